Background: an optimization exercise with open tools, aiming at small area. Do not read the settings as production practice.
Function was checked by simulation only, so behaviour that the tests miss may differ from the original.
Order is by start time. A run may have started before the one above it ended, and the first run may already hold edits.
The series may have gaps, and a smaller design here may also do less where the tests do not look.
Power and IR drop assume default switching activity.

$ cat run.sh
#!/bin/bash
# synth_recipe.tcl (not shown) runs the flow's synth.tcl, then flattens the netlist and writes it again
# the make line also repeats each setting of config.mk as NAME=value (left out here)
make -C /OpenROAD-flow-scripts/flow DESIGN_CONFIG=/design/flow/config.mk WORK_HOME=/design/flow/orfs CLKGATE_MAP_FILE= SYNTH_SCRIPT=/design/flow/synth_recipe.tcl finish
$ cat constraint.sdc
create_clock -name core_clock -period 6.0 [get_ports {clk}]
set_input_delay 1.2000 -clock core_clock [delete_from_list [all_inputs] [get_ports {clk}]]
set_output_delay 1.2000 -clock core_clock [all_outputs]
set_load 0.01 [all_outputs]
$ cat design.v
package mips_pkg;
    localparam int REG_ADDR_W = 5;
    localparam int REG_DATA_W = 32;
    typedef logic [REG_ADDR_W-1:0] reg_addr_t;
    typedef logic [REG_DATA_W-1:0] word_t;
    localparam reg_addr_t REG_ZERO = 5'd0;
    localparam reg_addr_t REG_RA   = 5'd31;
endpackage
module mips_reg_read_port
#(
    parameter int DATA_W    = mips_pkg::REG_DATA_W,
    parameter int ADDR_W    = mips_pkg::REG_ADDR_W,
    parameter bit BYPASS_EN = 1'b1
) (
    input  logic                                  rst_n,
    input  logic [ADDR_W-1:0]                     addr,
    input  logic                                  wr_en,
    input  logic [ADDR_W-1:0]                     wr_addr,
    input  logic [DATA_W-1:0]                     wr_data,
    input  logic [(2**ADDR_W)-1:0][DATA_W-1:0]    regs,
    output logic [DATA_W-1:0]                     data
);
    always_comb begin
        data = '0;
        if (rst_n && addr != ADDR_W'(mips_pkg::REG_ZERO)) begin
            if (BYPASS_EN && wr_en && wr_addr == addr) begin
                data = wr_data;
            end else begin
                data = regs[addr];
            end
        end
    end
endmodule
module mips_reg_file
#(
    parameter int DATA_W    = mips_pkg::REG_DATA_W,
    parameter int ADDR_W    = mips_pkg::REG_ADDR_W,
    parameter bit BYPASS_EN = 1'b1
) (
    input  logic              clk,
    input  logic              rst_n,
    input  logic              regWrite,
    input  logic [ADDR_W-1:0] writeReg,
    input  logic [DATA_W-1:0] writeData,
    input  logic [ADDR_W-1:0] readReg1,
    input  logic [ADDR_W-1:0] readReg2,
    output logic [DATA_W-1:0] readData1,
    output logic [DATA_W-1:0] readData2,
    input  logic [ADDR_W-1:0] dbgAddr,
    output logic [DATA_W-1:0] dbgData,
    output logic [15:0]       writeCount
);
    localparam int NUM_REGS = 2**ADDR_W;
    logic [DATA_W-1:0]                  mem [1:NUM_REGS-1];
    logic [NUM_REGS-1:0][DATA_W-1:0]    regs;
    logic                               commit;
    assign commit = regWrite && (writeReg != ADDR_W'(mips_pkg::REG_ZERO));
    always_ff @(posedge clk or negedge rst_n) begin
        if (!rst_n) begin
            for (int i = 1; i < NUM_REGS; i++) begin
                mem[i] <= '0;
            end
            writeCount <= '0;
        end else if (commit) begin
            mem[writeReg] <= writeData;
            writeCount    <= writeCount + 16'd1;
        end
    end
    always_comb begin
        regs = '0;
        for (int i = 1; i < NUM_REGS; i++) begin
            regs[i] = mem[i];
        end
    end
    mips_reg_read_port #(
        .DATA_W    (DATA_W),
        .ADDR_W    (ADDR_W),
        .BYPASS_EN (BYPASS_EN)
    ) u_rd1 (
        .rst_n   (rst_n),
        .addr    (readReg1),
        .wr_en   (regWrite),
        .wr_addr (writeReg),
        .wr_data (writeData),
        .regs    (regs),
        .data    (readData1)
    );
    mips_reg_read_port #(
        .DATA_W    (DATA_W),
        .ADDR_W    (ADDR_W),
        .BYPASS_EN (BYPASS_EN)
    ) u_rd2 (
        .rst_n   (rst_n),
        .addr    (readReg2),
        .wr_en   (regWrite),
        .wr_addr (writeReg),
        .wr_data (writeData),
        .regs    (regs),
        .data    (readData2)
    );
    assign dbgData = regs[dbgAddr];
endmodule
$ cat config.mk
export PLATFORM = sky130hd
export DESIGN_NAME = mips_reg_file
export DESIGN_NICKNAME = mips_reg_file
export VERILOG_FILES = /design/flow/design.v
export SDC_FILE = /design/flow/constraint.sdc
export NUM_CORES = 4
export LEC_CHECK = 0
export CAP_MARGIN = 20
export CORE_MARGIN = 2
export CORE_UTILIZATION = 40
export SLEW_MARGIN = 20
==> flow_summary.toml, run 1 <==
[setup_path]
crit_path_max_incr_delay_ps = 810
cp_common_cell = "clkdlybuf4s50_1"
worst-path-buf-inv = 3
critPathKind = "input port to output port"
critPathMaxFanout = 26
rrSetupSlack_ps = 4210
worst_r2r_endpoint = "writeCount[13]"
arrival_ps = 4740
cp.required_ps = 4800
startpoint_type = "input port"
reg2reg_from = "writeCount[4]"
worstPathCellList = "clkdlybuf4s50_1 > xor2_1 > nor3_1 > buf_4 > nand3_4 > a31oi_1 > clkdlybuf4s50_1"
ff2ff_path_depth = 4
crit_family = "buffers and inverters"
cpMaxStageDelayCell = "a31oi_1"
end_kind = "output port"
cp.depth = 7

[synthesis]
ys_types = 58
synth-seq-cells = 1008
yosys_warnings = 3
synth_cells = 4148
async_flop_share = 1.000
yosysSeqAreaShare = 0.4048
synth_edf_count = 0
synth-main-ff-cell = "dfrtp_1"
syn_nets = 4204
synth_area_leader_cell = "dfrtp_1"
synth.top_cell.area_share = 0.4048
yosys-top-cells-area = "dfrtp_1, mux4_2, mux2_2"
syn_area_mm2 = 0.06232
syn_area_per_cell_um2 = 15.02

[detailed_routing]
dr.pass1.iters = 6
vias = 43010
wirelength_mm = 231.8
via_per_inst = 6.805
dr.first_iter.drc_count = 4830
wl_per_cell_um = 36.68
drcViolationCount = 0
ant_nets = 0

[floorplanning]
dieWidth_um = 398.7
coreArea_mm2 = 0.1544
fp-row-count = 144
die_h_um = 398.7
boundaryPins = 167
dieArea_mm2 = 0.1590
start_util = 0.4036

[power_and_ir_drop]
switching_share = 0.2949
p_clk_frac = 0.327
power_switching_w = 0.006695
p_per_area_mw_per_mm2 = 320.6
ir_drop_mv = 0.2232
power.sequential.fraction = 0.416
pwr-share-comb = 0.258
p_leak_nw = 28.98
intPower_w = 0.01601

[layout]
synthToLayoutAreaGrowth_pct = 13.64
mostFrequentLayoutCell = "mux2_2"
fillers = 13410
fin_util = 0.4586
layout_common_cells = "mux2_2, dfrtp_1, mux4_2"
nNetsFinal = 4235
seq_area_mm2 = 0.02522
drive_gt1_frac = 0.5447
multiInputGateArea_mm2 = 0.03507

[hold_path]
hold_class = "input port to async pin"

[sta]
worst_slew_pin_slew_ps = 1167
slew_violations = 0
fin_crit_ps = 5937
max_freq_mhz = 168.4
period_share = 0.9895
slew_headroom = 0.2217
final-setup-viol-count = 0
skew_ps = 2.709
fin_setup_tns_ps = 0
hold_viol_final = 0
rsz0062_at_grt = "false"

[global_routing]
grt_pass1_vias = 42870
grt_pass1_wl_mm = 331.0
grt_max_degree = 148
grt_overflow_total = 0
antenna_found_initial = 8
grtUsageTotal = 0.2918

[clock_network]
clock_path_buffers = 3
clock-root-buffer = "clkbuf_16"
cts-htree-levels = 3
cts_buffers = 113
cts.repair.resized = 0
clk_pin_slew_ps = 60
clk_latency_ps = 730
hold_buffers = 0
clock-sinks = 1008
post-cts-setup-buffers = 0
cts_tree = "built"

[flow_run]
timing.max_cap.violations = 0

[placement]
io_buffers = 166
place_congestion = 0.8651
dpl.hpwl_mm = 141.8

[status]
status = "finished clean"
-- stage by stage --
| stage | instance area, µm² | hold slack (ps) | setup WS [ps] | cells | power (W) |
|---|---|---|---|---|---|
| 3_3_place_gp | 66900 | 462.5 | 243.8 | 6108 | 0.01517 |
| 5_1_grt | 70810 | 367.4 | 76.51 | 6316 | 0.02357 |
| 3_5_place_dp | 66900 | 482.1 | 193.0 | 6108 | 0.01532 |
| 4_1_cts | 70800 | 335.2 | 193.4 | 6314 | 0.02274 |
| 2_1_floorplan | 62320 | 485.2 | 1703 | 4148 | 0.01328 |
| 6_report | 70820 | 341.5 | 63.14 | 6320 | 0.02270 |
-- how the worst max path moves through the flow --
stage                     start             to  slack [ps]
floorplan            dbgAddr[1]    dbgData[24]        1700
global placement    writeReg[2]  readData2[27]         240
detailed placement  writeReg[2]  readData2[27]         190
CTS                 writeReg[2]  readData2[27]         190
global route        writeReg[2]  readData2[10]          80
finish              writeReg[2]  readData2[27]          60
-- power groups by stage --
stage	clock network [W]	registers [W]	logic (W)
final	0.00742	0.00944	0.00585
after global routing	0.00778	0.00964	0.00615
after CTS	0.00751	0.00939	0.00584
after floorplan	0	0.00908	0.00420
after global placement	0	0.00942	0.00574
after detailed placement	0	0.00951	0.00581
-- flip-flops by register name, indices dropped and copies added (netlist names) --
name	count
mem	992
writeCount	16
-- layout make-up --
cell class | count | share of cell area
multi-input cells | 2653 | 0.4953
flip-flops and latches | 1008 | 0.3562
repair buffers | 393 | 0.05652
clock buffers | 158 | 0.04615
well taps | 2044 | 0.03611
clock inverters | 48 | 0.009011
inverters | 10 | 0.0005300
diodes | 6 | 0.0002120
-- per-layer routing --
layer  wire [µm]  global-route usage  vias up
li1            -                   -    16720
met2      106200              0.4467     2391
met4       10670              0.1234        2
met1       93280              0.4027    23380
met3       21620             0.06265      520
met5          13                   0        -
-- cells by family (layout without fill, tap and decap cells) --
logic type	after synthesis	after routing	share of synthesized area
muxes	1944	1944	0.4822
and+or+nand+nor	281	281	0.02211
adders and majority gates	1	1	0.0002008
xor gates and xnor gates	25	25	0.003514
AOI/OAI and AO/OA	402	402	0.04975
DFF	1008	1008	0.4048
other	0	6	0
buffers and inverters	487	609	0.03747
-- Yosys cell counts, types with 10 or more instances --
library cell / number
a32o_1: 16
mux2_2: 1113
dfrtp_1: 1008
a211oi_1: 20
buf_6: 28
buf_1: 61
buf_4: 31
nand3_1: 26
o211ai_1: 15
a22oi_1: 55
o221ai_1: 17
mux2i_1: 87
a22o_1: 64
a21oi_1: 47
nor2b_1: 53
xnor2_1: 18
mux2_1: 10
o21ai_0: 32
mux4_2: 734
nand2b_1: 27
nand2_1: 51
buf_2: 112
a221oi_1: 68
clkbuf_1: 241
nor2_1: 85
o22ai_1: 18
-- worst register-to-register path, cell delays in order, from the launching register on --
cell     delay (ps)
dfrtp_1         420
nand3_1         180
nor4_1          740
nand3_1         180
xnor2_1         160
==> inputs of run 2 (changes only) <==
==> design.v (replaced) <==
package mips_pkg;
    localparam int REG_ADDR_W = 5;
    localparam int REG_DATA_W = 32;
    typedef logic [REG_ADDR_W-1:0] reg_addr_t;
    typedef logic [REG_DATA_W-1:0] word_t;
    localparam reg_addr_t REG_ZERO = 5'd0;
    localparam reg_addr_t REG_RA   = 5'd31;
endpackage
module mips_reg_read_port
#(
    parameter int DATA_W = mips_pkg::REG_DATA_W,
    parameter int N      = 31,
    parameter bit BYP    = 1'b1
) (
    input  logic [N-1:0]             sel,
    input  logic                     byp,
    input  logic [DATA_W-1:0]        wr_data,
    input  logic [N-1:0][DATA_W-1:0] words,
    output logic [DATA_W-1:0]        data
);
    for (genvar b = 0; b < DATA_W; b++) begin : g_bit
        localparam int M = BYP ? N + 1 : N;
        logic [M-1:0] s, d;
        for (genvar i = 0; i < N; i++) begin : g_in
            assign s[i] = sel[i];
            assign d[i] = words[i][b];
        end
        if (BYP) begin : g_byp
            assign s[N] = byp;
            assign d[N] = wr_data[b];
        end
        mips_reg_mux_bit #(.N(M)) u_bit (.s(s), .d(d), .y(data[b]));
    end
endmodule
module mips_reg_mux_bit
#(
    parameter int N = 32
) (
    input  logic [N-1:0] s,
    input  logic [N-1:0] d,
    output logic         y
);
    localparam int G3 = N / 3;
    localparam int R  = N - 3 * G3;
    localparam int G  = G3 + (R != 0 ? 1 : 0);
    logic [G-1:0] yn;
    for (genvar g = 0; g < G3; g++) begin : g_grp
        mips_reg_aoi3 u_aoi (.s(s[3*g +: 3]), .d(d[3*g +: 3]), .yn(yn[g]));
    end
    if (R == 2) begin : g_r2
        assign yn[G-1] = ~|(s[N-1 -: 2] & d[N-1 -: 2]);
    end else if (R == 1) begin : g_r1
        assign yn[G-1] = ~(s[N-1] & d[N-1]);
    end
    assign y = ~&yn;
endmodule
module mips_reg_aoi3 (
    input  logic [2:0] s,
    input  logic [2:0] d,
    output logic       yn
);
    assign yn = ~|(s & d);
endmodule
module mips_reg_file
#(
    parameter int DATA_W    = mips_pkg::REG_DATA_W,
    parameter int ADDR_W    = mips_pkg::REG_ADDR_W
) (
    input  logic              clk,
    input  logic              rst_n,
    input  logic              regWrite,
    input  logic [ADDR_W-1:0] writeReg,
    input  logic [DATA_W-1:0] writeData,
    input  logic [ADDR_W-1:0] readReg1,
    input  logic [ADDR_W-1:0] readReg2,
    output logic [DATA_W-1:0] readData1,
    output logic [DATA_W-1:0] readData2,
    input  logic [ADDR_W-1:0] dbgAddr,
    output logic [DATA_W-1:0] dbgData,
    output logic [15:0]       writeCount
);
    localparam int NUM_REGS = 2**ADDR_W;
    localparam int N        = NUM_REGS - 1;
    logic [N-1:0][DATA_W-1:0] mem;
    logic [N-1:0]             valid;
    logic [N-1:0]             we;
    logic                     commit;
    assign commit = regWrite && (writeReg != ADDR_W'(mips_pkg::REG_ZERO));
    always_comb begin
        for (int i = 0; i < N; i++) begin
            we[i] = commit && (writeReg == ADDR_W'(i + 1));
        end
    end
    always_ff @(posedge clk) begin
        for (int i = 0; i < N; i++) begin
            if (we[i]) mem[i] <= writeData;
        end
    end
    always_ff @(posedge clk or negedge rst_n) begin
        if (!rst_n) begin
            valid      <= '0;
            writeCount <= '0;
        end else begin
            for (int i = 0; i < N; i++) begin
                if (we[i]) valid[i] <= 1'b1;
            end
            if (commit) writeCount <= writeCount + 16'd1;
        end
    end
    logic [N-1:0] wsel;
    logic [N-1:0] sel1, sel2, seld;
    logic         byp1, byp2;
    assign byp1 = rst_n && regWrite && (writeReg == readReg1) && (readReg1 != '0);
    assign byp2 = rst_n && regWrite && (writeReg == readReg2) && (readReg2 != '0);
    always_comb begin
        for (int i = 0; i < N; i++) begin
            wsel[i] = regWrite && (writeReg == ADDR_W'(i + 1));
            sel1[i] = valid[i] && !wsel[i] && (readReg1 == ADDR_W'(i + 1));
            sel2[i] = valid[i] && !wsel[i] && (readReg2 == ADDR_W'(i + 1));
            seld[i] = valid[i] && (dbgAddr == ADDR_W'(i + 1));
        end
    end
    mips_reg_read_port #(.DATA_W(DATA_W), .N(N)) u_rd1 (
        .sel(sel1), .byp(byp1), .wr_data(writeData), .words(mem), .data(readData1)
    );
    mips_reg_read_port #(.DATA_W(DATA_W), .N(N)) u_rd2 (
        .sel(sel2), .byp(byp2), .wr_data(writeData), .words(mem), .data(readData2)
    );
    mips_reg_read_port #(.DATA_W(DATA_W), .N(N), .BYP(1'b0)) u_rdd (
        .sel(seld), .byp(1'b0), .wr_data(writeData), .words(mem), .data(dbgData)
    );
endmodule
==> flow/run.sh (new file) <==
#!/bin/bash
# The standard layout (standard.sh), with the ports buffered by buf_2 cells
# instead of the flow's default delay buffers. ORFS writes each step's log
# under orfs/logs; standard.sh's own output goes to standard.log.
set -euo pipefail
export BUFFER_PORTS_ARGS="-buffer_cell sky130_fd_sc_hd__buf_2"
bash standard.sh > standard.log 2>&1
==> standard.sh (new file) <==
#!/bin/bash
# synth_recipe.tcl (not shown) runs the flow's synth.tcl, then flattens the netlist and writes it again
# the make line also repeats each setting of config.mk as NAME=value (left out here)
make -C /OpenROAD-flow-scripts/flow DESIGN_CONFIG=/design/flow/config.mk WORK_HOME=/design/flow/orfs CLKGATE_MAP_FILE= SYNTH_SCRIPT=/design/flow/synth_recipe.tcl "${@:-finish}"
--- a/config.mk
+++ b/config.mk
@@ -7,5 +7,13 @@
 export LEC_CHECK = 0
 export CAP_MARGIN = 20
+export CELL_PAD_IN_SITES_DETAIL_PLACEMENT = 1
 export CORE_MARGIN = 2
 export CORE_UTILIZATION = 40
+export CTS_BUF_LIST = sky130_fd_sc_hd__clkbuf_16
+export CTS_CLUSTER_DIAMETER = 100
+export CTS_CLUSTER_SIZE = 20
+export PLACE_DENSITY = 0.5
+export SETUP_SLACK_MARGIN = 0.2
 export SLEW_MARGIN = 20
+export SYNTH_HIERARCHICAL = 1
+export SYNTH_MINIMUM_KEEP_SIZE = 0
removed: run.sh
==> run 2 against run 1 <==
Core utilization increased by 0.34 points. Still clean on timing, DRC and antenna. Largest cell class is now sequential cells. Critical path type unchanged. Cell count shrank 25%. Sequential power shrank 13%. Combinational power shrank 72%.
==> flow_summary.toml, run 2 <==
[placement]
place_congestion = 0.9997
place_inst = 4659
io_buffers = 166
dpl.hpwl_mm = 157.6

[layout]
fillers = 11050
multiInputGateArea_mm2 = 0.01528
drive_gt1_frac = 0.2045
top_regs = "mem: 992 flops, valid: 31 flops, writeCount: 16 flops"
mostFrequentLayoutCell = "edfxtp_1"
synthToLayoutAreaGrowth_pct = 15.03
layout_common_cells = "edfxtp_1, a222oi_1, nand4_1"
layout.cells.non_filler = 4752
seq_area_mm2 = 0.03096
largest_register_ffs = 992
nNetsFinal = 3265
regMostFlops = "mem"

[floorplanning]
die_h_um = 342.2
boundaryPins = 167
coreArea_mm2 = 0.1139
dieWidth_um = 342.2
fp-row-count = 124
dieArea_mm2 = 0.1171
start_util = 0.4017

[power_and_ir_drop]
power_w = 0.01406
intPower_w = 0.01034
power_switching_w = 0.003719
power.sequential.fraction = 0.585
p_leak_nw = 16.80
p_clk_frac = 0.299
pwr-share-comb = 0.115
switching_share = 0.2645
ir_drop_mv = 0.2008
p_per_area_mw_per_mm2 = 267.2

[setup_path]
startpoint_type = "input port"
critPathKind = "input port to output port"
arrival_ps = 4600
end_kind = "output port"
cp.required_ps = 4800
critPathMaxFanout = 32

[clock_network]
cts_tree = "built"
cts.repair.resized = 0
clock-sinks = 1039
hold_buffers = 0
post-cts-setup-buffers = 0
clock_path_buffers = 3
clk_pin_slew_ps = 100
clock-root-buffer = "clkbuf_16"
clk_latency_ps = 730
cts_buffers = 58
cts-htree-levels = 2

[detailed_routing]
wirelength_mm = 257.4
dr.first_iter.drc_count = 11940
drcViolationCount = 0
ant_nets = 0
wl_per_cell_um = 54.17
dr.pass1.iters = 15
via_per_inst = 8.909
vias = 42340

[sta]
worst_slew_pin_slew_ps = 1265
final-setup-viol-count = 0
fin_setup_tns_ps = 0
slew_headroom = 0.1570
hold_slack_ps = 384.3
max_freq_mhz = 172.3
rsz0062_at_grt = "false"
hold_viol_final = 0
period_share = 0.9673
fin_crit_ps = 5804
slew_violations = 0
skew_ps = 26.48

[global_routing]
grt_pass1_vias = 40950
grtUsageTotal = 0.4255
antenna_found_initial = 32
grt_pass1_wl_mm = 341.8
grt_max_degree = 34
grt_overflow_total = 0

[synthesis]
synth_cells = 2796
syn_nets = 2852
yosys_warnings = 7
syn_area_per_cell_um2 = 16.36
syn_area_mm2 = 0.04574

[hold_path]
hold_class = "input port to async pin"

[flow_run]
timing.max_cap.violations = 0

[status]
status = "finished clean"
[run 2: worst paths after layout]
check	startpoint	end	slack [ps]	depth (start not counted)
worst max-delay path	regWrite	readData1[8]	200	11
worst min-delay path	rst_n	writeCount[15]	380	1
worst max register to register	writeCount[2]	writeCount[15]	4480	4
worst min register to register	writeCount[15]	writeCount[15]	480	1
max in group asynchronous	rst_n	valid[30]	4760	2
min in group core_clock	writeCount[15]	writeCount[15]	480	1
[run 2: final cells by class]
cell class,instances,area share
sequential,1039,0.5885
clock inverter,11,0.001379
timing repair buffer,374,0.05460
clock buffer,58,0.02758
antenna,22,0.001046
tap,1512,0.03596
inverter,8,0.0005707
multi-input combinational,1728,0.2904
[run 2: metal layers]
| layer | vias to the layer above | GRT usage | wire (µm) |
|---|---|---|---|
| li1 | 15050 | - | - |
| met1 | 21200 | 0.5242 | 85140 |
| met2 | 4864 | 0.6242 | 109200 |
| met3 | 1198 | 0.1635 | 43250 |
| met4 | 22 | 0.2749 | 19600 |
| met5 | - | 0.004902 | 195 |
[run 2: power by group through the flow]
stage | Clock, W | Sequential (W) | Combinational, W
floorplan | 0 | 0.00835 | 0.000669
global placement | 0 | 0.00838 | 0.00151
detailed placement | 0 | 0.00839 | 0.00154
CTS | 0.00421 | 0.00822 | 0.00154
global route | 0.00442 | 0.00825 | 0.00164
finish | 0.00421 | 0.00823 | 0.00162
[run 2: metrics by stage]
| stage | instance area (µm²) | setup slack (ps) | util |
|---|---|---|---|
| 6_report | 52620 | 196.3 | 0.4620 |
| 5_1_grt | 52590 | 201.8 | 0.4618 |
| 4_1_cts | 52510 | 375.3 | 0.4611 |
| 3_5_place_dp | 50980 | 390.0 | 0.4477 |
| 3_3_place_gp | 50930 | 431.6 | 0.4472 |
| 2_1_floorplan | 45800 | 191.5 | - |
[run 2: critical path, cell delays in order]
cell      delay [ps]
buf_2            250
nor2b_1          320
nand3_1          290
buf_4            280
o21ai_0          380
nor3_2           110
buf_12           220
a222oi_1         300
nand4_1          470
or4_4            600
buf_2            180
==> inputs of run 3 (changes only) <==
--- a/design.v
+++ b/design.v
@@ -20,38 +20,37 @@
 );
     for (genvar b = 0; b < DATA_W; b++) begin : g_bit
-        localparam int M = BYP ? N + 1 : N;
-        logic [M-1:0] s, d;
+        logic [N-1:0] d;
         for (genvar i = 0; i < N; i++) begin : g_in
-            assign s[i] = sel[i];
             assign d[i] = words[i][b];
         end
-        if (BYP) begin : g_byp
-            assign s[N] = byp;
-            assign d[N] = wr_data[b];
-        end
-        mips_reg_mux_bit #(.N(M)) u_bit (.s(s), .d(d), .y(data[b]));
+        mips_reg_mux_bit #(.N(N), .BYP(BYP)) u_bit (
+            .s(sel), .d(d), .byp(byp), .wd(wr_data[b]), .y(data[b])
+        );
     end
 endmodule
 module mips_reg_mux_bit
 #(
-    parameter int N = 32
+    parameter int N   = 31,
+    parameter bit BYP = 1'b1
 ) (
     input  logic [N-1:0] s,
     input  logic [N-1:0] d,
+    input  logic         byp,
+    input  logic         wd,
     output logic         y
 );
     localparam int G3 = N / 3;
     localparam int R  = N - 3 * G3;
-    localparam int G  = G3 + (R != 0 ? 1 : 0);
+    localparam int G  = G3 + R;
     logic [G-1:0] yn;
+    logic         rd;
     for (genvar g = 0; g < G3; g++) begin : g_grp
         mips_reg_aoi3 u_aoi (.s(s[3*g +: 3]), .d(d[3*g +: 3]), .yn(yn[g]));
     end
-    if (R == 2) begin : g_r2
-        assign yn[G-1] = ~|(s[N-1 -: 2] & d[N-1 -: 2]);
-    end else if (R == 1) begin : g_r1
-        assign yn[G-1] = ~(s[N-1] & d[N-1]);
+    for (genvar r = 0; r < R; r++) begin : g_rest
+        assign yn[G3 + r] = ~(s[3*G3 + r] & d[3*G3 + r]);
     end
-    assign y = ~&yn;
+    assign rd = ~&yn;
+    assign y  = (BYP && byp) ? wd : rd;
 endmodule
 module mips_reg_aoi3 (
@@ -108,5 +107,4 @@
         end
     end
-    logic [N-1:0] wsel;
     logic [N-1:0] sel1, sel2, seld;
     logic         byp1, byp2;
@@ -115,7 +113,6 @@
     always_comb begin
         for (int i = 0; i < N; i++) begin
-            wsel[i] = regWrite && (writeReg == ADDR_W'(i + 1));
-            sel1[i] = valid[i] && !wsel[i] && (readReg1 == ADDR_W'(i + 1));
-            sel2[i] = valid[i] && !wsel[i] && (readReg2 == ADDR_W'(i + 1));
+            sel1[i] = valid[i] && (readReg1 == ADDR_W'(i + 1));
+            sel2[i] = valid[i] && (readReg2 == ADDR_W'(i + 1));
             seld[i] = valid[i] && (dbgAddr == ADDR_W'(i + 1));
         end
--- a/config.mk
+++ b/config.mk
@@ -14,5 +14,5 @@
 export CTS_CLUSTER_SIZE = 20
 export PLACE_DENSITY = 0.5
-export SETUP_SLACK_MARGIN = 0.2
+export SETUP_SLACK_MARGIN = 0.1
 export SLEW_MARGIN = 20
 export SYNTH_HIERARCHICAL = 1
==> run 3 against run 2 <==
Count of clock-buffer cells in the layout up 1. Design area rose by 0.74%. Cell count hardly changed. Worst hold slack gained 96 ps. Die area is 0.81% higher. Flip-flop and latch count is the same. Setup slack worse by 160 ps. First-iteration DRC count shrank 5.1%. Area after synthesis up 0.82%. Fmax fell by 2.7%. Via count fell by 4.2%.
==> flow_summary.toml, run 3 <==
[setup_path]
reg2reg_from = "writeCount[0]"
cp-startpoint = "readReg2[2]"
cp.required_ps = 4800
end_kind = "output port"
worst_r2r_endpoint = "writeCount[13]"
arrival_ps = 4770
startpoint_type = "input port"
ff2ff_path_depth = 4
critPathKind = "input port to output port"
rrSetupSlack_ps = 4480
critPathMaxFanout = 28

[layout]
nNetsFinal = 3272
top_regs = "mem: 992 flops, valid: 31 flops, writeCount: 16 flops"
regMostFlops = "mem"
seq_area_mm2 = 0.03096
fillers = 11030
synthToLayoutAreaGrowth_pct = 14.95
drive_gt1_frac = 0.1990
multiInputGateArea_mm2 = 0.01523
layout_common_cells = "edfxtp_1, a222oi_1, nand4_1"
fin_util = 0.4636
largest_register_ffs = 992
mostFrequentLayoutCell = "edfxtp_1"

[global_routing]
grt_pass1_wl_mm = 331.1
grt_max_degree = 34
grt_pass1_vias = 39770
grtUsageTotal = 0.4031
antenna_found_initial = 8
grt_overflow_total = 0

[synthesis]
yosys_warnings = 7
synth_cells = 2808
syn_nets = 2864
syn_area_per_cell_um2 = 16.42
syn_area_mm2 = 0.04611

[floorplanning]
boundaryPins = 167
dieArea_mm2 = 0.1180
start_util = 0.4033
die_h_um = 343.5
coreArea_mm2 = 0.1143
fp-row-count = 124
dieWidth_um = 343.5

[clock_network]
clock_path_buffers = 3
clock-sinks = 1039
cts.repair.resized = 0
clk_pin_slew_ps = 90
clk_latency_ps = 720
cts_buffers = 58
clock-root-buffer = "clkbuf_16"
hold_buffers = 0
cts-htree-levels = 2
post-cts-setup-buffers = 0
cts_tree = "built"

[sta]
fin_crit_ps = 5967
slew_violations = 0
skew_ps = 8.071
hold_slack_ps = 480.2
hold_viol_final = 0
worst_slew_pin_slew_ps = 1304
max_freq_mhz = 167.6
slew_headroom = 0.1305
fin_setup_tns_ps = 0
final-setup-viol-count = 0
period_share = 0.9945
rsz0062_at_grt = "false"

[placement]
place_congestion = 1.015
io_buffers = 166
dpl.hpwl_mm = 150.8

[flow_run]
timing.max_cap.violations = 0

[detailed_routing]
vias = 40550
via_per_inst = 8.527
wl_per_cell_um = 51.43
wirelength_mm = 244.6
drcViolationCount = 0
dr.first_iter.drc_count = 11330
ant_nets = 0
dr.pass1.iters = 14

[power_and_ir_drop]
p_per_area_mw_per_mm2 = 267.7
ir_drop_mv = 0.2655
p_leak_nw = 17.21

[status]
status = "finished clean"

[hold_path]
worstHoldStart = "writeCount[15]"
hold_path_depth = 1
hold_end = "writeCount[15]"
hold_class = "flip-flop to flip-flop"
-- run 3: how the worst max path moves through the flow --
| stage | endpoint | slack, ps | cells after the start |
|---|---|---|---|
| CTS | readData2[7] | 360 | 9 |
| global route | readData2[20] | 150 | 10 |
| floorplan | readData1[0] | 880 | 5 |
| global placement | readData2[7] | 430 | 9 |
| detailed placement | readData2[7] | 350 | 9 |
| finish | readData2[17] | 30 | 10 |
-- run 3: critical path, stage by stage --
cell and delay [ps]:
buf_2 140, nor2_1 130, and2_1 220, and3_2 600, buf_4 350, a222oi_1 600, nand4_1 710, a2111oi_2 460
mux2i_1 140, buf_2 170
-- run 3: area by class of cell --
class / count / share of cell area
Clock inverter: 27 / 0.002219
Multi-Input combinational cell: 1693 / 0.2874
Clock buffer: 59 / 0.02785
Tap cell: 1512 / 0.03569
Sequential cell: 1039 / 0.5842
Antenna cell: 1 / 0.00004721
Timing Repair Buffer: 359 / 0.05807
Inverter: 65 / 0.004603
-- run 3: layer usage --
| metal | vias to the layer above | track usage | wire [µm] |
|---|---|---|---|
| met5 | - | 0.004006 | 116 |
| met4 | 10 | 0.2653 | 19420 |
| met3 | 849 | 0.1139 | 36410 |
| met2 | 4174 | 0.5939 | 104200 |
| met1 | 20540 | 0.5199 | 84420 |
| li1 | 14970 | - | - |
-- run 3: power by group --
group | switching, W | total, W | internal [W]
registers | 0.000160 | 0.00826 | 0.00810
clock network | 0.00251 | 0.00427 | 0.00177
logic | 0.00114 | 0.00166 | 0.000519
total | 0.00381 | 0.0142 | 0.0104
-- run 3: through the flow --
| stage | setup WS, ps | area [µm²] | std cells | total power, W |
|---|---|---|---|---|
| 2_1_floorplan | 881.1 | 46120 | 2808 | 0.009035 |
| 3_3_place_gp | 432.3 | 51270 | 4663 | 0.009965 |
| 3_5_place_dp | 353.7 | 51360 | 4667 | 0.01000 |
| 4_1_cts | 357.5 | 52960 | 4753 | 0.01414 |
| 5_1_grt | 154.4 | 53010 | 4755 | 0.01446 |
| 6_report | 33.14 | 53010 | 4755 | 0.01419 |
==> inputs of run 4 (changes only) <==
--- a/design.v
+++ b/design.v
@@ -20,37 +20,38 @@
 );
     for (genvar b = 0; b < DATA_W; b++) begin : g_bit
-        logic [N-1:0] d;
+        localparam int M = BYP ? N + 1 : N;
+        logic [M-1:0] s, d;
         for (genvar i = 0; i < N; i++) begin : g_in
+            assign s[i] = sel[i];
             assign d[i] = words[i][b];
         end
-        mips_reg_mux_bit #(.N(N), .BYP(BYP)) u_bit (
-            .s(sel), .d(d), .byp(byp), .wd(wr_data[b]), .y(data[b])
-        );
+        if (BYP) begin : g_byp
+            assign s[N] = byp;
+            assign d[N] = wr_data[b];
+        end
+        mips_reg_mux_bit #(.N(M)) u_bit (.s(s), .d(d), .y(data[b]));
     end
 endmodule
 module mips_reg_mux_bit
 #(
-    parameter int N   = 31,
-    parameter bit BYP = 1'b1
+    parameter int N = 32
 ) (
     input  logic [N-1:0] s,
     input  logic [N-1:0] d,
-    input  logic         byp,
-    input  logic         wd,
     output logic         y
 );
     localparam int G3 = N / 3;
     localparam int R  = N - 3 * G3;
-    localparam int G  = G3 + R;
+    localparam int G  = G3 + (R != 0 ? 1 : 0);
     logic [G-1:0] yn;
-    logic         rd;
     for (genvar g = 0; g < G3; g++) begin : g_grp
         mips_reg_aoi3 u_aoi (.s(s[3*g +: 3]), .d(d[3*g +: 3]), .yn(yn[g]));
     end
-    for (genvar r = 0; r < R; r++) begin : g_rest
-        assign yn[G3 + r] = ~(s[3*G3 + r] & d[3*G3 + r]);
+    if (R == 2) begin : g_r2
+        assign yn[G-1] = ~|(s[N-1 -: 2] & d[N-1 -: 2]);
+    end else if (R == 1) begin : g_r1
+        assign yn[G-1] = ~(s[N-1] & d[N-1]);
     end
-    assign rd = ~&yn;
-    assign y  = (BYP && byp) ? wd : rd;
+    assign y = ~&yn;
 endmodule
 module mips_reg_aoi3 (
@@ -107,4 +108,5 @@
         end
     end
+    logic [N-1:0] wsel;
     logic [N-1:0] sel1, sel2, seld;
     logic         byp1, byp2;
@@ -113,6 +115,7 @@
     always_comb begin
         for (int i = 0; i < N; i++) begin
-            sel1[i] = valid[i] && (readReg1 == ADDR_W'(i + 1));
-            sel2[i] = valid[i] && (readReg2 == ADDR_W'(i + 1));
+            wsel[i] = regWrite && (writeReg == ADDR_W'(i + 1));
+            sel1[i] = valid[i] && !wsel[i] && (readReg1 == ADDR_W'(i + 1));
+            sel2[i] = valid[i] && !wsel[i] && (readReg2 == ADDR_W'(i + 1));
             seld[i] = valid[i] && (dbgAddr == ADDR_W'(i + 1));
         end
==> flow/run.sh (replaced) <==
#!/bin/bash
# The standard layout (standard.sh), with the ports buffered by buf_2 cells
# instead of the flow's default delay buffers, and with power recovery after
# global routing, which downsizes gates that have timing slack to spare.
# ORFS writes each step's log under orfs/logs; standard.sh's own output goes
# to standard.log.
set -euo pipefail
export BUFFER_PORTS_ARGS="-buffer_cell sky130_fd_sc_hd__buf_2"
export RECOVER_POWER=100
bash standard.sh > standard.log 2>&1
--- a/config.mk
+++ b/config.mk
@@ -14,5 +14,5 @@
 export CTS_CLUSTER_SIZE = 20
 export PLACE_DENSITY = 0.5
-export SETUP_SLACK_MARGIN = 0.1
+export SETUP_SLACK_MARGIN = 0.2
 export SLEW_MARGIN = 20
 export SYNTH_HIERARCHICAL = 1
==> run 4 against run 3 <==
The layout now fails its checks (max-capacitance violations, max-slew violations, negative setup slack). Worst hold slack better by 1.2 ps. Area after synthesis shrank 0.81%. Via count rose by 4.2%. Fmax down 1.9%. Flip-flop and latch count is the same. Design area fell by 2.0%. Sequential share of layout area grew 1.2 points. Clock power shrank 1%. Critical path depth shrank 2. Global-route usage rose by 2.2 points.
==> flow_summary.toml, run 4 <==
[status]
status = "failed layout checks"
failed_checks = "max-capacitance violations, max-slew violations, negative setup slack"

[placement]
dpl.hpwl_mm = 157.6
place_inst = 4659
io_buffers = 166
place_congestion = 0.9997

[hold_path]
hold_path_depth = 1
hold_end = "writeCount[15]"
hold_class = "flip-flop to flip-flop"
worstHoldStart = "writeCount[15]"

[setup_path]
ff2ff_path_depth = 4
end_kind = "output port"
startpoint_type = "input port"
critPathMaxFanout = 17
rrSetupSlack_ps = 4490
cp.required_ps = 4800
worst_r2r_endpoint = "writeCount[15]"
critPathKind = "input port to output port"
reg2reg_from = "writeCount[2]"
arrival_ps = 4880

[global_routing]
antenna_found_initial = 33
grt_max_degree = 34
grt_pass1_vias = 40950
grt_overflow_total = 0
grt_pass1_wl_mm = 341.8
grtUsageTotal = 0.4255

[synthesis]
syn_area_mm2 = 0.04574
syn_nets = 2852
yosys_warnings = 7
synth_cells = 2796
syn_area_per_cell_um2 = 16.36

[clock_network]
cts_buffers = 58
clock_path_buffers = 3
clk_latency_ps = 730
clk_pin_slew_ps = 100
cts_tree = "built"
clock-root-buffer = "clkbuf_16"
cts-htree-levels = 2
post-cts-setup-buffers = 0
clock-sinks = 1039

[sta]
hold_slack_ps = 481.3
final-setup-viol-count = 4
slew_violations = 1154
rsz0062_at_grt = "false"
worst_slew_pin_slew_ps = 3940
hold_viol_final = 0
max_freq_mhz = 164.4
period_share = 1.014
timing.final.ws_setup_ps = -81.10
skew_ps = 22.90
slew_headroom = -1.627
fin_crit_ps = 6081

[layout]
fillers = 11140
layout_common_cells = "edfxtp_1, a222oi_1, nand4_1"
fin_util = 0.4560
regMostFlops = "mem"
mostFrequentLayoutCell = "edfxtp_1"
drive_gt1_frac = 0.1433
layout.cells.non_filler = 4751
synthToLayoutAreaGrowth_pct = 13.52
top_regs = "mem: 992 flops, valid: 31 flops, writeCount: 16 flops"
largest_register_ffs = 992
nNetsFinal = 3265

[floorplanning]
start_util = 0.4017
dieArea_mm2 = 0.1171
boundaryPins = 167
fp-row-count = 124
coreArea_mm2 = 0.1139
die_h_um = 342.2
dieWidth_um = 342.2

[power_and_ir_drop]
power.sequential.fraction = 0.588
power_switching_w = 0.003717
p_per_area_mw_per_mm2 = 269.6
intPower_w = 0.01028
power_w = 0.01400
switching_share = 0.2655
p_clk_frac = 0.301
pwr-share-comb = 0.110
ir_drop_mv = 0.1992
p_leak_nw = 16.36

[detailed_routing]
dr.pass1.iters = 14
wirelength_mm = 257.6
vias = 42270
via_per_inst = 8.897
dr.first_iter.drc_count = 11660
wl_per_cell_um = 54.22
ant_nets = 0
drcViolationCount = 0

[flow_run]
timing.max_cap.violations = 58
-- run 4: layer usage --
| layer | wire length (µm) | track usage | vias up |
|---|---|---|---|
| li1 | - | - | 15040 |
| met1 | 84810 | 0.5242 | 21180 |
| met2 | 109000 | 0.6242 | 4777 |
| met3 | 43460 | 0.1635 | 1255 |
| met4 | 20020 | 0.2749 | 26 |
| met5 | 288 | 0.004902 | - |
-- run 4: worst max-delay path by stage --
stage	cells after the start	slack [ps]	to	start
after floorplan	6	190	readData1[0]	readReg1[3]
after global placement	11	430	readData2[13]	regWrite
after detailed placement	10	390	readData2[22]	regWrite
after CTS	10	380	readData2[22]	regWrite
after global routing	8	100	dbgData[10]	dbgAddr[3]
final	8	-80	dbgData[3]	dbgAddr[3]
-- run 4: timing repair --
action	4_1_cts	5_1_grt
setup endpoints to repair	0	1
resized for setup	0	1
hold buffers	0	0
-- run 4: final cells by class --
cell class	instances	area [µm²]	area share
flip-flops and latches	1039	30960	0.5963
multi-input cells	1728	14950	0.2878
repair buffers	374	2516	0.04846
well taps	1512	1892	0.03643
clock buffers	58	1451	0.02795
clock inverters	11	72.57	0.001398
diodes	21	52.55	0.001012
inverters	8	30.03	0.0005783
-- run 4: power by group through the flow --
stage | Combinational [W] | Sequential (W) | Clock (W)
CTS | 0.00154 | 0.00822 | 0.00421
global placement | 0.00151 | 0.00838 | 0
global route | 0.00156 | 0.00825 | 0.00442
detailed placement | 0.00154 | 0.00839 | 0
floorplan | 0.000669 | 0.00835 | 0
finish | 0.00155 | 0.00824 | 0.00422
-- run 4: worst max-delay path, stage by stage --
cell and delay (ps):
buf_2 130, nor2b_1 550, and3_1 1440, clkbuf_2 600, a222oi_1 200, nand4_1 210, a2111o_1 140, clkbuf_1 370
-- run 4: metrics by stage --
stage	worst slack, ps	instance area, µm²	setup TNS, ps
global placement	431.6	50930	0
floorplan	191.5	45800	0
detailed placement	390.0	50980	0
global route	101.6	51900	0
CTS	375.3	52510	0
finish	-81.10	51920	-128.8
==> inputs of run 5 (changes only) <==
==> flow/run.sh (replaced) <==
#!/bin/bash
# The standard layout (standard.sh), with the ports buffered by buf_2 cells
# instead of the flow's default delay buffers. ORFS writes each step's log
# under orfs/logs; standard.sh's own output goes to standard.log.
set -euo pipefail
export BUFFER_PORTS_ARGS="-buffer_cell sky130_fd_sc_hd__buf_2"
bash standard.sh > standard.log 2>&1
==> config.mk (replaced) <==
export PLATFORM = sky130hd
export DESIGN_NAME = mips_reg_file
export DESIGN_NICKNAME = mips_reg_file
export VERILOG_FILES = /design/flow/design.v
export SDC_FILE = /design/flow/constraint.sdc
export NUM_CORES = 4
export LEC_CHECK = 0
export CAP_MARGIN = 10
export CELL_PAD_IN_SITES_DETAIL_PLACEMENT = 1
export CORE_MARGIN = 2
export CORE_UTILIZATION = 40
export CTS_BUF_LIST = sky130_fd_sc_hd__clkbuf_8
export CTS_CLUSTER_DIAMETER = 80
export CTS_CLUSTER_SIZE = 12
export PLACE_DENSITY = 0.5
export SETUP_SLACK_MARGIN = 0.2
export SLEW_MARGIN = 10
export SYNTH_HIERARCHICAL = 1
export SYNTH_MINIMUM_KEEP_SIZE = 0
==> run 5 against run 4 <==
The run now finishes clean. Combinational power is 5% higher. Design area is 1.1% higher. Sequential share of layout area is 0.67 points lower. Global-route usage is 0.32 points higher. Cell count is 1.1% higher. Wire length is 0.47% higher. Critical endpoint is now readData1[3].
==> flow_summary.toml, run 5 <==
[status]
status = "finished clean"

[sta]
fin_setup_tns_ps = 0
max_freq_mhz = 172.8
slew_violations = 0
fin_crit_ps = 5787
skew_ps = 20.51
final-setup-viol-count = 0
hold_viol_final = 0
period_share = 0.9644
worst_slew_pin_slew_ps = 1354
rsz0062_at_grt = "false"
slew_headroom = 0.09738

[layout]
top_regs = "mem: 992 flops, valid: 31 flops, writeCount: 16 flops"
layout_common_cells = "edfxtp_1, a222oi_1, nand4_1"
largest_register_ffs = 992
synthToLayoutAreaGrowth_pct = 14.82
drive_gt1_frac = 0.2141
regMostFlops = "mem"
nNetsFinal = 3302
mostFrequentLayoutCell = "edfxtp_1"
layout.cells.non_filler = 4804

[floorplanning]
start_util = 0.4017
boundaryPins = 167
dieArea_mm2 = 0.1171
coreArea_mm2 = 0.1139
fp-row-count = 124
die_h_um = 342.2
dieWidth_um = 342.2

[placement]
place_congestion = 0.9997
io_buffers = 166
place_inst = 4658
dpl.hpwl_mm = 157.7

[detailed_routing]
drcViolationCount = 0
wl_per_cell_um = 53.87
dr.pass1.iters = 14
wirelength_mm = 258.8
dr.first_iter.drc_count = 11970
ant_nets = 0
vias = 42640
via_per_inst = 8.875

[setup_path]
crit_family = "simple AND/OR/NAND/NOR gates"
worst-path-buf-inv = 3
critPathMaxFanout = 32
critPathKind = "input port to output port"
crit_path_max_incr_delay_ps = 630
end_kind = "output port"
cp_common_cell = "buf_2"
startpoint_type = "input port"
cp.required_ps = 4800
worstPathCellList = "buf_2 > nor2b_1 > nand2_1 > o21ai_0 > nor3_2 > buf_4 > a222oi_1 > nand4_1 > or4_4 > buf_2"
cpMaxStageDelayCell = "a222oi_1"
arrival_ps = 4590

[global_routing]
grt_pass1_vias = 41380
grt_pass1_wl_mm = 343.9
grt_overflow_total = 0
antenna_found_initial = 29
grt_max_degree = 34
grtUsageTotal = 0.4288

[power_and_ir_drop]
ir_drop_mv = 0.1699
p_leak_nw = 16.81
p_per_area_mw_per_mm2 = 264.8

[clock_network]
cts-htree-levels = 3
clk_latency_ps = 840
clock_path_buffers = 3
post-cts-setup-buffers = 0
clock-sinks = 1039
clock-root-buffer = "clkbuf_8"
cts_buffers = 97
clk_pin_slew_ps = 90
cts_tree = "built"

[synthesis]
yosys_warnings = 7
syn_area_per_cell_um2 = 16.36
syn_nets = 2852
synth_cells = 2796
syn_area_mm2 = 0.04574

[hold_path]
hold_class = "input port to async pin"

[flow_run]
timing.max_cap.violations = 0
==> run 5: cell count changes in the layout (fill, tap and decap cells not counted), sizes merged <==
cell,previous run,this run
clkinv,4,1
diode,21,23
inv,15,27
clkbuf,191,99
clkinvlp,0,3
buf,241,372
==> run 5: final cells by class <==
cell class                      count  area (µm²)
Antenna cell                       23       57.56
Inverter                            8       30.03
Tap cell                         1512        1892
Sequential cell                  1039       30960
Clock buffer                       99        1363
Fill cell                       11130       61360
Timing Repair Buffer              372        2810
Multi-Input combinational cell   1728       15280
Clock inverter                     23       122.6
==> run 5: worst paths after layout <==
path                                 from        endpoint  slack (ps)  cells past startpoint
setup / recovery                 regWrite    readData1[3]         210                     10
hold reg to reg            writeCount[15]  writeCount[15]         480                      1
min in group core_clock    writeCount[15]  writeCount[15]         480                      1
hold / removal                      rst_n   writeCount[4]         290                      1
setup reg to reg            writeCount[2]  writeCount[15]        4410                      4
max in group asynchronous           rst_n       valid[15]        4830                      2
==> run 5: through the flow <==
stage	cell area (µm²)	utilization	setup WS, ps	hold WS [ps]	power [W]
3_3_place_gp	50930	0.4472	431.6	455.0	0.009890
6_report	52520	0.4612	213.4	285.1	0.01391
4_1_cts	52440	0.4605	363.5	263.0	0.01383
3_5_place_dp	50950	0.4474	388.7	463.5	0.009925
5_1_grt	52500	0.4610	253.1	290.1	0.01416
2_1_floorplan	45800	-	191.5	441.2	0.009019
==> run 5: per-layer routing <==
| layer | up-vias | share of wire | global-route usage |
|---|---|---|---|
| li1 | 15130 | - | - |
| met1 | 21430 | 0.33 | 0.5294 |
| met2 | 4840 | 0.42 | 0.6302 |
| met3 | 1229 | 0.17 | 0.1642 |
| met4 | 10 | 0.078 | 0.2726 |
| met5 | - | 0.00063 | 0.003268 |
==> run 5: where the power goes <==
group          switching (W)  internal [W]
sequential          0.000140       0.00809
clock                0.00256       0.00150
combinational        0.00111      0.000519
==> run 5: repair_timing <==
| item | 4_1_cts | 5_1_grt |
|---|---|---|
| resized for setup | 0 | 2 |
| hold buffers | 0 | 0 |
| hold endpoints to repair | 0 | 0 |
| setup endpoints to repair | 0 | 5 |
==> inputs of run 6 (changes only) <==
--- a/design.v
+++ b/design.v
@@ -43,15 +43,22 @@
     localparam int G3 = N / 3;
     localparam int R  = N - 3 * G3;
-    localparam int G  = G3 + (R != 0 ? 1 : 0);
+    localparam int G  = G3 + R;
     logic [G-1:0] yn;
     for (genvar g = 0; g < G3; g++) begin : g_grp
         mips_reg_aoi3 u_aoi (.s(s[3*g +: 3]), .d(d[3*g +: 3]), .yn(yn[g]));
     end
-    if (R == 2) begin : g_r2
-        assign yn[G-1] = ~|(s[N-1 -: 2] & d[N-1 -: 2]);
-    end else if (R == 1) begin : g_r1
-        assign yn[G-1] = ~(s[N-1] & d[N-1]);
+    for (genvar r = 0; r < R; r++) begin : g_rest
+        assign yn[G3 + r] = ~(s[3*G3 + r] & d[3*G3 + r]);
     end
-    assign y = ~&yn;
+    mips_reg_nand_tree #(.N(G)) u_red (.a(yn), .y(y));
+endmodule
+module mips_reg_nand_tree
+#(
+    parameter int N = 11
+) (
+    input  logic [N-1:0] a,
+    output logic         y
+);
+    assign y = ~&a;
 endmodule
 module mips_reg_aoi3 (
@@ -87,8 +94,22 @@
     logic                     commit;
     assign commit = regWrite && (writeReg != ADDR_W'(mips_pkg::REG_ZERO));
-    always_comb begin
-        for (int i = 0; i < N; i++) begin
-            we[i] = commit && (writeReg == ADDR_W'(i + 1));
-        end
+    logic [3:0] wlo_n, rlo1, rlo2, rlod;
+    logic [7:0] whi_n, rhi1, rhi2, rhid;
+    for (genvar k = 0; k < 4; k++) begin : g_lo
+        assign wlo_n[k] = !(regWrite && (writeReg[1:0] == 2'(k)));
+        assign rlo1[k]  = (readReg1[1:0] == 2'(k));
+        assign rlo2[k]  = (readReg2[1:0] == 2'(k));
+        assign rlod[k]  = (dbgAddr[1:0] == 2'(k));
+    end
+    for (genvar k = 0; k < 8; k++) begin : g_hi
+        assign whi_n[k] = !(writeReg[4:2] == 3'(k));
+        assign rhi1[k]  = (readReg1[4:2] == 3'(k));
+        assign rhi2[k]  = (readReg2[4:2] == 3'(k));
+        assign rhid[k]  = (dbgAddr[4:2] == 3'(k));
+    end
+    logic [N-1:0] wsel;
+    for (genvar i = 0; i < N; i++) begin : g_we
+        assign wsel[i] = !(wlo_n[(i + 1) % 4] || whi_n[(i + 1) / 4]);
+        assign we[i]   = wsel[i];
     end
     always_ff @(posedge clk) begin
@@ -108,16 +129,20 @@
         end
     end
-    logic [N-1:0] wsel;
     logic [N-1:0] sel1, sel2, seld;
     logic         byp1, byp2;
     assign byp1 = rst_n && regWrite && (writeReg == readReg1) && (readReg1 != '0);
     assign byp2 = rst_n && regWrite && (writeReg == readReg2) && (readReg2 != '0);
-    always_comb begin
-        for (int i = 0; i < N; i++) begin
-            wsel[i] = regWrite && (writeReg == ADDR_W'(i + 1));
-            sel1[i] = valid[i] && !wsel[i] && (readReg1 == ADDR_W'(i + 1));
-            sel2[i] = valid[i] && !wsel[i] && (readReg2 == ADDR_W'(i + 1));
-            seld[i] = valid[i] && (dbgAddr == ADDR_W'(i + 1));
-        end
+    for (genvar i = 0; i < N; i++) begin : g_sel
+        localparam int LO = (i + 1) % 4;
+        localparam int HI = (i + 1) / 4;
+        mips_reg_sel u_sel1 (
+            .valid(valid[i]), .lo(rlo1[LO]), .hi(rhi1[HI]),
+            .wlo_n(wlo_n[LO]), .whi_n(whi_n[HI]), .sel(sel1[i])
+        );
+        mips_reg_sel u_sel2 (
+            .valid(valid[i]), .lo(rlo2[LO]), .hi(rhi2[HI]),
+            .wlo_n(wlo_n[LO]), .whi_n(whi_n[HI]), .sel(sel2[i])
+        );
+        assign seld[i] = valid[i] && rlod[LO] && rhid[HI];
     end
     mips_reg_read_port #(.DATA_W(DATA_W), .N(N)) u_rd1 (
@@ -131,2 +156,12 @@
     );
 endmodule
+module mips_reg_sel (
+    input  logic valid,
+    input  logic lo,
+    input  logic hi,
+    input  logic wlo_n,
+    input  logic whi_n,
+    output logic sel
+);
+    assign sel = valid && lo && hi && (wlo_n || whi_n);
+endmodule
==> run 6 against run 5 <==
Fmax increased by 0.85%. Clock power increased by 2%. First-iteration DRC count increased by 3.3%. Non-clock buffer count decreased by 18. Sequential power about the same. Via count decreased by 0.16%. Design area decreased by 1.3%. Area after synthesis decreased by 0.21%. Count of clock-buffer cells in the layout increased by 2. Largest power group unchanged. Highest routed layer unchanged.
==> flow_summary.toml, run 6 <==
[layout]
nNetsFinal = 3332
layout_common_cells = "edfxtp_1, a222oi_1, nand4_1"
mostFrequentLayoutCell = "edfxtp_1"
layout.cells.non_filler = 4817
fin_area_mm2 = 0.05184
top_regs = "mem: 992 flops, valid: 31 flops, writeCount: 16 flops"
largest_register_ffs = 992
synthToLayoutAreaGrowth_pct = 13.58
drive_gt1_frac = 0.1899
regMostFlops = "mem"

[setup_path]
reg2reg_from = "writeCount[0]"
worstPathCellList = "buf_2 > or3b_2 > o2111a_2 > buf_4 > a222oi_1 > nand4_1 > or3_1 > buf_2"
startpoint_type = "input port"
ff2ff_path_depth = 3
crit_family = "simple AND/OR/NAND/NOR gates"
arrival_ps = 4540
end_kind = "output port"
cp.required_ps = 4800
critPathMaxFanout = 20
crit_path_max_incr_delay_ps = 720
rrSetupSlack_ps = 4430
cpMaxStageDelayCell = "o2111a_2"
worst_r2r_endpoint = "writeCount[7]"
worst-path-buf-inv = 3
cp.depth = 8
cp_common_cell = "buf_2"
critPathKind = "input port to output port"

[detailed_routing]
vias = 42570
ant_nets = 0
wirelength_mm = 245.6
via_per_inst = 8.837
dr.first_iter.drc_count = 12360
wl_per_cell_um = 50.99
drcViolationCount = 0
dr.pass1.iters = 15

[global_routing]
grt_pass1_wl_mm = 329.5
grt_max_degree = 48
grt_pass1_vias = 41220
grt_overflow_total = 0
antenna_found_initial = 19
grtUsageTotal = 0.4049

[power_and_ir_drop]
ir_drop_mv = 0.1855
p_leak_nw = 16.35
p_per_area_mw_per_mm2 = 264.8

[hold_path]
hold_class = "flip-flop to flip-flop"
hold_path_depth = 1
hold_end = "writeCount[15]"
worstHoldStart = "writeCount[15]"

[floorplanning]
coreArea_mm2 = 0.1128
boundaryPins = 167
die_h_um = 341.8
dieWidth_um = 341.8
fp-row-count = 123
start_util = 0.4046
dieArea_mm2 = 0.1168

[clock_network]
cts-htree-levels = 3
cts_buffers = 98
clock-root-buffer = "clkbuf_8"
hold_buffers = 0
cts_tree = "built"
clk_pin_slew_ps = 80
clk_latency_ps = 800
clock_path_buffers = 3
clock-sinks = 1039
cts.repair.resized = 0
post-cts-setup-buffers = 0

[synthesis]
syn_area_per_cell_um2 = 16.09
yosys_warnings = 7
synth_cells = 2837
syn_area_mm2 = 0.04564
syn_nets = 2893

[sta]
final-setup-viol-count = 0
skew_ps = 5.471
period_share = 0.9563
fin_setup_tns_ps = 0
worst_slew_pin_slew_ps = 1452
max_freq_mhz = 174.3
slew_violations = 0
slew_headroom = 0.03179
rsz0062_at_grt = "false"
hold_viol_final = 0
fin_crit_ps = 5738

[placement]
place_congestion = 0.9563
place_area_mm2 = 0.05026
place_inst = 4676
io_buffers = 166
dpl.hpwl_mm = 150.7

[status]
status = "finished clean"

[flow_run]
timing.max_cap.violations = 0
-- run 6: final cells by class --
| type | instances | area [µm²] |
|---|---|---|
| antenna | 16 | 40.04 |
| clock buffer | 101 | 1390 |
| clock inverter | 24 | 153.9 |
| fill | 11030 | 60960 |
| inverter | 4 | 15.01 |
| multi-input combinational | 1779 | 14960 |
| sequential | 1039 | 30960 |
| tap | 1500 | 1877 |
| timing repair buffer | 354 | 2442 |
-- run 6: worst max-delay path by stage --
stage                            from            end  slack, ps
after floorplan           readReg2[3]   readData2[0]        400
after global placement    writeReg[2]  readData2[25]        490
after detailed placement  writeReg[2]  readData1[25]        420
after CTS                 writeReg[2]  readData1[25]        420
after global routing      writeReg[3]  readData1[22]        310
final                     writeReg[2]  readData1[25]        260
-- run 6: power breakdown --
group	internal (W)	leakage, nW	switching [W]
logic	0.000426	6.02	0.000912
registers	0.00809	9.49	0.000156
clock network	0.00157	0.848	0.00257
total	0.0101	16.4	0.00364
-- run 6: per-stage QoR --
step           setup slack (ps)  utilization  total power [W]  hold WS (ps)
6_report                  262.4       0.4596          0.01373         470.4
3_5_place_dp              422.9       0.4455         0.009676         464.4
4_1_cts                   421.5       0.4592          0.01366         475.3
3_3_place_gp              488.5       0.4455         0.009642         449.3
5_1_grt                   309.1       0.4593          0.01400         487.3
2_1_floorplan             397.6            -         0.008922         478.4
-- run 6: metal layers --
metal	up-vias	track usage	wire (µm)
met3	1122	0.1576	42010
met1	21350	0.5206	84490
met4	2	0.2415	17320
met5	-	0	8
met2	4878	0.5771	101800
li1	15220	-	-
-- run 6: worst register-to-register path, delay by kind of cell, from the launching register on --
family / cells / cell delay (ps)
XOR/XNOR: 1 / 150
AND/OR/NAND/NOR: 2 / 850
flip-flops: 1 / 450
==> inputs of run 7 (changes only) <==
--- a/config.mk
+++ b/config.mk
@@ -13,5 +13,5 @@
 export CTS_CLUSTER_DIAMETER = 80
 export CTS_CLUSTER_SIZE = 12
-export PLACE_DENSITY = 0.5
+export PLACE_DENSITY = 0.55
 export SETUP_SLACK_MARGIN = 0.2
 export SLEW_MARGIN = 10
==> run 7 against run 6 <==
Critical endpoint is now readData1[8]. Die area unchanged. Highest routed layer unchanged. Wire length decreased by 3.5%. Still clean on timing, DRC and antenna. Area after synthesis unchanged. Largest cell class unchanged. Sequential share of layout area increased by 0.26 points.
==> flow_summary.toml, run 7 <==
[clock_network]
cts_buffers = 97
clock-root-buffer = "clkbuf_8"
cts.repair.resized = 0
cts-htree-levels = 3
clk_pin_slew_ps = 80
post-cts-setup-buffers = 0
clock_path_buffers = 3
clock-sinks = 1039
hold_buffers = 0
clk_latency_ps = 770
cts_tree = "built"

[sta]
slew_violations = 0
rsz0062_at_grt = "false"
worst_slew_pin_slew_ps = 1389
hold_viol_final = 0
slew_headroom = 0.07425
fin_crit_ps = 5823
period_share = 0.9705
final-setup-viol-count = 0
max_freq_mhz = 171.7
fin_setup_tns_ps = 0
skew_ps = 5.386

[floorplanning]
coreArea_mm2 = 0.1128
dieArea_mm2 = 0.1168
boundaryPins = 167
die_h_um = 341.8
dieWidth_um = 341.8
start_util = 0.4046
fp-row-count = 123

[synthesis]
yosys_warnings = 7
synth_cells = 2837
syn_nets = 2893
syn_area_mm2 = 0.04564
syn_area_per_cell_um2 = 16.09

[layout]
nNetsFinal = 3309
layout_common_cells = "edfxtp_1, a222oi_1, nand4_1"
largest_register_ffs = 992
top_regs = "mem: 992 flops, valid: 31 flops, writeCount: 16 flops"
mostFrequentLayoutCell = "edfxtp_1"
regMostFlops = "mem"
drive_gt1_frac = 0.1831
layout.cells.non_filler = 4781
synthToLayoutAreaGrowth_pct = 13.10
fin_area_mm2 = 0.05162

[detailed_routing]
via_per_inst = 8.896
vias = 42530
dr.pass1.iters = 12
dr.first_iter.drc_count = 12770
wirelength_mm = 237.0
wl_per_cell_um = 49.58
ant_nets = 0
drcViolationCount = 0

[setup_path]
arrival_ps = 4620
worstPathCellList = "buf_2 > nand3b_1 > buf_4 > o2111a_2 > buf_4 > a222oi_1 > nand4_1 > or3_1 > buf_2"
cp.required_ps = 4800
cpMaxStageDelayCell = "o2111a_2"
crit_path_max_incr_delay_ps = 630
critPathMaxFanout = 25
startpoint_type = "input port"
critPathKind = "input port to output port"
end_kind = "output port"

[placement]
io_buffers = 166
dpl.hpwl_mm = 143.4
place_area_mm2 = 0.05011
place_congestion = 0.9998
place_inst = 4654

[global_routing]
busiest_layer = "met2"
grt_use_met2 = 0.5568
antenna_found_initial = 14
use_met1 = 0.4854
grtUsageTotal = 0.3896
grt_overflow_total = 0
grt_max_degree = 48
globalRouteMet3Util = 0.1666
grt_pass1_wl_mm = 320.8
grt_pass1_vias = 41450

[flow_run]
timing.max_cap.violations = 0

[power_and_ir_drop]
p_leak_nw = 16.23
ir_drop_mv = 0.1807
p_per_area_mw_per_mm2 = 264.4

[status]
status = "finished clean"

[hold_path]
hold_class = "flip-flop to flip-flop"
==> run 7: path summary, 6_finish.rpt <==
kind / cells after the start / startpoint / slack [ps] / endpoint
setup / recovery: 9 / writeReg[1] / 180 / readData1[8]
min in group asynchronous: 2 / rst_n / 550 / writeCount[13]
max in group asynchronous: 2 / rst_n / 5000 / valid[0]
setup reg to reg: 3 / writeCount[0] / 4390 / writeCount[7]
hold reg to reg: 1 / writeCount[15] / 490 / writeCount[15]
hold / removal: 1 / writeCount[15] / 490 / writeCount[15]
==> run 7: cell type report <==
type,count,area [µm²]
Tap cell,1500,1877
Fill cell,11010,61180
Clock inverter,23,128.9
Inverter,4,15.01
Timing Repair Buffer,332,2290
Clock buffer,100,1376
Antenna cell,4,10.01
Sequential cell,1039,30960
Multi-Input combinational cell,1779,14960
==> run 7: per-layer routing <==
metal,routed length (µm),share of wire
met4,17470,0.074
met5,177,0.00075
met2,98160,0.41
met1,76760,0.32
met3,44470,0.19
==> run 7: worst max-delay path: cells and delay by family <==
kind | cells | cell delay, ps
and+or+nand+nor | 3 | 1200
AOI/OAI and AO/OA | 2 | 1160
buffers and inverters | 4 | 1030
==> run 7: stage by stage <==
step	util	setup slack, ps	total power (W)	hold WS, ps
final	0.4576	177.1	0.01365	487.9
after global routing	0.4575	273.5	0.01391	501.4
after CTS	0.4575	425.3	0.01356	486.3
after detailed placement	0.4442	432.2	0.009675	471.2
after global placement	0.4442	478.7	0.009627	455.0
after floorplan	-	397.6	0.008922	478.4
==> run 7: report_power, final <==
group	total (W)	switching [W]	internal, W
registers	0.00825	0.000159	0.00809
clock network	0.00406	0.00252	0.00155
logic	0.00134	0.000913	0.000423
total	0.0136	0.00359	0.0101
==> inputs of run 8 (changes only) <==
--- a/config.mk
+++ b/config.mk
@@ -13,5 +13,5 @@
 export CTS_CLUSTER_DIAMETER = 80
 export CTS_CLUSTER_SIZE = 12
-export PLACE_DENSITY = 0.55
+export PLACE_DENSITY = 0.58
 export SETUP_SLACK_MARGIN = 0.2
 export SLEW_MARGIN = 10
==> run 8 against run 7 <==
Register-to-register slack better by 40 ps. Area after synthesis stayed put. First-iteration DRC count is 3.5% higher. Global-route usage is 1.1 points higher. Combinational power hardly changed. Highest routed layer unchanged.
==> flow_summary.toml, run 8 <==
[status]
status = "finished clean"

[layout]
synthToLayoutAreaGrowth_pct = 13.03
drive_gt1_frac = 0.1803
largest_register_ffs = 992
top_regs = "mem: 992 flops, valid: 31 flops, writeCount: 16 flops"
nNetsFinal = 3310
layout_common_cells = "edfxtp_1, a222oi_1, nand4_1"
fin_area_mm2 = 0.05159
mostFrequentLayoutCell = "edfxtp_1"
regMostFlops = "mem"

[synthesis]
syn_area_mm2 = 0.04564
synth_cells = 2837
syn_area_per_cell_um2 = 16.09
yosys_warnings = 7
syn_nets = 2893

[sta]
worst_slew_pin_slew_ps = 1416
hold_viol_final = 0
period_share = 0.9703
rsz0062_at_grt = "false"
fin_crit_ps = 5822
max_freq_mhz = 171.8
slew_violations = 0
hold_slack_ps = 501.2
final-setup-viol-count = 0
fin_setup_tns_ps = 0
skew_ps = 7.144
slew_headroom = 0.05569

[global_routing]
grt_use_met2 = 0.5703
globalRouteMet3Util = 0.1796
grt_overflow_total = 0
antenna_found_initial = 12
busiest_layer = "met2"
grt_pass1_vias = 41690
grt_pass1_wl_mm = 327.9
grtUsageTotal = 0.4007
grt_max_degree = 48
use_met1 = 0.4859

[floorplanning]
boundaryPins = 167
coreArea_mm2 = 0.1128
dieArea_mm2 = 0.1168
dieWidth_um = 341.8
die_h_um = 341.8
start_util = 0.4046
fp-row-count = 123

[clock_network]
clk_pin_slew_ps = 80
cts_tree = "built"
clk_latency_ps = 790
clock-sinks = 1039
cts-htree-levels = 3
cts_buffers = 97
cts.repair.resized = 0
post-cts-setup-buffers = 0
clock-root-buffer = "clkbuf_8"
hold_buffers = 0
clock_path_buffers = 3

[setup_path]
cp.required_ps = 4800
crit_family = "simple AND/OR/NAND/NOR gates"
critPathKind = "input port to output port"
cpMaxStageDelayCell = "o2111a_2"
arrival_ps = 4620
worst-path-buf-inv = 3
worstPathCellList = "buf_2 > nor3_1 > o2111a_2 > buf_4 > a222oi_1 > nand4_1 > or3_1 > buf_2"
startpoint_type = "input port"
cp_common_cell = "buf_2"
critPathMaxFanout = 23
end_kind = "output port"
crit_path_max_incr_delay_ps = 1160

[power_and_ir_drop]
p_leak_nw = 16.22
p_per_area_mw_per_mm2 = 266.2
ir_drop_mv = 0.1646

[detailed_routing]
dr.pass1.iters = 13
via_per_inst = 8.896
drcViolationCount = 0
dr.first_iter.drc_count = 13210
wl_per_cell_um = 50.48
wirelength_mm = 241.8
vias = 42600
ant_nets = 0

[hold_path]
hold_class = "flip-flop to flip-flop"

[placement]
place_congestion = 1.002
dpl.hpwl_mm = 147.7
place_area_mm2 = 0.05002
io_buffers = 166

[flow_run]
timing.max_cap.violations = 0
run 8: final timing paths:
path	to	cells past startpoint	start	slack, ps
min in group asynchronous	valid[29]	2	rst_n	530
setup / recovery	readData1[2]	8	readReg1[4]	180
hold / removal	writeCount[15]	1	writeCount[15]	500
max in group asynchronous	valid[4]	2	rst_n	5000
hold reg to reg	writeCount[15]	1	writeCount[15]	500
setup reg to reg	writeCount[7]	3	writeCount[0]	4430
run 8: layout make-up:
| cell class | count | area (µm²) |
|---|---|---|
| repair buffers | 333 | 2222 |
| fillers | 11050 | 61220 |
| flip-flops and latches | 1039 | 30960 |
| clock inverters | 21 | 143.9 |
| inverters | 4 | 15.01 |
| well taps | 1500 | 1877 |
| diodes | 12 | 30.03 |
| multi-input cells | 1779 | 14950 |
| clock buffers | 101 | 1390 |
run 8: where the power goes:
group / switching (W) / leakage (nW) / internal (W) / total (W)
Clock: 0.00254 / 0.850 / 0.00160 / 0.00414
Combinational: 0.000933 / 5.88 / 0.000421 / 0.00135
Sequential: 0.000157 / 9.49 / 0.00809 / 0.00825
Total: 0.00363 / 16.2 / 0.0101 / 0.0137
run 8: routing by layer:
metal	part of all wire	wire [µm]
met1	0.32	77870
met2	0.41	99620
met3	0.18	43150
met4	0.086	20810
met5	0.0013	311
run 8: through the flow:
step | power (W) | util | instances | setup WS (ps)
final | 0.01374 | 0.4573 | 4789 | 178.2
after detailed placement | 0.009685 | 0.4435 | 4655 | 442.2
after floorplan | 0.008922 | - | 2837 | 397.6
after global routing | 0.01394 | 0.4571 | 4780 | 323.0
after CTS | 0.01361 | 0.4570 | 4777 | 435.1
after global placement | 0.009639 | 0.4435 | 4655 | 536.2
==> inputs of run 9 (changes only) <==
--- a/config.mk
+++ b/config.mk
@@ -11,7 +11,7 @@
 export CORE_UTILIZATION = 40
 export CTS_BUF_LIST = sky130_fd_sc_hd__clkbuf_8
-export CTS_CLUSTER_DIAMETER = 80
-export CTS_CLUSTER_SIZE = 12
-export PLACE_DENSITY = 0.58
+export CTS_CLUSTER_DIAMETER = 90
+export CTS_CLUSTER_SIZE = 14
+export PLACE_DENSITY = 0.55
 export SETUP_SLACK_MARGIN = 0.2
 export SLEW_MARGIN = 10
==> run 9 against run 8 <==
Still clean on timing, DRC and antenna. Count of clock-buffer cells in the layout decreased by 15. Area after synthesis unchanged. Via count decreased by 0.45%. Critical path depth increased by 1. Largest cell class unchanged.
==> flow_summary.toml, run 9 <==
[status]
status = "finished clean"

[hold_path]
hold_class = "flip-flop to flip-flop"
hold_end = "writeCount[15]"
hold_path_depth = 1
worstHoldStart = "writeCount[15]"

[sta]
hold_viol_final = 0
hold_slack_ps = 495.5
rsz0062_at_grt = "false"
max_freq_mhz = 170.2
fin_setup_tns_ps = 0
slew_headroom = 0.08808
final-setup-viol-count = 0
skew_ps = 2.696
period_share = 0.9791
fin_crit_ps = 5875
slew_violations = 0
worst_slew_pin_slew_ps = 1368

[detailed_routing]
wl_per_cell_um = 49.55
via_per_inst = 8.874
wirelength_mm = 236.8
dr.pass1.iters = 15
dr.first_iter.drc_count = 13050
drcViolationCount = 0
vias = 42410
ant_nets = 0

[layout]
drive_gt1_frac = 0.1808
largest_register_ffs = 992
regMostFlops = "mem"
mostFrequentLayoutCell = "edfxtp_1"
fillers = 11010
synthToLayoutAreaGrowth_pct = 12.78
layout_common_cells = "edfxtp_1, a222oi_1, nand4_1"
multiInputGateArea_mm2 = 0.01496
nNetsFinal = 3297
top_regs = "mem: 992 flops, valid: 31 flops, writeCount: 16 flops"
seq_area_mm2 = 0.03096

[power_and_ir_drop]
pwr-share-comb = 0.100
intPower_w = 0.009838
power_switching_w = 0.003561
switching_share = 0.2657
ir_drop_mv = 0.1446
p_leak_nw = 16.12
p_clk_frac = 0.285
power.sequential.fraction = 0.616
p_per_area_mw_per_mm2 = 260.3

[floorplanning]
boundaryPins = 167
fp-row-count = 123
coreArea_mm2 = 0.1128
dieArea_mm2 = 0.1168
dieWidth_um = 341.8
start_util = 0.4046
die_h_um = 341.8

[global_routing]
grtUsageTotal = 0.3890
grt_pass1_wl_mm = 320.2
grt_max_degree = 48
antenna_found_initial = 13
grt_overflow_total = 0
grt_pass1_vias = 41380

[clock_network]
hold_buffers = 0
clock_path_buffers = 3
cts_buffers = 85
post-cts-setup-buffers = 0
clk_latency_ps = 800
clk_pin_slew_ps = 100
clock-root-buffer = "clkbuf_8"
clock-sinks = 1039
cts-htree-levels = 3
cts.repair.resized = 0
cts_tree = "built"

[synthesis]
yosys_warnings = 7
syn_area_per_cell_um2 = 16.09
syn_area_mm2 = 0.04564
synth_cells = 2837
syn_nets = 2893

[setup_path]
ff2ff_path_depth = 3
arrival_ps = 4670
worst_r2r_endpoint = "writeCount[7]"
critPathMaxFanout = 25
cp.required_ps = 4800
rrSetupSlack_ps = 4380
critPathKind = "input port to output port"
reg2reg_from = "writeCount[0]"
end_kind = "output port"
startpoint_type = "input port"

[placement]
dpl.hpwl_mm = 143.4
io_buffers = 166
place_congestion = 0.9998

[flow_run]
timing.max_cap.violations = 0
-- run 9: through the flow --
step	area [µm²]	utilization	std cells	power (W)	setup slack, ps
floorplan	45650	-	2837	0.008922	397.6
global placement	50110	0.4442	4654	0.009627	478.7
detailed placement	50110	0.4442	4654	0.009675	432.2
CTS	51440	0.4560	4763	0.01332	425.3
global route	51440	0.4560	4764	0.01366	257.0
finish	51480	0.4563	4779	0.01340	125.3
-- run 9: worst max-delay path, cell delays in order --
cell and delay [ps]:
buf_2 180, nand3b_1 460, buf_4 330, o2111a_2 620, buf_4 350, a222oi_1 590, nand4_1 320, or3_1 450
buf_2 160
-- run 9: cell type report --
type,instances,area share
Timing Repair Buffer,332,0.04448
Clock buffer,86,0.02299
Multi-Input combinational cell,1779,0.2906
Antenna cell,16,0.0007778
Inverter,4,0.0002917
Sequential cell,1039,0.6015
Clock inverter,23,0.002820
Tap cell,1500,0.03646
-- run 9: how the worst max path moves through the flow --
stage | start | end | cells after the start
final | writeReg[1] | readData2[8] | 9
after global routing | writeReg[1] | readData1[31] | 9
after CTS | writeReg[0] | readData1[10] | 9
after detailed placement | writeReg[0] | readData1[10] | 9
after global placement | writeReg[0] | readData1[10] | 9
after floorplan | readReg2[3] | readData2[0] | 7
-- run 9: per-layer routing --
layer / wire (µm) / global-route usage / vias up
li1: - / - / 15140
met1: 78010 / 0.4841 / 20980
met2: 97910 / 0.5590 / 5055
met3: 42770 / 0.1662 / 1215
met4: 17850 / 0.2374 / 19
met5: 250 / 0.001634 / -
-- run 9: power groups by stage --
stage / Combinational, W / Clock [W] / Sequential [W]
floorplan: 0.000559 / 0 / 0.00836
global placement: 0.00124 / 0 / 0.00839
detailed placement: 0.00127 / 0 / 0.00840
CTS: 0.00128 / 0.00380 / 0.00824
global route: 0.00136 / 0.00404 / 0.00826
finish: 0.00134 / 0.00381 / 0.00825
==> inputs of run 10 (changes only) <==
--- a/config.mk
+++ b/config.mk
@@ -13,5 +13,5 @@
 export CTS_CLUSTER_DIAMETER = 90
 export CTS_CLUSTER_SIZE = 14
-export PLACE_DENSITY = 0.55
+export PLACE_DENSITY = 0.58
 export SETUP_SLACK_MARGIN = 0.2
 export SLEW_MARGIN = 10
==> run 10 against run 9 <==
Still clean on timing, DRC and antenna. Area after synthesis is the same. Cell count about the same. Core utilization is essentially flat. Combinational power is essentially flat. Flip-flop and latch count unchanged.
==> flow_summary.toml, run 10 <==
[flow_run]
timing.max_cap.violations = 0

[floorplanning]
coreArea_mm2 = 0.1128
boundaryPins = 167
fp-row-count = 123
dieArea_mm2 = 0.1168
start_util = 0.4046
die_h_um = 341.8
dieWidth_um = 341.8

[status]
status = "finished clean"

[power_and_ir_drop]
ir_drop_mv = 0.1711
p_leak_nw = 16.12
p_per_area_mw_per_mm2 = 261.2

[clock_network]
hold_buffers = 0
cts.repair.resized = 0
clock_path_buffers = 3
cts_tree = "built"
clk_pin_slew_ps = 90
cts-htree-levels = 3
cts_buffers = 84
clock-root-buffer = "clkbuf_8"
post-cts-setup-buffers = 0
clock-sinks = 1039
clk_latency_ps = 810

[synthesis]
synth_cells = 2837
syn_area_mm2 = 0.04564
syn_nets = 2893
yosys_warnings = 7
syn_area_per_cell_um2 = 16.09

[detailed_routing]
vias = 42600
dr.first_iter.drc_count = 12860
drcViolationCount = 0
wirelength_mm = 241.2
ant_nets = 0
wl_per_cell_um = 50.51
via_per_inst = 8.920
dr.pass1.iters = 17

[setup_path]
worstPathCellList = "buf_2 > nor3_1 > o2111a_2 > buf_4 > a222oi_1 > nand4_1 > or3_1 > buf_2"
crit_path_max_incr_delay_ps = 1170
cp.required_ps = 4800
end_kind = "output port"
cp_common_cell = "buf_2"
critPathMaxFanout = 23
critPathKind = "input port to output port"
arrival_ps = 4620
cpMaxStageDelayCell = "o2111a_2"
startpoint_type = "input port"

[sta]
skew_ps = 45.09
rsz0062_at_grt = "false"
worst_slew_pin_slew_ps = 1432
fin_setup_tns_ps = 0
max_freq_mhz = 171.9
hold_viol_final = 0
period_share = 0.9693
slew_violations = 0
fin_crit_ps = 5816
final-setup-viol-count = 0
slew_headroom = 0.04513

[layout]
layout_common_cells = "edfxtp_1, a222oi_1, nand4_1"
top_regs = "mem: 992 flops, valid: 31 flops, writeCount: 16 flops"
layout.cells.non_filler = 4776
drive_gt1_frac = 0.1783
synthToLayoutAreaGrowth_pct = 12.74
largest_register_ffs = 992
regMostFlops = "mem"
nNetsFinal = 3301
mostFrequentLayoutCell = "edfxtp_1"
fillers = 11020

[global_routing]
grt_overflow_total = 0
grtUsageTotal = 0.4001
grt_max_degree = 48
grt_pass1_wl_mm = 327.7
grt_pass1_vias = 41710
antenna_found_initial = 17

[placement]
io_buffers = 166
dpl.hpwl_mm = 147.7
place_inst = 4655
place_congestion = 1.002

[hold_path]
hold_class = "flip-flop to flip-flop"
-- run 10: critical path, delay by kind of cell --
kind	cells	cell delay, ps
buffers and inverters	3	730
AND/OR/NAND/NOR	3	1360
AO/OA/AOI/OAI	2	1300
-- run 10: through the flow --
step | utilization | setup slack [ps] | instance area, µm² | total power (W) | hold WS (ps)
after floorplan | - | 397.6 | 45650 | 0.008922 | 478.4
after global placement | 0.4435 | 536.2 | 50020 | 0.009639 | 450.4
after detailed placement | 0.4435 | 442.2 | 50020 | 0.009685 | 492.9
after CTS | 0.4551 | 435.1 | 51340 | 0.01333 | 509.5
after global routing | 0.4560 | 318.7 | 51440 | 0.01366 | 505.2
final | 0.4562 | 183.9 | 51460 | 0.01344 | 502.1
-- run 10: layout make-up --
cell class                      instances  area [µm²]  area share
Inverter                                4       15.01   0.0002918
Tap cell                             1500        1877     0.03647
Clock buffer                           86        1184     0.02300
Antenna cell                           11       27.53   0.0005349
Clock inverter                         20       127.6    0.002480
Sequential cell                      1039       30960      0.6017
Multi-Input combinational cell       1779       14950      0.2904
Timing Repair Buffer                  337        2317     0.04503
-- run 10: path summary, 6_finish.rpt --
path	cells past startpoint	to	slack, ps	start
setup / recovery	8	readData1[27]	180	readReg1[4]
hold / removal	1	writeCount[15]	500	writeCount[15]
setup reg to reg	4	writeCount[15]	4410	writeCount[5]
hold reg to reg	1	writeCount[15]	500	writeCount[15]
max in group asynchronous	2	valid[11]	4990	rst_n
min in group asynchronous	2	writeCount[5]	530	rst_n
-- run 10: routing by layer --
layer / wire length [µm] / GRT usage / vias to the layer above
met5: 204 / 0.005719 / -
met4: 20900 / 0.2845 / 20
met3: 43520 / 0.1842 / 1372
met2: 99180 / 0.5678 / 5166
met1: 77420 / 0.4789 / 20900
li1: - / - / 15140
-- run 10: power by group --
| group | switching, W | total (W) | internal, W | leakage [nW] |
|---|---|---|---|---|
| clock | 0.00249 | 0.00384 | 0.00135 | 0.709 |
| sequential | 0.000158 | 0.00825 | 0.00809 | 9.49 |
| combinational | 0.000932 | 0.00136 | 0.000423 | 5.92 |
| total | 0.00358 | 0.0134 | 0.00986 | 16.1 |

## static timing again, ports no longer ideal
No port has a modelled driver above. Below, the same layouts with a new extraction and two added sets of constraints.
Step 1 sets driving cells, clkbuf_16 on the clock port and buf_2 on the other inputs (assumed; they add their load-dependent delay and slew).
Step 2 adds t to the input delays and takes it off the output delays; t is the mean of the earliest and latest rising clock arrival at the registers after step 1. Input paths then give back, and output paths get back, about the clock's delay inside the block.
Slacks: ideal ports / drivers / drivers and shift; pairs: ideal ports / drivers.
run	shift t [ns]	slack for setup (ns)	worst setup path after step 2	worst register clock-pin slew, ns	slew violations	cell pins on the clock port's net
run 1	0.834	0.063 / 0.020 / 0.020	input to output	0.07 / 0.07	0 / 0	1
run 2	0.798	0.196 / 0.162 / 0.162	input to output	0.10 / 0.10	0 / 0	1
run 3	0.792	0.033 / 0.004 / 0.004	input to output	0.10 / 0.10	0 / 0	1
run 4	0.801	-0.081 / -0.141 / -0.496	input to register	0.10 / 0.10	1154 / 1155	1
run 5	0.895	0.213 / 0.136 / 0.136	input to output	0.11 / 0.11	0 / 0	1
run 6	0.877	0.262 / 0.222 / 0.222	input to output	0.10 / 0.10	0 / 0	1
run 7	0.851	0.177 / 0.156 / 0.156	input to output	0.10 / 0.10	0 / 0	1
run 8	0.879	0.178 / 0.149 / 0.149	input to output	0.10 / 0.10	0 / 0	1
run 9	0.839	0.125 / 0.104 / 0.104	input to output	0.11 / 0.11	0 / 0	1
run 10	0.871	0.184 / 0.152 / 0.152	input to output	0.12 / 0.12	0 / 0	1
The drivers bring new slew violations in run 4. For run 4, which loses most, drivers alone change the setup slack by -0.060 ns; drivers and shift together by -0.415 ns.
